This is an optimization exercise on Yosys and OpenROAD, whose aim is small area, not a production implementation.
RTL that was checked went through simulation tests only; none was proved equivalent to the original.
The runs stand in the order in which they began. Some may have run side by side, so a run need not build on the results above it, and the first need not be the original design.
Not every run is shown, and edits may drop behaviour that the tests do not exercise.
No functional check of the RTL was part of runs 2 and 3.
No activity file was given, so power comes from the tool's default toggle rates.

**design/flow/run.sh**
```bash
#!/bin/bash
# synth_recipe.tcl (not shown) runs the flow's synth.tcl, then flattens the netlist and writes it again
# the make line also repeats each setting of config.mk as NAME=value (left out here)
make -C /OpenROAD-flow-scripts/flow DESIGN_CONFIG=/design/flow/config.mk WORK_HOME=/design/flow/orfs CLKGATE_MAP_FILE= SYNTH_SCRIPT=/design/flow/synth_recipe.tcl finish
```
**design/flow/config.mk**
```make
export PLATFORM = sky130hd
export DESIGN_NAME = interface_omega_damping
export DESIGN_NICKNAME = interface_omega_damping
export VERILOG_FILES = /design/flow/design.v
export SDC_FILE = /design/flow/constraint.sdc
export NUM_CORES = 4
export LEC_CHECK = 0
export CAP_MARGIN = 20
export CORE_MARGIN = 2
export CORE_UTILIZATION = 40
export SETUP_SLACK_MARGIN = 0.4
export SLEW_MARGIN = 20
```
**design/flow/design.v**
```verilog
package iod_pkg;
  localparam int COUNT_WIDTH = 32;
  localparam logic [1:0] REG_LOWER = 2'd0;
  localparam logic [1:0] REG_UPPER = 2'd1;
  localparam logic [1:0] REG_GAIN  = 2'd2;
  localparam logic [1:0] REG_BETA  = 2'd3;
  localparam logic [16:0] LOWER_RESET = 17'd0;
  localparam logic [16:0] UPPER_RESET = 17'd65536;
  localparam logic [15:0] GAIN_RESET  = 16'd256;
  localparam logic [15:0] BETA_RESET  = 16'd5898;
  typedef enum logic [6:0] {
    ST_IDLE = 7'b0000001,
    ST_ROOT = 7'b0000010,
    ST_SQR  = 7'b0000100,
    ST_DEN  = 7'b0001000,
    ST_NUM  = 7'b0010000,
    ST_DIV  = 7'b0100000,
    ST_OUT  = 7'b1000000
  } state_t;
endpackage
module iod_cbrt (
  input  logic        clk,
  input  logic        rst,
  input  logic        start,
  input  logic [63:0] radicand,
  output logic        done,
  output logic [21:0] root
);
  logic [65:0] rem;
  logic [65:0] rem_next;
  logic [63:0] src;
  logic [21:0] y;
  logic [21:0] y_next;
  logic [4:0]  cnt;
  logic        busy;
  logic [22:0] ys;
  logic [66:0] b;
  logic [66:0] cur;
  always_comb begin
    ys = {y, 1'b0};
    b = 67'(3) * 67'(ys) * 67'(ys + 23'd1) + 67'd1;
    if (cnt == 5'd0) begin
      cur = 67'({rem[63:0], src[63]});
    end else begin
      cur = 67'({rem[63:0], src[63:61]});
    end
    if (cur >= b) begin
      rem_next = 66'(cur - b);
      y_next   = ys[21:0] | 22'd1;
    end else begin
      rem_next = 66'(cur);
      y_next   = ys[21:0];
    end
  end
  always_ff @(posedge clk) begin
    if (rst) begin
      busy <= 1'b0;
      done <= 1'b0;
      cnt  <= 5'd0;
    end else begin
      done <= 1'b0;
      if (start) begin
        busy <= 1'b1;
        cnt  <= 5'd0;
        rem  <= '0;
        y    <= '0;
        src  <= radicand;
      end else if (busy) begin
        rem <= rem_next;
        y   <= y_next;
        src <= (cnt == 5'd0) ? {src[62:0], 1'b0} : {src[60:0], 3'b000};
        cnt <= cnt + 5'd1;
        if (cnt == 5'd21) begin
          busy <= 1'b0;
          done <= 1'b1;
        end
      end
    end
  end
  assign root = y;
endmodule
module iod_div (
  input  logic         clk,
  input  logic         rst,
  input  logic         start,
  input  logic [127:0] dividend,
  input  logic [63:0]  divisor,
  output logic         done,
  output logic [63:0]  quotient,
  output logic         overflow
);
  logic [127:0] src;
  logic [64:0]  rem;
  logic [64:0]  shifted;
  logic [6:0]   cnt;
  logic         busy;
  logic         hit;
  assign shifted = {rem[63:0], src[127]};
  assign hit = shifted >= {1'b0, divisor};
  always_ff @(posedge clk) begin
    if (rst) begin
      busy <= 1'b0;
      done <= 1'b0;
      cnt  <= 7'd0;
    end else begin
      done <= 1'b0;
      if (start) begin
        busy     <= 1'b1;
        cnt      <= 7'd0;
        rem      <= '0;
        src      <= dividend;
        overflow <= 1'b0;
      end else if (busy) begin
        rem <= hit ? shifted - {1'b0, divisor} : shifted;
        src <= {src[126:0], 1'b0};
        if (cnt[6] == 1'b0) begin
          overflow <= overflow | hit;
        end else begin
          quotient <= {quotient[62:0], hit};
        end
        cnt <= cnt + 7'd1;
        if (cnt == 7'd127) begin
          busy <= 1'b0;
          done <= 1'b1;
        end
      end
    end
  end
endmodule
module interface_omega_damping (
  input  logic        clk,
  input  logic        rst,
  input  logic        cfg_we,
  input  logic [1:0]  cfg_index,
  input  logic [16:0] cfg_data,
  input  logic        in_valid,
  output logic        in_ready,
  input  logic        start_of_pass,
  input  logic [16:0] phase_fraction,
  input  logic [31:0] eddy_viscosity,
  input  logic [63:0] cell_volume,
  input  logic [63:0] omega_in,
  output logic        out_valid,
  input  logic        out_ready,
  output logic [63:0] omega_out,
  output logic        was_corrected,
  output logic        saturated,
  output logic [31:0] corrected_so_far,
  output logic [31:0] cells_so_far
);
  localparam int CW = iod_pkg::COUNT_WIDTH;
  iod_pkg::state_t state;
  logic [16:0] lower_limit;
  logic [16:0] upper_limit;
  logic [15:0] damping_gain;
  logic [15:0] beta_star;
  logic [CW-1:0] corrected_count;
  logic [CW-1:0] total_count;
  logic [31:0] nut;
  logic [63:0] vol;
  logic [63:0] omega;
  logic        corr;
  logic [43:0] dx2;
  logic [63:0] den;
  logic [50:0] num;
  logic        cbrt_done;
  logic [21:0] root;
  logic        div_start;
  logic        div_done;
  logic        cbrt_start;
  logic [63:0] quo;
  logic        ovf;
  logic        in_window;
  logic [CW-1:0] cc_base;
  logic [CW-1:0] tc_base;
  assign in_ready = (state == iod_pkg::ST_IDLE) && !out_valid;
  assign in_window = (phase_fraction > lower_limit) && (phase_fraction < upper_limit);
  assign cc_base = start_of_pass ? '0 : corrected_count;
  assign tc_base = start_of_pass ? '0 : total_count;
  assign cbrt_start = (state == iod_pkg::ST_ROOT);
  always_ff @(posedge clk) begin
    if (rst) begin
      lower_limit  <= iod_pkg::LOWER_RESET;
      upper_limit  <= iod_pkg::UPPER_RESET;
      damping_gain <= iod_pkg::GAIN_RESET;
      beta_star    <= iod_pkg::BETA_RESET;
    end else if (cfg_we) begin
      case (cfg_index)
        iod_pkg::REG_LOWER: lower_limit  <= cfg_data;
        iod_pkg::REG_UPPER: upper_limit  <= cfg_data;
        iod_pkg::REG_GAIN:  damping_gain <= cfg_data[15:0];
        iod_pkg::REG_BETA:  beta_star    <= cfg_data[15:0];
        default: ;
      endcase
    end
  end
  iod_cbrt u_cbrt (
    .clk      (clk),
    .rst      (rst),
    .start    (cbrt_start),
    .radicand (vol),
    .done     (cbrt_done),
    .root     (root)
  );
  iod_div u_div (
    .clk      (clk),
    .rst      (rst),
    .start    (div_start),
    .dividend ({55'd0, num, 22'd0} << 20),
    .divisor  (den),
    .done     (div_done),
    .quotient (quo),
    .overflow (ovf)
  );
  assign div_start = (state == iod_pkg::ST_NUM) && (den != 64'd0);
  always_ff @(posedge clk) begin
    if (rst) begin
      state           <= iod_pkg::ST_IDLE;
      out_valid       <= 1'b0;
      corrected_count <= '0;
      total_count     <= '0;
    end else begin
      if (out_valid && out_ready) begin
        out_valid <= 1'b0;
      end
      case (state)
        iod_pkg::ST_IDLE: begin
          if (in_valid && in_ready) begin
            nut   <= eddy_viscosity;
            vol   <= cell_volume;
            omega <= omega_in;
            corr  <= in_window;
            total_count <= (&tc_base) ? tc_base : tc_base + 1'b1;
            if (in_window) begin
              corrected_count <= (&cc_base) ? cc_base : cc_base + 1'b1;
              state <= iod_pkg::ST_ROOT;
            end else begin
              corrected_count <= cc_base;
              state <= iod_pkg::ST_OUT;
            end
          end
        end
        iod_pkg::ST_ROOT: begin
          state <= iod_pkg::ST_SQR;
        end
        iod_pkg::ST_SQR: begin
          if (cbrt_done) begin
            dx2   <= 44'(root) * 44'(root);
            state <= iod_pkg::ST_DEN;
          end
        end
        iod_pkg::ST_DEN: begin
          den   <= 64'(dx2) * 64'(beta_star);
          num   <= 51'(nut) * (51'({damping_gain, 2'b00}) + 51'({damping_gain, 1'b0}));
          state <= iod_pkg::ST_NUM;
        end
        iod_pkg::ST_NUM: begin
          if (den == 64'd0) begin
            omega <= '1;
            state <= iod_pkg::ST_OUT;
            saturated <= 1'b1;
          end else begin
            state <= iod_pkg::ST_DIV;
          end
        end
        iod_pkg::ST_DIV: begin
          if (div_done) begin
            omega     <= ovf ? '1 : quo;
            saturated <= ovf;
            state     <= iod_pkg::ST_OUT;
          end
        end
        iod_pkg::ST_OUT: begin
          if (!corr) begin
            saturated <= 1'b0;
          end
          omega_out        <= omega;
          was_corrected    <= corr;
          corrected_so_far <= 32'(corrected_count);
          cells_so_far     <= 32'(total_count);
          state            <= iod_pkg::ST_IDLE;
          out_valid        <= 1'b1;
        end
        default: state <= iod_pkg::ST_IDLE;
      endcase
    end
  end
endmodule
```
**design/flow/constraint.sdc**
```tcl
create_clock -name core_clock -period 13.5 [get_ports {clk}]
set_input_delay 2.7000 -clock core_clock [delete_from_list [all_inputs] [get_ports {clk}]]
set_output_delay 2.7000 -clock core_clock [all_outputs]
set_load 0.01 [all_outputs]
```
==> metrics.csv, run 1 <==
stage,metric,value,unit
status,status,timing/DRC/antenna clean,
clock_network,Post-CTS Hold Buffers,0,
logic_synthesis,register bit total from synthesis,962,
critical_path,CP Launch Type,register,
sta,Slew Limit Fails,0,
clock_network,CTS Buffer Depth,3,
min_path,worst hold path stage count,0,
sta,Slew headroom,24.2,%
sta,setup_tns,0,ns
critical_path,"CP delay by family, top",adder cells,
detailed_routing,Pre-antenna DRT Iters,5,
clock_network,CTS Sinks,962,
logic_synthesis,"Async S/R FF share, synth",0,%
grt,total grt overflow,0,
logic_synthesis,XOR/XNOR share of the synthesized area,2.70,%
logic_synthesis,Post-synth EDFFs,808,
cells_and_area,highest-count cells in the layout ignoring fill and taps,"inv_1 (2146), nand2_1 (2142), fa_1 (1860), ha_1 (829), edfxtp_1 (808)",
grt,pin count of the biggest net entering global routing,112,
sta,Fmax,0.0801,GHz
detailed_routing,drt initial violations,4944,
critical_path,critical path depth,48,
logic_synthesis,compound-gate portion of the synthesized area,7.98,%
detailed_routing,Avg WL per Cell,19.0,um
grt,GRT Total Usage,21.2,%
critical_path,crit end category,register,
sta,endpoints failing setup,0,
logic_synthesis,post-synthesis mux area share,0.838,%
sta,Final Hold Vio Count,0,
min_path,Worst Hold Class,register to register,
sta,clock skew,0.0990,ns
clock_network,CTS tree,built,
critical_path,"Buf+Inv Stages, Crit Path",8,
clock_network,Worst-path clk slew,0.07,ns
logic_synthesis,number of library cell types mapped by synthesis,93,
logic_synthesis,synthesized cell area,116000,sq um
critical_path,Reg2Reg Depth,48,
cells_and_area,fin nets,15100,
critical_path,CP max stage delay,0.55,ns
critical_path,crit-path most repeated cell,fa_1,
grt,initial antenna violation count,7,
critical_path,worst-path maximum fanout,26,
critical_path,CP max stage cell,fa_1,
logic_synthesis,Yosys warning count,3,
logic_synthesis,adder-cell share of the synthesized area,41.0,%
sta,RSZ-0062 raised after global routing,no,
sta,Period minus WS final,12.48,ns
die,std cell rows,197,
logic_synthesis,largest family of logic cells by synthesized area,adder cells,
logic_synthesis,post-synthesis sequential area ratio,23.5,%
logic_synthesis,Syn Inst Count,12200,
detailed_routing,total number of vias,83100,
grt,vias in the first global route,88100,
die,io pins,334,
logic_synthesis,main flop type after synthesis,edfxtp_1,
flow_run,Max Cap Violations,0,
logic_synthesis,post-synthesis simple-gate area fraction,15.1,%
critical_path,Crit path arrival time,12.92,ns
die,Die ar.,295000,sq um
sta,final worst-path cycle share,92.4,%
clock_network,Clock Latency Late Sink,0.81,ns
die,die span in x,543,um
detailed_routing,detailed-route DRC error count,0,
clock_network,CTS buffer count,111,
detailed_routing,DRT antenna net count,0,
clock_network,root buffer cell,clkbuf_16,
clock_network,H-tree depth,3,
placed_design,GPL Wtd Cong,0.888,
placed_design,dpl hpwl,235,mm
placed_design,PortBufs,333,
die,Die Span Y,543,um
logic_synthesis,syn_area_per_cell,9.56,sq um
detailed_routing,Via density,5.14,
critical_path,required time worst endpoint,13.94,ns
grt,first-pass GRT wire length,496,mm
die,Initial Utilization,40.3,%
sta,Worst-Margin Slew,1.14,ns
cells_and_area,share of cells above drive strength 1,4.54,%
cells_and_area,area delta synth->final,10.0,%
critical_path,Setup CP Type,register to register,
die,core area,289000,sq um
cells_and_area,"commonest non-fill, non-tap cell in the layout",inv_1,
detailed_routing,final WL,307,mm
final timing paths:
path                     startpoint           endpoint  slack, ns
setup reg to reg        u_cbrt.y[2]     u_cbrt.rem[16]       1.02
setup / recovery        u_cbrt.y[2]     u_cbrt.rem[16]       1.02
hold reg to reg   u_div.quotient[5]  u_div.quotient[6]       0.40
hold / removal    u_div.quotient[5]  u_div.quotient[6]       0.40
worst register-to-register path, delay by kind of cell (launching register included):
family / cells / cell delay (ns)
xor+xnor: 1 / 0.27
mux: 1 / 0.21
compound gates: 16 / 3.61
fa+ha+maj: 10 / 4.65
buf+inv: 8 / 1.31
simple gates: 12 / 1.74
flops: 1 / 0.41
flip-flops by register name (all words and copies together) (netlist names), 43 cells and up:
signal,count
u_cbrt.src,64
omega_out,64
u_cbrt.rem,64
vol,64
omega,64
u_div.src,85
u_div.rem,64
den,60
num,50
u_div.quotient,64
dx2,43
through the flow:
step           hold WS, ns  setup slack, ns  area, sq um  util [%]  cells
2_1_floorplan        0.400            0.800       116000         -  12200
3_3_place_gp         0.400            0.210       124000      42.9  15900
3_5_place_dp         0.405           0.0430       124000      42.9  15900
4_1_cts              0.417            0.449       128000      44.2  16200
5_1_grt              0.419            0.321       128000      44.3  16200
6_report             0.403             1.02       128000      44.3  16200
kinds of logic after synthesis:
kind of cell               Yosys count
adders and majority gates         2692
muxes                               89
and+or+nand+nor                   3877
other                                1
DFF                                962
AOI/OAI and AO/OA                 1433
xor gates and xnor gates           358
buffers and inverters             2757
cells in the mapped netlist (57+ instances only):
master / n / area share [%]
a211oi_1: 65 / 0.42
a21o_1: 185 / 1.2
a21oi_1: 478 / 2.1
a31oi_1: 108 / 0.58
and2_1: 539 / 2.9
and3_1: 57 / 0.31
clkbuf_1: 568 / 1.8
dfxtp_1: 154 / 2.7
edfxtp_1: 808 / 21
fa_1: 1860 / 32
ha_1: 832 / 9.0
inv_1: 2147 / 6.9
nand2_1: 2144 / 6.9
nand2b_1: 58 / 0.31
nand3_1: 161 / 0.69
nand4_1: 84 / 0.45
nor2_1: 479 / 1.5
nor2b_1: 88 / 0.47
nor3_1: 91 / 0.39
o21ai_0: 194 / 0.83
o21bai_1: 65 / 0.42
o22a_1: 64 / 0.48
xnor2_1: 233 / 1.8
xor2_1: 125 / 0.94
routing by layer:
layer | vias up | track usage [%] | routed length [um] | share of wire [%]
li1 | 38500 | - | - | -
met1 | 42000 | 28.1 | 132000 | 43
met2 | 2174 | 36.6 | 150000 | 49
met3 | 445 | 2.37 | 16100 | 5.3
met4 | 4 | 6.10 | 9220 | 3.0
met5 | - | 0 | 25 | 0.0081
area by class of cell:
type	count	area, sq um
clock buffers	134	2930
well taps	3880	4850
fillers	27800	161000
inverters	2159	8110
flip-flops and latches	962	27300
diodes	4	10.0
multi-input cells	8451	79100
clock inverters	75	923
repair buffers	505	4670
what timing repair did:
action                                  in CTS  in global routing
setup buffers                                3                  5
pin swaps                                    1                  9
endpoints found under the setup margin      63                 65
gates resized for setup                      6                 46
Power of run 1 is left out: the tool's default activity adds up to more than one toggle a clock period on the data nets, which glitch-free logic cannot reach.
==> inputs of run 2 (changes only) <==
==> design/flow/design.v (replaced) <==
package iod_pkg;
  localparam logic [1:0] REG_LOWER = 2'd0;
  localparam logic [1:0] REG_UPPER = 2'd1;
  localparam logic [1:0] REG_GAIN  = 2'd2;
  localparam logic [1:0] REG_BETA  = 2'd3;
  localparam logic [16:0] LOWER_RESET = 17'd0;
  localparam logic [16:0] UPPER_RESET = 17'd65536;
  localparam logic [15:0] GAIN_RESET  = 16'd256;
  localparam logic [15:0] BETA_RESET  = 16'd5898;
  localparam logic [2:0] PH_IDLE = 3'd0;
  localparam logic [2:0] PH_INIT = 3'd1;
  localparam logic [2:0] PH_CMP0 = 3'd2;
  localparam logic [2:0] PH_CMP1 = 3'd3;
  localparam logic [2:0] PH_UPD  = 3'd4;
  localparam logic [2:0] PH_DXL  = 3'd5;
  localparam logic [2:0] PH_DIV  = 3'd6;
endpackage
module interface_omega_damping (
  input  logic        clk,
  input  logic        rst,
  input  logic        cfg_we,
  input  logic [1:0]  cfg_index,
  input  logic [16:0] cfg_data,
  input  logic        in_valid,
  output logic        in_ready,
  input  logic        start_of_pass,
  input  logic [16:0] phase_fraction,
  input  logic [31:0] eddy_viscosity,
  input  logic [63:0] cell_volume,
  input  logic [63:0] omega_in,
  output logic        out_valid,
  input  logic        out_ready,
  output logic [63:0] omega_out,
  output logic        was_corrected,
  output logic        saturated,
  output logic [31:0] corrected_so_far,
  output logic [31:0] cells_so_far
);
  logic [2:0]  ph;
  logic [6:0]  j;
  logic [4:0]  k;
  logic        clrp;
  logic [16:0] lower_limit;
  logic [16:0] upper_limit;
  logic [15:0] damping_gain;
  logic [15:0] beta_star;
  logic [63:0] R;
  logic [63:0] Z;
  logic [45:0] T;
  logic [21:0] y;
  logic        c23r;
  logic        ger;
  logic        d1, d2, d3, e1, e2;
  logic [1:0]  ci;
  logic        co;
  logic        acc;
  logic        win;
  logic        clr;
  assign in_ready  = (ph == iod_pkg::PH_IDLE) && !out_valid;
  assign acc       = in_valid && in_ready && !rst;
  assign omega_out = R;
  assign clr       = start_of_pass | clrp;
  always_ff @(posedge clk) begin
    if (rst) begin
      lower_limit  <= iod_pkg::LOWER_RESET;
      upper_limit  <= iod_pkg::UPPER_RESET;
      damping_gain <= iod_pkg::GAIN_RESET;
      beta_star    <= iod_pkg::BETA_RESET;
    end else if (cfg_we) begin
      case (cfg_index)
        iod_pkg::REG_LOWER: lower_limit  <= cfg_data;
        iod_pkg::REG_UPPER: upper_limit  <= cfg_data;
        iod_pkg::REG_GAIN:  damping_gain <= cfg_data[15:0];
        default:            beta_star    <= cfg_data[15:0];
      endcase
    end
  end
  logic gt_lo, gt_up;
  always_comb begin
    gt_lo = 1'b0;
    gt_up = 1'b0;
    for (int i = 0; i < 17; i++) begin
      gt_lo = (phase_fraction[i] & ~lower_limit[i]) | (phase_fraction[i] & gt_lo) |
              (~lower_limit[i] & gt_lo);
      gt_up = (upper_limit[i] & ~phase_fraction[i]) | (upper_limit[i] & gt_up) |
              (~phase_fraction[i] & gt_up);
    end
  end
  assign win = gt_lo & gt_up;
  logic [32:0] aa;
  logic [32:0] ac;
  always_comb begin
    aa[0] = 1'b1;
    ac[0] = 1'b1;
    for (int i = 0; i < 32; i++) begin
      aa[i+1] = aa[i] & cells_so_far[i];
      ac[i+1] = ac[i] & corrected_so_far[i];
    end
  end
  always_ff @(posedge clk) begin
    if (rst) begin
      clrp <= 1'b1;
    end else if (acc) begin
      clrp <= 1'b0;
    end
  end
  always_ff @(posedge clk) begin
    if (acc) begin
      if (clr) begin
        cells_so_far     <= 32'd1;
        corrected_so_far <= {31'd0, win};
      end else begin
        cells_so_far <= cells_so_far ^ (aa[31:0] & {32{~aa[32]}});
        if (win) begin
          corrected_so_far <= corrected_so_far ^ (ac[31:0] & {32{~ac[32]}});
        end
      end
    end
  end
  logic [47:0] c;
  logic [46:0] D;
  logic        cin23;
  assign cin23 = (ph == iod_pkg::PH_CMP1) ? c23r : 1'b1;
  always_comb begin
    logic cin;
    logic nb;
    c[0] = 1'b1;
    for (int i = 0; i < 47; i++) begin
      cin = (i == 23) ? cin23 : c[i];
      nb = (i < 46) ? ~T[i] : 1'b1;
      D[i] = Z[i] ^ nb ^ cin;
      c[i+1] = (Z[i] & nb) | (Z[i] & cin) | (nb & cin);
    end
  end
  logic [17:0] c3;
  logic [16:0] D3;
  always_comb begin
    logic nb;
    c3[0] = 1'b1;
    for (int i = 0; i < 17; i++) begin
      nb = (i < 16) ? ~beta_star[i] : 1'b1;
      D3[i] = Z[47+i] ^ nb ^ c3[i];
      c3[i+1] = (Z[47+i] & nb) | (Z[47+i] & c3[i]) | (nb & c3[i]);
    end
  end
  logic ge3;
  assign ge3 = c3[17];
  logic gek;
  always_comb begin
    case (k)
      5'd1:    gek = c[1];
      5'd2:    gek = c[4] & ~T[4];
      5'd3:    gek = c[7];
      5'd4:    gek = c[10];
      5'd5:    gek = c[13];
      5'd6:    gek = c[16];
      5'd7:    gek = c[19];
      5'd8:    gek = c[22];
      5'd9:    gek = c[25];
      5'd10:   gek = c[28];
      5'd11:   gek = c[31];
      5'd12:   gek = c[34];
      5'd13:   gek = c[37];
      5'd14:   gek = c[40];
      5'd15:   gek = c[43];
      5'd16:   gek = c[46];
      default: gek = c[47];
    endcase
  end
  logic ge1, ge2;
  assign ge1 = c[23];
  assign ge2 = c[46];
  logic [46:0] W;
  always_comb begin
    for (int i = 0; i < 47; i++) begin
      if (ph == iod_pkg::PH_DIV) begin
        W[i] = ((i < 23) ? ge1 : ge2) ? D[i] : Z[i];
      end else begin
        W[i] = gek ? D[i] : Z[i];
      end
    end
  end
  logic [15:0] W3;
  assign W3 = ge3 ? D3[15:0] : Z[62:47];
  logic din;
  assign din = (j < 7'd50) ? R[49] : 1'b0;
  logic [63:0] zc;
  assign zc = {Z[60:47], W[46:0], Z[63:61]};
  always_ff @(posedge clk) begin
    case (ph)
      iod_pkg::PH_IDLE: Z <= {cell_volume[62:0], cell_volume[63]};
      iod_pkg::PH_CMP1: Z <= zc;
      iod_pkg::PH_DIV:  Z <= {W3, ge2, 1'b0, W[44:23], ge1, W[21:0], din};
      iod_pkg::PH_DXL:  Z <= 64'd0;
      default: ;
    endcase
  end
  logic [17:0] g3;
  always_comb begin
    logic cy;
    cy = 1'b0;
    g3[0] = damping_gain[0];
    for (int i = 1; i < 17; i++) begin
      logic a, b;
      a = (i < 16) ? damping_gain[i] : 1'b0;
      b = damping_gain[i-1];
      g3[i] = a ^ b ^ cy;
      cy = (a & b) | (a & cy) | (b & cy);
    end
    g3[17] = cy;
  end
  logic [18:0] ms;
  always_comb begin
    logic cy;
    logic b;
    cy = 1'b0;
    for (int i = 0; i < 18; i++) begin
      b = g3[i] & R[0];
      ms[i] = R[32+i] ^ b ^ cy;
      cy = (R[32+i] & b) | (R[32+i] & cy) | (b & cy);
    end
    ms[18] = cy;
  end
  always_ff @(posedge clk) begin
    case (ph)
      iod_pkg::PH_IDLE: begin
        if (acc) begin
          R[63:32] <= win ? 32'd0 : omega_in[63:32];
          R[31:0]  <= win ? eddy_viscosity : omega_in[31:0];
        end
      end
      iod_pkg::PH_INIT: begin
        if (j < 7'd32) begin
          R[49:0] <= {ms, R[31:1]};
        end
      end
      iod_pkg::PH_DIV: begin
        R <= {R[62:0], ge3 | saturated};
      end
      default: ;
    endcase
  end
  logic [6:0] idx;
  logic       ubit;
  always_comb begin
    if (ph == iod_pkg::PH_DXL && j >= 7'd23) begin
      idx = j - 7'd23;
    end else begin
      idx = j;
    end
    ubit = 1'b0;
    if ((ph == iod_pkg::PH_UPD || ph == iod_pkg::PH_DXL) && idx < 7'd22) begin
      ubit = y[idx[4:0]];
    end
  end
  logic       ib, b_op, c_op;
  logic [1:0] ci_n;
  logic       ei, kb, tnew_upd, co_n;
  logic       tnew;
  always_comb begin
    logic [2:0] s;
    logic [1:0] s2;
    logic [1:0] cie;
    logic       coe;
    cie  = (j == 7'd0) ? 2'd0 : ci;
    coe  = (j == 7'd0) ? 1'b0 : co;
    b_op = ger ? d3 : ~d1;
    c_op = ger ? ubit : ~ubit;
    s    = 3'(T[0]) + 3'(b_op) + 3'(c_op) + 3'(cie);
    ib   = s[0];
    ci_n = s[2:1];
    ei   = (j >= 7'd2) ? e2 : 1'b0;
    kb   = ger ? (j < 7'd4) : (j == 7'd0 || j == 7'd2);
    s2   = 2'(ei) + 2'(kb) + 2'(coe);
    tnew_upd = s2[0];
    co_n = s2[1];
    case (ph)
      iod_pkg::PH_INIT: tnew = (j == 7'd0);
      iod_pkg::PH_DXL:  tnew = ubit;
      default:          tnew = tnew_upd;
    endcase
  end
  always_ff @(posedge clk) begin
    d1 <= ubit;
    d2 <= d1;
    d3 <= d2;
    e1 <= ib;
    e2 <= e1;
    ci <= ci_n;
    co <= co_n;
    if (ph == iod_pkg::PH_INIT || ph == iod_pkg::PH_UPD || ph == iod_pkg::PH_DXL) begin
      T <= {tnew, T[45:1]};
    end
    if (ph == iod_pkg::PH_INIT) begin
      y <= {y[20:0], 1'b0};
    end else if (ph == iod_pkg::PH_UPD && j == 7'd45) begin
      y <= {y[20:0], ger};
    end
    if (ph == iod_pkg::PH_CMP0) begin
      c23r <= c[23];
    end
    if (ph == iod_pkg::PH_CMP1) begin
      ger <= gek;
    end
  end
  always_ff @(posedge clk) begin
    if (rst) begin
      ph        <= iod_pkg::PH_IDLE;
      out_valid <= 1'b0;
    end else begin
      if (out_valid && out_ready) begin
        out_valid <= 1'b0;
      end
      case (ph)
        iod_pkg::PH_IDLE: begin
          if (acc) begin
            was_corrected <= win;
            saturated     <= 1'b0;
            j             <= 7'd0;
            if (win) begin
              ph <= iod_pkg::PH_INIT;
            end else begin
              out_valid <= 1'b1;
            end
          end
        end
        iod_pkg::PH_INIT: begin
          j <= j + 7'd1;
          if (j == 7'd45) begin
            j  <= 7'd0;
            k  <= 5'd1;
            ph <= iod_pkg::PH_CMP0;
          end
        end
        iod_pkg::PH_CMP0: begin
          ph <= iod_pkg::PH_CMP1;
        end
        iod_pkg::PH_CMP1: begin
          ph <= iod_pkg::PH_UPD;
        end
        iod_pkg::PH_UPD: begin
          j <= j + 7'd1;
          if (j == 7'd45) begin
            j <= 7'd0;
            if (k == 5'd22) begin
              ph <= iod_pkg::PH_DXL;
            end else begin
              k  <= k + 5'd1;
              ph <= iod_pkg::PH_CMP0;
            end
          end
        end
        iod_pkg::PH_DXL: begin
          j <= j + 7'd1;
          if (j == 7'd45) begin
            j  <= 7'd0;
            ph <= iod_pkg::PH_DIV;
          end
        end
        iod_pkg::PH_DIV: begin
          j <= j + 7'd1;
          if (j < 7'd32) begin
            saturated <= saturated | ge3;
          end
          if (j == 7'd95) begin
            ph        <= iod_pkg::PH_IDLE;
            out_valid <= 1'b1;
          end
        end
        default: ph <= iod_pkg::PH_IDLE;
      endcase
    end
  end
endmodule
==> run 2 against run 1 <==
Clock skew decreased by 0.082 ns. Critical endpoint is now Z[23]. Synthesized area decreased by 82%. Highest routed layer unchanged. Final area decreased by 79%. Synthesized cell count decreased by 83%.
==> metrics.csv, run 2 <==
stage,metric,value,unit,change
grt,total grt overflow,0,,unchanged
grt,vias in the first global route,16700,,was 88.1k
detailed_routing,total number of vias,17000,,was 83.1k
logic_synthesis,syn_area_per_cell,10.3,sq um,was 9.56 sq um
critical_path,Reg2Reg Depth,34,,was 48
cells_and_area,highest-count cells in the layout ignoring fill and taps,"clkdlybuf4s50_1 (332), edfxtp_1 (275), nand2_1 (241), nor2_1 (168), a21oi_1 (156)",,"was inv_1 (2146), nand2_1 (2142), fa_1 (1860), ha_1 (829), edfxtp_1 (808)"
logic_synthesis,Syn Inst Count,2048,,was 12.2k
clock_network,Post CTS Setup Buffer Count,0,,was 3
critical_path,"Buf+Inv Stages, Crit Path",4,,was 8
placed_design,placed cell areas,25000,sq um,was 124000 sq um
critical_path,CP Launch Type,register,,unchanged
clock_network,CTS tree,built,,unchanged
critical_path,required time worst endpoint,13.80,ns,was 13.94 ns
clock_network,CTS Buffer Depth,3,,unchanged
logic_synthesis,main flop type after synthesis,edfxtp_1,,unchanged
clock_network,CTS Sinks,355,,was 962
cells_and_area,area of the multi-input gates,10200,sq um,was 79100 sq um
die,io pins,334,,unchanged
clock_network,Clock Latency Late Sink,0.57,ns,was 0.81 ns
sta,RSZ-0062 raised after global routing,no,,unchanged
logic_synthesis,register bit total from synthesis,355,,was 962
detailed_routing,drt initial violations,1497,,was 4944
detailed_routing,Via density,5.56,,was 5.14
logic_synthesis,"Async S/R FF share, synth",0,%,unchanged
sta,endpoints failing setup,0,,unchanged
critical_path,reg2reg setup slack,1.22,ns,was 1.02 ns
detailed_routing,Avg WL per Cell,20.7,um,was 19.0 um
detailed_routing,Pre-antenna DRT Iters,6,,was 5
sta,Period minus WS final,12.28,ns,was 12.48 ns
logic_synthesis,synthesized cell area,21100,sq um,was 116000 sq um
flow_run,Max Cap Violations,0,,unchanged
critical_path,"CP delay by family, top",adder cells,,unchanged
cells_and_area,registers with the most flip-flops,"R x64, Z x64, T x46",,
die,Die Span Y,234,um,was 543 um
cells_and_area,register area,9860,sq um,was 27300 sq um
logic_synthesis,number of library cell types mapped by synthesis,79,,was 93
die,Die ar.,54500,sq um,was 295000 sq um
placed_design,placed cells,2981,,was 15.9k
grt,pin count of the biggest net entering global routing,69,,was 112
logic_synthesis,Synth area leaders,"edfxtp_1 (39%), fa_1 (8.8%), dfxtp_1 (7.6%)",,"was fa_1 (32%), edfxtp_1 (21%), ha_1 (9.0%)"
clock_network,Worst-path clk slew,0.06,ns,was 0.07 ns
sta,hold_ws,0.328,ns,was 0.403 ns
power_and_ir_drop,VDD IR max,0.000148,V,
grt,GRT Total Usage,22.8,%,was 21.2%
cells_and_area,final cell count without fillers,3063,,was 16.2k
sta,Slew Limit Fails,0,,unchanged
sta,Final Hold Vio Count,0,,unchanged
critical_path,Critical R2R Launch,ph[2],,was u_cbrt.y[2]
logic_synthesis,post-synthesis sequential area ratio,46.8,%,was 23.5%
critical_path,Setup CP Type,register to register,,unchanged
clock_network,root buffer cell,clkbuf_16,,unchanged
detailed_routing,DRT antenna net count,0,,unchanged
logic_synthesis,Yosys warning count,1,,was 3
die,Initial Utilization,40.3,%,about the same
cells_and_area,"commonest non-fill, non-tap cell in the layout",clkdlybuf4s50_1,,was inv_1
logic_synthesis,Post-synth EDFFs,275,,was 808
cells_and_area,fin nets,2651,,was 15.1k
min_path,worst hold path stage count,0,,unchanged
clock_network,H-tree depth,2,,was 3
die,die span in x,234,um,was 543 um
cells_and_area,Finished Cell Area,26400,sq um,was 128000 sq um
placed_design,dpl hpwl,44.6,mm,was 235 mm
power_and_ir_drop,Power Dens Cells,205,nW/um^2,
die,core area,52300,sq um,was 289000 sq um
clock_network,Post-CTS Hold Buffers,0,,unchanged
detailed_routing,detailed-route DRC error count,0,,unchanged
cells_and_area,share of cells above drive strength 1,5.40,%,was 4.54%
min_path,Worst Min Path Start,d2,,was u_div.quotient[5]
critical_path,Crit path arrival time,12.57,ns,was 12.92 ns
power_and_ir_drop,Pleak,9.49,nW,
grt,initial antenna violation count,3,,was 7
die,std cell rows,84,,was 197
clock_network,CTS buffer count,43,,was 111
status,status,timing/DRC/antenna clean,,unchanged
critical_path,crit end category,register,,unchanged
power_and_ir_drop,Total Power,5.42,mW,
critical_path,worst reg2reg endpoint,Z[23],,was u_cbrt.rem[16]
cells_and_area,filler instances,4730,,was 27.8k
critical_path,crit-path most repeated cell,fa_1,,unchanged
min_path,Worst Hold End,d3,,was u_div.quotient[6]
logic_synthesis,post-synth top area share,39.2,%,was 32.0%
clock_network,CTS resizes,0,,was 6
sta,Worst-Margin Slew,0.973,ns,was 1.14 ns
placed_design,PortBufs,333,,unchanged
logic_synthesis,most frequent cell after synthesis,edfxtp_1,,was inv_1
grt,first-pass GRT wire length,96.8,mm,was 496 mm
sta,clock skew,0.0166,ns,was 0.0990 ns
sta,setup_tns,0,ns,unchanged
detailed_routing,final WL,63.5,mm,was 307 mm
sta,Slew headroom,35.1,%,was 24.2%
critical_path,CP max stage cell,fa_1,,unchanged
logic_synthesis,Commonest cells post-synth,"edfxtp_1 (275), nand2_1 (242), nor2_1 (173), a21oi_1 (158), inv_1 (153)",,"was inv_1 (2147), nand2_1 (2144), fa_1 (1860), ha_1 (832), edfxtp_1 (808)"
placed_design,GPL Wtd Cong,0.922,,was 0.888
sta,Fmax,0.0815,GHz,was 0.0801 GHz
sta,final worst-path cycle share,90.9,%,was 92.4%
logic_synthesis,top cell type by total area after synthesis,edfxtp_1,,was fa_1
cells_and_area,area delta synth->final,25.2,%,was 10.0%
critical_path,CP max stage delay,0.44,ns,was 0.55 ns
min_path,Worst Hold Class,register to register,,unchanged
critical_path,worst-path maximum fanout,26,,unchanged
run 2: changes by cell type after synthesis, moves of 320 or more:
cell / delta
inv_1: -1994
and2_1: -530
edfxtp_1: -533
a21oi_1: -320
fa_1: -1767
ha_1: -814
nand2_1: -1902
clkbuf_1: -480
run 2: worst reg2reg max path, delay by kind of cell, from the launching register on:
family	cells	cell delay, ns
multiplexers	1	0.27
AND/OR/NAND/NOR	3	0.87
buffers and inverters	4	0.94
AO/OA/AOI/OAI	2	0.18
flip-flops	1	0.31
adder cells (fa/ha/maj)	24	9.45
run 2: where the power goes:
part	leakage, nW	switching (mW)	internal [mW]
clock network	0.660	0.472	0.667
logic	5.52	1.27	0.978
registers	3.30	0.339	1.69
total	9.49	2.08	3.34
run 2: area by class of cell:
class	count	share of cell area, %
Antenna cell	3	0.0284
Inverter	154	2.19
Tap cell	688	3.26
Multi-Input combinational cell	1426	38.7
Sequential cell	355	37.4
Clock buffer	64	4.66
Timing Repair Buffer	358	13.4
Clock inverter	15	0.474
run 2: cells by family (layout without fill, tap and decap cells):
logic type	after synthesis	count (layout)	synth area share [%]
AOI/OAI and AO/OA	472	472	14.6
xor gates and xnor gates	65	65	2.70
adders and majority gates	116	116	10.1
buffers and inverters	267	591	5.11
DFF	355	355	46.8
muxes	145	145	6.99
other	0	3	0
and+or+nand+nor	628	628	13.7
run 2: per-stage QoR:
step | setup WS [ns] | util, %
2_1_floorplan | 2.04 | -
3_3_place_gp | 1.52 | 47.8
3_5_place_dp | 1.22 | 47.8
4_1_cts | 1.16 | 50.4
5_1_grt | 0.680 | 50.4
6_report | 1.22 | 50.4
run 2: worst max-delay path by stage:
| stage | startpoint | to | slack (ns) | cells past startpoint |
|---|---|---|---|---|
| after floorplan | ph[1] | Z[10] | 2.04 | 35 |
| after global placement | ph[2] | Z[23] | 1.52 | 34 |
| after detailed placement | ph[2] | Z[23] | 1.22 | 34 |
| after CTS | ph[2] | Z[23] | 1.16 | 34 |
| after global routing | ph[2] | Z[34] | 0.68 | 34 |
| final | ph[2] | Z[23] | 1.22 | 34 |
run 2: routing by layer:
metal	routed length, um	vias up	track usage, %
li1	-	7927	-
met1	27500	8401	31.6
met2	29500	601	35.8
met3	4590	107	4.58
met4	1840	2	6.88
met5	12	-	0
==> inputs of run 3 (changes only) <==
--- a/design/flow/config.mk
+++ b/design/flow/config.mk
@@ -7,2 +7,3 @@
 export LEC_CHECK = 0
+export ABC_AREA = 1
 export CAP_MARGIN = 20
==> run 3 against run 2 <==
Clock-buffer cell count increased by 1. Worst hold slack worse by 0.0046 ns. Routed wire length down 1.5%. Synthesized cell count up 20%. Critical path depth increased by 3. Final area is 0.48% higher. Critical path type unchanged. Largest cell class is now flip-flops and latches.
==> metrics.csv, run 3 <==
stage,metric,value,unit,change
placed_design,dpl hpwl,44.8,mm,was 44.6 mm
placed_design,placed cell areas,25000,sq um,about the same
power_and_ir_drop,Pleak,11.4,nW,was 9.49 nW
cells_and_area,Finished Cell Area,26500,sq um,was 26400 sq um
die,Die Span Y,233,um,was 234 um
grt,first-pass GRT wire length,96.6,mm,was 96.8 mm
logic_synthesis,number of library cell types mapped by synthesis,53,,was 79
logic_synthesis,Syn Inst Count,2448,,was 2048
logic_synthesis,Synth area leaders,"edfxtp_1 (39%), fa_1 (8.9%), inv_1 (8.1%)",,"was edfxtp_1 (39%), fa_1 (8.8%), dfxtp_1 (7.6%)"
logic_synthesis,top cell type by total area after synthesis,edfxtp_1,,unchanged
grt,GRT Total Usage,22.8,%,about the same
die,std cell rows,84,,unchanged
detailed_routing,Avg WL per Cell,18.0,um,was 20.7 um
logic_synthesis,synthesized cell area,21000,sq um,was 21100 sq um
sta,Period minus WS final,12.50,ns,was 12.28 ns
critical_path,CP max stage delay,0.44,ns,about the same
grt,total grt overflow,0,,unchanged
die,io pins,334,,unchanged
die,core area,52200,sq um,was 52300 sq um
critical_path,crit end category,register,,unchanged
detailed_routing,total number of vias,18000,,was 17.0k
cells_and_area,fin nets,3061,,was 2651
min_path,Worst Hold Class,register to register,,unchanged
cells_and_area,highest-count cells in the layout ignoring fill and taps,"inv_1 (454), nand2_1 (451), clkdlybuf4s50_1 (333), edfxtp_1 (275), nor2_1 (203)",,"was clkdlybuf4s50_1 (332), edfxtp_1 (275), nand2_1 (241), nor2_1 (168), a21oi_1 (156)"
placed_design,GPL Wtd Cong,0.880,,was 0.922
clock_network,Worst-path clk slew,0.06,ns,about the same
clock_network,Clock Latency Late Sink,0.58,ns,was 0.57 ns
detailed_routing,detailed-route DRC error count,0,,unchanged
sta,setup_tns,0,ns,unchanged
logic_synthesis,Yosys warning count,1,,unchanged
sta,Slew Limit Fails,0,,unchanged
power_and_ir_drop,Power Dens Cells,132,nW/um^2,was 205 nW/um^2
clock_network,CTS tree,built,,unchanged
clock_network,CTS Buffer Depth,3,,unchanged
detailed_routing,Via density,5.18,,was 5.56
logic_synthesis,Commonest cells post-synth,"inv_1 (455), nand2_1 (453), edfxtp_1 (275), nor2_1 (207), o21ai_0 (178)",,"was edfxtp_1 (275), nand2_1 (242), nor2_1 (173), a21oi_1 (158), inv_1 (153)"
detailed_routing,drt initial violations,1396,,was 1497
sta,Slew headroom,25.4,%,was 35.1%
critical_path,CP max stage cell,fa_1,,unchanged
sta,RSZ-0062 raised after global routing,no,,unchanged
cells_and_area,area delta synth->final,26.2,%,was 25.2%
critical_path,"Buf+Inv Stages, Crit Path",5,,was 4
cells_and_area,share of cells above drive strength 1,5.61,%,was 5.40%
grt,vias in the first global route,17400,,was 16.7k
sta,endpoints failing setup,0,,unchanged
grt,initial antenna violation count,1,,was 3
logic_synthesis,register bit total from synthesis,355,,unchanged
logic_synthesis,post-synth top area share,39.3,%,was 39.2%
sta,Fmax,0.0800,GHz,was 0.0815 GHz
clock_network,CTS buffer count,44,,was 43
logic_synthesis,"Async S/R FF share, synth",0,%,unchanged
logic_synthesis,most frequent cell after synthesis,inv_1,,was edfxtp_1
grt,pin count of the biggest net entering global routing,90,,was 69
status,status,timing/DRC/antenna clean,,unchanged
critical_path,CP Launch Type,register,,unchanged
die,die span in x,233,um,was 234 um
cells_and_area,"commonest non-fill, non-tap cell in the layout",inv_1,,was clkdlybuf4s50_1
critical_path,"CP delay by family, top",adder cells,,unchanged
critical_path,crit-path most repeated cell,fa_1,,unchanged
flow_run,Max Cap Violations,0,,unchanged
clock_network,root buffer cell,clkbuf_16,,unchanged
logic_synthesis,syn_area_per_cell,8.59,sq um,was 10.3 sq um
critical_path,worst-path maximum fanout,46,,was 26
die,Die ar.,54400,sq um,was 54500 sq um
critical_path,Crit path arrival time,12.94,ns,was 12.57 ns
logic_synthesis,main flop type after synthesis,edfxtp_1,,unchanged
cells_and_area,Diodes inserted,0,,was 3
placed_design,PortBufs,333,,unchanged
detailed_routing,Pre-antenna DRT Iters,6,,unchanged
power_and_ir_drop,VDD IR max,0.0000911,V,was 0.000148 V
die,Initial Utilization,40.2,%,was 40.3%
sta,final worst-path cycle share,92.6,%,was 90.9%
cells_and_area,registers with the most flip-flops,"R x64, Z x64, T x46",,unchanged
sta,clock skew,0.0197,ns,was 0.0166 ns
critical_path,required time worst endpoint,13.94,ns,was 13.80 ns
clock_network,CTS Sinks,355,,unchanged
logic_synthesis,post-synthesis sequential area ratio,46.9,%,was 46.8%
clock_network,Post-CTS Hold Buffers,0,,unchanged
sta,Final Hold Vio Count,0,,unchanged
critical_path,Setup CP Type,register to register,,unchanged
sta,Worst-Margin Slew,1.12,ns,was 0.973 ns
detailed_routing,DRT antenna net count,0,,unchanged
logic_synthesis,Post-synth EDFFs,275,,unchanged
detailed_routing,final WL,62.5,mm,was 63.5 mm
clock_network,H-tree depth,2,,unchanged
## run 3: cell count changes in the layout (fill, tap and decap cells not counted), moves of 28 or more
cell | before | now
inv_1 | 153 | 454
nand2_1 | 241 | 451
mux2i_1 | 127 | 0
nand3_1 | 38 | 128
o21ai_0 | 93 | 178
o211ai_1 | 12 | 68
nor2b_1 | 39 | 0
a22oi_1 | 41 | 3
nor2_1 | 168 | 203
xor2_1 | 35 | 5
nand2b_1 | 28 | 0
## run 3: path summary, 6_finish.rpt
path | cells after the start | slack [ns] | to | from
worst max-delay path | 37 | 1.00 | Z[22] | ph[1]
worst min-delay path | 0 | 0.32 | d3 | d2
worst max register to register | 37 | 1.00 | Z[22] | ph[1]
worst min register to register | 0 | 0.32 | d3 | d2
## run 3: worst register-to-register path, delay by kind of cell (launching register included)
kind	cells	cell delay, ns
flip-flops	1	0.41
AND/OR/NAND/NOR	5	1.10
adder cells (fa/ha/maj)	24	9.35
AO/OA/AOI/OAI	3	0.45
buffers and inverters	5	1.07
## run 3: cell type report
type	count	area [sq um]
multi-input combinational	1516	9020
sequential	355	9860
clock buffer	65	1310
fill	4943	25700
tap	688	861
clock inverter	16	138
inverter	473	1780
timing repair buffer	358	3550
## run 3: power by group
part	internal (mW)	switching [mW]
logic	0.345	0.492
clock network	0.712	0.486
registers	1.36	0.106
## run 3: logic make-up after synthesis
group	synth area share [%]
adder cells (fa/ha/maj)	9.93
AND/OR/NAND/NOR	17.7
AO/OA/AOI/OAI	14.6
flip-flops	46.9
buffers and inverters	10.6
XOR/XNOR	0.292
## run 3: timing repair
action	in CTS	in global routing
setup endpoints to repair	0	19
resized for setup	0	1
setup buffers	0	0
## run 3: per-layer routing
metal | wire length (um) | vias to the layer above | global-route usage [%] | part of all wire (%)
li1 | - | 8619 | - | -
met1 | 27400 | 8608 | 31.4 | 44
met2 | 29000 | 622 | 36.2 | 46
met3 | 4240 | 118 | 4.00 | 6.8
met4 | 1900 | 0 | 7.74 | 3.0
met5 | 0 | - | 0 | 0
## run 3: metrics by stage
step	setup WS (ns)	hold slack [ns]	power, mW	cells	util [%]
after floorplan	1.86	0.310	1.95	2448	-
after global placement	1.18	0.316	2.29	3388	47.9
after detailed placement	0.837	0.319	2.32	3388	47.9
after CTS	0.837	0.322	3.53	3469	50.7
after global routing	0.458	0.330	3.68	3471	50.8
final	1.00	0.324	3.50	3471	50.8
==> inputs of run 4 (changes only) <==
--- a/design/flow/design.v
+++ b/design/flow/design.v
@@ -48,3 +48,3 @@
   logic [63:0] Z;
-  logic [45:0] T;
+  logic [45:0] Tn;     
   logic [21:0] y;
@@ -129,3 +129,3 @@
       cin = (i == 23) ? cin23 : c[i];
-      nb = (i < 46) ? ~T[i] : 1'b1;
+      nb = (i < 46) ? Tn[i] : 1'b1;
       D[i] = Z[i] ^ nb ^ cin;
@@ -151,3 +151,3 @@
       5'd1:    gek = c[1];
-      5'd2:    gek = c[4] & ~T[4];
+      5'd2:    gek = c[4] & Tn[4];
       5'd3:    gek = c[7];
@@ -172,9 +172,23 @@
   assign ge2 = c[46];
-  logic [46:0] W;
+  logic [63:0] W;
+  logic        sel_lo, sel_hi, sel_3;
   always_comb begin
-    for (int i = 0; i < 47; i++) begin
-      if (ph == iod_pkg::PH_DIV) begin
-        W[i] = ((i < 23) ? ge1 : ge2) ? D[i] : Z[i];
+    sel_lo = 1'b0;
+    sel_hi = 1'b0;
+    sel_3  = 1'b0;
+    if (ph == iod_pkg::PH_DIV) begin
+      sel_lo = ge1;
+      sel_hi = ge2;
+      sel_3  = ge3;
+    end else if (ph == iod_pkg::PH_CMP1) begin
+      sel_lo = gek;
+      sel_hi = gek;
+    end
+    for (int i = 0; i < 64; i++) begin
+      if (i < 23) begin
+        W[i] = sel_lo ? D[i] : Z[i];
+      end else if (i < 47) begin
+        W[i] = sel_hi ? D[i] : Z[i];
       end else begin
-        W[i] = gek ? D[i] : Z[i];
+        W[i] = sel_3 ? D3[i-47] : Z[i];
       end
@@ -182,16 +196,22 @@
   end
-  logic [15:0] W3;
-  assign W3 = ge3 ? D3[15:0] : Z[62:47];
   logic din;
   assign din = (j < 7'd50) ? R[49] : 1'b0;
-  logic [63:0] zc;
-  assign zc = {Z[60:47], W[46:0], Z[63:61]};
+  logic [63:0] zn;
+  always_comb begin
+    zn = {W[62:0], W[63]};
+    if (ph == iod_pkg::PH_DIV) begin
+      zn[0]  = din;
+      zn[23] = ge1;
+      zn[47] = ge2;
+    end else if (ph == iod_pkg::PH_DXL) begin
+      zn[0]  = 1'b0;
+    end
+  end
   always_ff @(posedge clk) begin
-    case (ph)
-      iod_pkg::PH_IDLE: Z <= {cell_volume[62:0], cell_volume[63]};
-      iod_pkg::PH_CMP1: Z <= zc;
-      iod_pkg::PH_DIV:  Z <= {W3, ge2, 1'b0, W[44:23], ge1, W[21:0], din};
-      iod_pkg::PH_DXL:  Z <= 64'd0;
-      default: ;
-    endcase
+    if (ph == iod_pkg::PH_IDLE) begin
+      Z <= {cell_volume[62:0], cell_volume[63]};
+    end else if (ph == iod_pkg::PH_CMP1 || ph == iod_pkg::PH_DIV || ph == iod_pkg::PH_DXL ||
+                 (ph == iod_pkg::PH_UPD && j < 7'd2)) begin
+      Z <= zn;
+    end
   end
@@ -255,3 +275,3 @@
   end
-  logic       ib, b_op, c_op;
+  logic       tb, ib, b_op, c_op;
   logic [1:0] ci_n;
@@ -268,3 +288,4 @@
     c_op = ger ? ubit : ~ubit;
-    s    = 3'(T[0]) + 3'(b_op) + 3'(c_op) + 3'(cie);
+    tb   = ~Tn[0];
+    s    = 3'(tb) + 3'(b_op) + 3'(c_op) + 3'(cie);
     ib   = s[0];
@@ -290,4 +311,4 @@
     co <= co_n;
-    if (ph == iod_pkg::PH_INIT || ph == iod_pkg::PH_UPD || ph == iod_pkg::PH_DXL) begin
-      T <= {tnew, T[45:1]};
+    if (ph == iod_pkg::PH_INIT || ph == iod_pkg::PH_UPD || (ph == iod_pkg::PH_DXL && j < 7'd46)) begin
+      Tn <= {~tnew, Tn[45:1]};
     end
@@ -354,3 +375,3 @@
           j <= j + 7'd1;
-          if (j == 7'd45) begin
+          if (j == 7'd63) begin
             j  <= 7'd0;
--- a/design/flow/config.mk
+++ b/design/flow/config.mk
@@ -10,3 +10,3 @@
 export CORE_MARGIN = 2
-export CORE_UTILIZATION = 40
+export CORE_UTILIZATION = 60
 export SETUP_SLACK_MARGIN = 0.4
==> run 4 against run 3 <==
Still clean on timing, DRC and antenna. Routed wire length fell by 20%. Global-route usage increased by 6.2 points. Synthesized cell count is 13% lower. Final cell count decreased by 16%. Synthesized area down 6.5%. Final area fell by 6.9%. Worst hold slack improved by 0.0034 ns. Clock-buffer cell count down 17. Critical path type unchanged. Highest routed layer unchanged.
==> metrics.csv, run 4 <==
stage,metric,value,unit,change
clock_network,root buffer cell,clkbuf_16,,unchanged
min_path,Worst Min Path Start,e1,,was d2
detailed_routing,DRT antenna net count,0,,unchanged
placed_design,PortBufs,333,,unchanged
grt,GRT Total Usage,29.0,%,was 22.8%
clock_network,CTS resizes,0,,unchanged
clock_network,CTS tree,built,,unchanged
critical_path,Critical R2R Launch,ph[0],,was ph[1]
sta,Worst-Margin Slew,1.05,ns,was 1.12 ns
grt,first-pass GRT wire length,79.4,mm,was 96.6 mm
critical_path,CP Launch Type,register,,unchanged
clock_network,Post CTS Setup Buffer Count,0,,unchanged
logic_synthesis,number of library cell types mapped by synthesis,60,,was 53
critical_path,CP max stage delay,0.43,ns,was 0.44 ns
power_and_ir_drop,Power Dens Cells,148,nW/um^2,was 132 nW/um^2
cells_and_area,"commonest non-fill, non-tap cell in the layout",nand2_1,,was inv_1
cells_and_area,Finished Cell Area,24700,sq um,was 26500 sq um
detailed_routing,detailed-route DRC error count,0,,unchanged
sta,final worst-path cycle share,90.0,%,was 92.6%
sta,hold_ws,0.327,ns,was 0.324 ns
clock_network,CTS Sinks,355,,unchanged
logic_synthesis,"Async S/R FF share, synth",0,%,unchanged
die,Die ar.,34200,sq um,was 54400 sq um
placed_design,DP Worst Slack,1.49,ns,was 0.837 ns
placed_design,placed cell areas,23300,sq um,was 25000 sq um
clock_network,CTS buffer count,40,,was 44
clock_network,CTS Buffer Depth,3,,unchanged
sta,Slew Limit Fails,0,,unchanged
detailed_routing,total number of vias,16100,,was 18.0k
cells_and_area,area delta synth->final,25.5,%,was 26.2%
logic_synthesis,post-synthesis sequential area ratio,50.2,%,was 46.9%
logic_synthesis,Synth area leaders,"edfxtp_1 (42%), fa_1 (9.5%), dfxtp_1 (8.1%)",,"was edfxtp_1 (39%), fa_1 (8.9%), inv_1 (8.1%)"
sta,Slew headroom,29.8,%,was 25.4%
clock_network,Clock Latency Late Sink,0.53,ns,was 0.58 ns
die,core area,32400,sq um,was 52200 sq um
clock_network,H-tree depth,2,,unchanged
critical_path,Setup CP Type,register to register,,unchanged
detailed_routing,Pre-antenna DRT Iters,8,,was 6
die,Die Span Y,185,um,was 233 um
sta,final worst setup slack,1.36,ns,was 1.00 ns
detailed_routing,drt initial violations,1299,,was 1396
grt,initial antenna violation count,3,,was 1
logic_synthesis,most frequent cell after synthesis,nand2_1,,was inv_1
critical_path,required time worst endpoint,13.87,ns,was 13.94 ns
critical_path,CP max stage cell,dfxtp_1,,was fa_1
flow_run,Max Cap Violations,0,,unchanged
min_path,Worst Hold End,e2,,was d3
grt,total grt overflow,0,,unchanged
clock_network,Post-CTS Hold Buffers,0,,unchanged
critical_path,worst-path maximum fanout,26,,was 46
min_path,worst hold path stage count,0,,unchanged
cells_and_area,final cell count without fillers,2902,,was 3471
cells_and_area,share of cells above drive strength 1,6.02,%,was 5.61%
placed_design,dpl hpwl,35.1,mm,was 44.8 mm
die,io pins,334,,unchanged
detailed_routing,final WL,50.0,mm,was 62.5 mm
logic_synthesis,main flop type after synthesis,edfxtp_1,,unchanged
power_and_ir_drop,VDD IR max,0.000105,V,was 0.0000911 V
cells_and_area,registers with the most flip-flops,"R x64, Z x64, Tn x46",,"was R x64, Z x64, T x46"
power_and_ir_drop,Total Power,3.66,mW,was 3.50 mW
sta,Fmax,0.0823,GHz,was 0.0800 GHz
logic_synthesis,Commonest cells post-synth,"nand2_1 (402), inv_1 (276), edfxtp_1 (275), nor2_1 (273), o21ai_0 (176)",,"was inv_1 (455), nand2_1 (453), edfxtp_1 (275), nor2_1 (207), o21ai_0 (178)"
detailed_routing,Via density,5.54,,was 5.18
logic_synthesis,Syn Inst Count,2124,,was 2448
critical_path,crit-path most repeated cell,fa_1,,unchanged
critical_path,Reg2Reg Depth,38,,was 37
logic_synthesis,Post-synth EDFFs,275,,unchanged
logic_synthesis,syn_area_per_cell,9.25,sq um,was 8.59 sq um
detailed_routing,Avg WL per Cell,17.2,um,was 18.0 um
sta,endpoints failing setup,0,,unchanged
sta,Period minus WS final,12.14,ns,was 12.50 ns
sta,clock skew,0.0177,ns,was 0.0197 ns
status,status,timing/DRC/antenna clean,,unchanged
logic_synthesis,post-synth top area share,42.0,%,was 39.3%
critical_path,crit end category,register,,unchanged
logic_synthesis,Yosys warning count,1,,unchanged
sta,Final Hold Vio Count,0,,unchanged
placed_design,placed cells,2827,,was 3388
critical_path,reg2reg setup slack,1.36,ns,was 1.00 ns
clock_network,Worst-path clk slew,0.06,ns,about the same
die,die span in x,185,um,was 233 um
grt,vias in the first global route,16100,,was 17.4k
logic_synthesis,top cell type by total area after synthesis,edfxtp_1,,unchanged
logic_synthesis,synthesized cell area,19700,sq um,was 21000 sq um
grt,pin count of the biggest net entering global routing,82,,was 90
critical_path,Crit path arrival time,12.52,ns,was 12.94 ns
critical_path,worst reg2reg endpoint,Z[2],,was Z[22]
cells_and_area,fin util,76.2,%,was 50.8%
die,Initial Utilization,60.7,%,was 40.2%
cells_and_area,fin nets,2741,,was 3061
placed_design,GPL Wtd Cong,0.891,,was 0.880
min_path,Worst Hold Class,register to register,,unchanged
die,std cell rows,66,,was 84
sta,RSZ-0062 raised after global routing,no,,unchanged
power_and_ir_drop,Pleak,10.0,nW,was 11.4 nW
logic_synthesis,register bit total from synthesis,355,,unchanged
sta,setup_tns,0,ns,unchanged
cells_and_area,highest-count cells in the layout ignoring fill and taps,"nand2_1 (401), clkdlybuf4s50_1 (333), edfxtp_1 (275), inv_1 (275), nor2_1 (268)",,"was inv_1 (454), nand2_1 (451), clkdlybuf4s50_1 (333), edfxtp_1 (275), nor2_1 (203)"
cells_and_area,filler instances,2338,,was 4943
-- run 4: area by class of cell --
| type | count | area, sq um | area share [%] |
|---|---|---|---|
| diodes | 1 | 2.50 | 0.0101 |
| clock buffers | 48 | 1090 | 4.44 |
| clock inverters | 26 | 265 | 1.08 |
| inverters | 292 | 1100 | 4.47 |
| multi-input cells | 1390 | 8350 | 33.8 |
| flip-flops and latches | 355 | 9860 | 40.0 |
| well taps | 442 | 553 | 2.24 |
| repair buffers | 348 | 3450 | 14.0 |
-- run 4: per-layer routing --
| layer | track usage (%) | up-vias | part of all wire, % |
|---|---|---|---|
| li1 | - | 7674 | - |
| met1 | 37.0 | 7684 | 40 |
| met2 | 49.1 | 622 | 48 |
| met3 | 6.23 | 101 | 7.8 |
| met4 | 10.6 | 0 | 3.3 |
| met5 | 0 | - | 0 |
-- run 4: logic make-up after synthesis --
logic type	Yosys count	synth area share, %
AO/OA/AOI/OAI	441	12.7
XOR/XNOR	5	0.223
adder cells (fa/ha/maj)	112	10.7
AND/OR/NAND/NOR	831	18.4
multiplexers	1	0.0700
buffers and inverters	379	7.73
flip-flops	355	50.2
-- run 4: worst max-delay path by stage --
stage | start | depth (start not counted) | to
6_report | ph[0] | 38 | Z[2]
5_1_grt | ph[0] | 38 | Z[2]
3_3_place_gp | ph[0] | 38 | Z[2]
3_5_place_dp | ph[0] | 38 | Z[2]
4_1_cts | ph[0] | 38 | Z[2]
2_1_floorplan | ph[0] | 38 | Z[10]
-- run 4: where the power goes --
group	switching [mW]	total (mW)	internal, mW	leakage (nW)
combinational	0.538	0.944	0.406	6.06
clock	0.451	1.13	0.677	0.676
sequential	0.153	1.59	1.44	3.31
total	1.14	3.66	2.52	10.0
-- run 4: worst max-delay path, delay by kind of cell (launching register included) --
kind / cells / cell delay, ns
buf+inv: 5 / 0.71
simple gates: 7 / 1.30
flops: 1 / 0.43
fa+ha+maj: 23 / 9.10
compound gates: 2 / 0.34
mux: 1 / 0.09
==> inputs of run 5 (changes only) <==
--- a/design/flow/design.v
+++ b/design/flow/design.v
@@ -10,3 +10,3 @@
   localparam logic [2:0] PH_IDLE = 3'd0;
-  localparam logic [2:0] PH_INIT = 3'd1;
+  localparam logic [2:0] PH_MUL  = 3'd1;
   localparam logic [2:0] PH_CMP0 = 3'd2;
@@ -16,2 +16,3 @@
   localparam logic [2:0] PH_DIV  = 3'd6;
+  localparam logic [2:0] PH_CNT  = 3'd7;
 endpackage
@@ -49,3 +50,2 @@
   logic [45:0] Tn;     
-  logic [21:0] y;
   logic        c23r;
@@ -57,3 +57,2 @@
   logic        win;
-  logic        clr;
   assign in_ready  = (ph == iod_pkg::PH_IDLE) && !out_valid;
@@ -61,18 +60,14 @@
   assign omega_out = R;
-  assign clr       = start_of_pass | clrp;
-  always_ff @(posedge clk) begin
-    if (rst) begin
-      lower_limit  <= iod_pkg::LOWER_RESET;
-      upper_limit  <= iod_pkg::UPPER_RESET;
-      damping_gain <= iod_pkg::GAIN_RESET;
-      beta_star    <= iod_pkg::BETA_RESET;
-    end else if (cfg_we) begin
-      case (cfg_index)
-        iod_pkg::REG_LOWER: lower_limit  <= cfg_data;
-        iod_pkg::REG_UPPER: upper_limit  <= cfg_data;
-        iod_pkg::REG_GAIN:  damping_gain <= cfg_data[15:0];
-        default:            beta_star    <= cfg_data[15:0];
-      endcase
+  logic [3:0] cfg_en;
+  always_comb begin
+    for (int r = 0; r < 4; r++) begin
+      cfg_en[r] = rst | (cfg_we & (cfg_index == 2'(r)));
     end
   end
+  always_ff @(posedge clk) begin
+    if (cfg_en[0]) lower_limit  <= rst ? iod_pkg::LOWER_RESET : cfg_data;
+    if (cfg_en[1]) upper_limit  <= rst ? iod_pkg::UPPER_RESET : cfg_data;
+    if (cfg_en[2]) damping_gain <= rst ? iod_pkg::GAIN_RESET : cfg_data[15:0];
+    if (cfg_en[3]) beta_star    <= rst ? iod_pkg::BETA_RESET : cfg_data[15:0];
+  end
   logic gt_lo, gt_up;
@@ -89,12 +84,2 @@
   assign win = gt_lo & gt_up;
-  logic [32:0] aa;
-  logic [32:0] ac;
-  always_comb begin
-    aa[0] = 1'b1;
-    ac[0] = 1'b1;
-    for (int i = 0; i < 32; i++) begin
-      aa[i+1] = aa[i] & cells_so_far[i];
-      ac[i+1] = ac[i] & corrected_so_far[i];
-    end
-  end
   always_ff @(posedge clk) begin
@@ -103,2 +88,4 @@
     end else if (acc) begin
+      clrp <= clrp | start_of_pass;
+    end else if (ph == iod_pkg::PH_CNT && j == 7'd63) begin
       clrp <= 1'b0;
@@ -106,12 +93,29 @@
   end
+  logic fa, fc;
+  logic ba, bc;
+  logic cya, cyc;
+  always_comb begin
+    cya = (j == 7'd32) ? ~fa : fa;
+    cyc = (j == 7'd32) ? (was_corrected & ~fc) : fc;
+    if (j < 7'd32) begin
+      ba = cells_so_far[0];
+      bc = corrected_so_far[0];
+    end else if (clrp) begin
+      ba = (j == 7'd32);
+      bc = (j == 7'd32) & was_corrected;
+    end else begin
+      ba = cells_so_far[0] ^ cya;
+      bc = corrected_so_far[0] ^ cyc;
+    end
+  end
   always_ff @(posedge clk) begin
-    if (acc) begin
-      if (clr) begin
-        cells_so_far     <= 32'd1;
-        corrected_so_far <= {31'd0, win};
+    if (ph == iod_pkg::PH_CNT) begin
+      cells_so_far     <= {ba, cells_so_far[31:1]};
+      corrected_so_far <= {bc, corrected_so_far[31:1]};
+      if (j < 7'd32) begin
+        fa <= ((j == 7'd0) | fa) & cells_so_far[0];
+        fc <= ((j == 7'd0) | fc) & corrected_so_far[0];
       end else begin
-        cells_so_far <= cells_so_far ^ (aa[31:0] & {32{~aa[32]}});
-        if (win) begin
-          corrected_so_far <= corrected_so_far ^ (ac[31:0] & {32{~ac[32]}});
-        end
+        fa <= cya & cells_so_far[0];
+        fc <= cyc & corrected_so_far[0];
       end
@@ -217,17 +221,3 @@
   end
-  logic [17:0] g3;
-  always_comb begin
-    logic cy;
-    cy = 1'b0;
-    g3[0] = damping_gain[0];
-    for (int i = 1; i < 17; i++) begin
-      logic a, b;
-      a = (i < 16) ? damping_gain[i] : 1'b0;
-      b = damping_gain[i-1];
-      g3[i] = a ^ b ^ cy;
-      cy = (a & b) | (a & cy) | (b & cy);
-    end
-    g3[17] = cy;
-  end
-  logic [18:0] ms;
+  logic [17:0] ms;
   always_comb begin
@@ -235,9 +225,15 @@
     logic b;
+    logic [16:0] op;
+    logic q1;
+    logic a;
+    q1 = R[1] & (j != 7'd32);
+    op = ({17{R[0] & q1}} & {damping_gain, 1'b0}) | ({17{R[0] ^ q1}} & {1'b0, damping_gain});
     cy = 1'b0;
-    for (int i = 0; i < 18; i++) begin
-      b = g3[i] & R[0];
-      ms[i] = R[32+i] ^ b ^ cy;
-      cy = (R[32+i] & b) | (R[32+i] & cy) | (b & cy);
+    for (int i = 0; i < 17; i++) begin
+      b = op[i];
+      a = R[33+i] & (j != 7'd0);
+      ms[i] = a ^ b ^ cy;
+      cy = (a & b) | (a & cy) | (b & cy);
     end
-    ms[18] = cy;
+    ms[17] = cy;
   end
@@ -247,9 +243,12 @@
         if (acc) begin
-          R[63:32] <= win ? 32'd0 : omega_in[63:32];
-          R[31:0]  <= win ? eddy_viscosity : omega_in[31:0];
+          R[63:33] <= win ? 31'd0 : omega_in[63:33];
+          R[32:0]  <= win ? {eddy_viscosity, 1'b0} : omega_in[32:0];
         end
       end
-      iod_pkg::PH_INIT: begin
-        if (j < 7'd32) begin
-          R[49:0] <= {ms, R[31:1]};
+      iod_pkg::PH_MUL: begin
+        R[49:0] <= {ms, R[32:1]};
+      end
+      iod_pkg::PH_UPD: begin
+        if (j == 7'd45) begin
+          R[63:42] <= {R[62:42], ger};
         end
@@ -272,3 +271,3 @@
     if ((ph == iod_pkg::PH_UPD || ph == iod_pkg::PH_DXL) && idx < 7'd22) begin
-      ubit = y[idx[4:0]];
+      ubit = R[42 + idx[4:0]];
     end
@@ -298,3 +297,3 @@
     case (ph)
-      iod_pkg::PH_INIT: tnew = (j == 7'd0);
+      iod_pkg::PH_CNT:  tnew = (j == 7'd0);
       iod_pkg::PH_DXL:  tnew = ubit;
@@ -311,10 +310,5 @@
     co <= co_n;
-    if (ph == iod_pkg::PH_INIT || ph == iod_pkg::PH_UPD || (ph == iod_pkg::PH_DXL && j < 7'd46)) begin
+    if (ph == iod_pkg::PH_UPD || ((ph == iod_pkg::PH_DXL || ph == iod_pkg::PH_CNT) && j < 7'd46)) begin
       Tn <= {~tnew, Tn[45:1]};
     end
-    if (ph == iod_pkg::PH_INIT) begin
-      y <= {y[20:0], 1'b0};
-    end else if (ph == iod_pkg::PH_UPD && j == 7'd45) begin
-      y <= {y[20:0], ger};
-    end
     if (ph == iod_pkg::PH_CMP0) begin
@@ -340,5 +334,14 @@
             j             <= 7'd0;
-            if (win) begin
-              ph <= iod_pkg::PH_INIT;
+            ph            <= iod_pkg::PH_CNT;
+          end
+        end
+        iod_pkg::PH_CNT: begin
+          j <= j + 7'd1;
+          if (j == 7'd63) begin
+            j <= 7'd0;
+            k <= 5'd1;
+            if (was_corrected) begin
+              ph <= iod_pkg::PH_CMP0;
             end else begin
+              ph        <= iod_pkg::PH_IDLE;
               out_valid <= 1'b1;
@@ -347,8 +350,7 @@
         end
-        iod_pkg::PH_INIT: begin
+        iod_pkg::PH_MUL: begin
           j <= j + 7'd1;
-          if (j == 7'd45) begin
+          if (j == 7'd32) begin
             j  <= 7'd0;
-            k  <= 5'd1;
-            ph <= iod_pkg::PH_CMP0;
+            ph <= iod_pkg::PH_DIV;
           end
@@ -377,3 +379,3 @@
             j  <= 7'd0;
-            ph <= iod_pkg::PH_DIV;
+            ph <= iod_pkg::PH_MUL;
           end
==> design/flow/flow/run.sh (new file) <==
#!/bin/bash
# The standard layout (standard.sh, all steps), with two changes to how
# the layout is made:
#  - the port buffers are the smallest buffer, sky130_fd_sc_hd__buf_1
#  - CTS clusters up to 12 sinks per clkbuf_8 and inserts no dummy loads
set -euo pipefail
cat >> config.mk <<'EOC'
export BUFFER_PORTS_ARGS = -buffer_cell sky130_fd_sc_hd__buf_1
export CTS_ARGS = -sink_clustering_enable -repair_clock_nets -dont_use_dummy_load -sink_clustering_size 12 -sink_clustering_max_diameter 50 -buf_list sky130_fd_sc_hd__clkbuf_8
EOC
bash standard.sh > standard.log 2>&1
==> design/flow/standard.sh (new file) <==
#!/bin/bash
# synth_recipe.tcl (not shown) runs the flow's synth.tcl, then flattens the netlist and writes it again
# the make line also repeats each setting of config.mk as NAME=value (left out here)
make -C /OpenROAD-flow-scripts/flow DESIGN_CONFIG=/design/flow/config.mk WORK_HOME=/design/flow/orfs CLKGATE_MAP_FILE= SYNTH_SCRIPT=/design/flow/synth_recipe.tcl "${@:-finish}"
--- a/design/flow/config.mk
+++ b/design/flow/config.mk
@@ -10,4 +10,6 @@
 export CORE_MARGIN = 2
-export CORE_UTILIZATION = 60
+export CORE_UTILIZATION = 70
 export SETUP_SLACK_MARGIN = 0.4
 export SLEW_MARGIN = 20
+export BUFFER_PORTS_ARGS = -buffer_cell sky130_fd_sc_hd__buf_1
+export CTS_ARGS = -sink_clustering_enable -repair_clock_nets -dont_use_dummy_load -sink_clustering_size 12 -sink_clustering_max_diameter 50 -buf_list sky130_fd_sc_hd__clkbuf_8
removed: design/flow/run.sh
==> run 5 against run 4 <==
Still clean on timing, DRC and antenna. First-iteration DRC count rose by 27%. Total power up 19%. Setup slack got worse by 0.21 ns. Via count decreased by 16%. Sequential power grew about 20%. Die area decreased by 23%. Global-route usage up 3.9 points. Sequential share of layout area increased by 11 points. Critical path type unchanged. Critical endpoint is now Z[9]. Largest cell class unchanged.
==> metrics.csv, run 5 <==
stage,metric,value,unit,change
die,Die ar.,26300,sq um,was 34200 sq um
die,core area,24500,sq um,was 32400 sq um
sta,clock skew,0.0716,ns,was 0.0177 ns
cells_and_area,"commonest non-fill, non-tap cell in the layout",buf_1,,was nand2_1
clock_network,CTS Buffer Depth,3,,unchanged
logic_synthesis,Syn Inst Count,1668,,was 2124
min_path,worst hold path stage count,0,,unchanged
detailed_routing,Via density,5.82,,was 5.54
cells_and_area,area delta synth->final,11.7,%,was 25.5%
die,std cell rows,57,,was 66
critical_path,reg2reg setup slack,1.15,ns,was 1.36 ns
cells_and_area,fin util,79.9,%,was 76.2%
sta,Fmax,0.0810,GHz,was 0.0823 GHz
logic_synthesis,number of library cell types mapped by synthesis,46,,was 60
critical_path,CP max stage delay,0.52,ns,was 0.43 ns
sta,Slew headroom,34.8,%,was 29.8%
logic_synthesis,Post-synth EDFFs,322,,was 275
detailed_routing,DRT antenna net count,0,,unchanged
detailed_routing,detailed-route DRC error count,0,,unchanged
sta,setup_tns,0,ns,unchanged
clock_network,Worst-path clk slew,0.09,ns,was 0.06 ns
clock_network,root buffer cell,clkbuf_8,,was clkbuf_16
clock_network,Post CTS Setup Buffer Count,0,,unchanged
cells_and_area,registers with the most flip-flops,"R x64, Z x64, Tn x46",,unchanged
detailed_routing,Avg WL per Cell,18.7,um,was 17.2 um
grt,vias in the first global route,13100,,was 16.1k
sta,Period minus WS final,12.35,ns,was 12.14 ns
sta,endpoints failing setup,0,,unchanged
detailed_routing,final WL,43.4,mm,was 50.0 mm
logic_synthesis,"Async S/R FF share, synth",0,%,unchanged
die,Die Span Y,162,um,was 185 um
cells_and_area,share of cells above drive strength 1,5.28,%,was 6.02%
logic_synthesis,register bit total from synthesis,335,,was 355
placed_design,dpl hpwl,31.5,mm,was 35.1 mm
grt,initial antenna violation count,2,,was 3
logic_synthesis,most frequent cell after synthesis,edfxtp_1,,was nand2_1
placed_design,GPL Wtd Cong,0.917,,was 0.891
cells_and_area,fin nets,2288,,was 2741
critical_path,CP max stage cell,dfxtp_1,,unchanged
critical_path,required time worst endpoint,13.91,ns,was 13.87 ns
clock_network,CTS Sinks,335,,was 355
grt,total grt overflow,0,,unchanged
flow_run,Max Cap Violations,0,,unchanged
min_path,Worst Hold End,d3,,was e2
detailed_routing,Pre-antenna DRT Iters,6,,was 8
clock_network,CTS tree,built,,unchanged
critical_path,crit end category,register,,unchanged
die,Initial Utilization,71.5,%,was 60.7%
power_and_ir_drop,VDD IR max,0.000157,V,was 0.000105 V
grt,pin count of the biggest net entering global routing,81,,was 82
die,io pins,334,,unchanged
logic_synthesis,post-synthesis sequential area ratio,56.7,%,was 50.2%
critical_path,crit-path most repeated cell,fa_1,,unchanged
detailed_routing,drt initial violations,1650,,was 1299
clock_network,CTS resizes,0,,unchanged
logic_synthesis,syn_area_per_cell,10.5,sq um,was 9.25 sq um
logic_synthesis,top cell type by total area after synthesis,edfxtp_1,,unchanged
detailed_routing,total number of vias,13500,,was 16.1k
placed_design,PortBufs,333,,unchanged
min_path,Worst Min Path Start,d2,,was e1
clock_network,Post-CTS Hold Buffers,0,,unchanged
sta,Final Hold Vio Count,0,,unchanged
grt,first-pass GRT wire length,67.5,mm,was 79.4 mm
logic_synthesis,post-synth top area share,55.2,%,was 42.0%
critical_path,worst-path maximum fanout,25,,was 26
critical_path,Critical R2R Launch,ph[1],,was ph[0]
logic_synthesis,Commonest cells post-synth,"edfxtp_1 (322), nand2_1 (290), inv_1 (271), nand3_1 (132), nor2_1 (131)",,"was nand2_1 (402), inv_1 (276), edfxtp_1 (275), nor2_1 (273), o21ai_0 (176)"
logic_synthesis,synthesized cell area,17500,sq um,was 19700 sq um
sta,final worst-path cycle share,91.5,%,was 90.0%
clock_network,H-tree depth,2,,unchanged
logic_synthesis,main flop type after synthesis,edfxtp_1,,unchanged
critical_path,worst reg2reg endpoint,Z[9],,was Z[2]
logic_synthesis,Yosys warning count,1,,unchanged
clock_network,Clock Latency Late Sink,0.57,ns,was 0.53 ns
cells_and_area,highest-count cells in the layout ignoring fill and taps,"buf_1 (333), edfxtp_1 (322), nand2_1 (289), inv_1 (271), nand3_1 (132)",,"was nand2_1 (401), clkdlybuf4s50_1 (333), edfxtp_1 (275), inv_1 (275), nor2_1 (268)"
power_and_ir_drop,Power Dens Cells,222,nW/um^2,was 148 nW/um^2
sta,Worst-Margin Slew,0.976,ns,was 1.05 ns
critical_path,Reg2Reg Depth,37,,was 38
sta,Slew Limit Fails,0,,unchanged
logic_synthesis,Synth area leaders,"edfxtp_1 (55%), fa_1 (9.0%), nand2_1 (6.2%)",,"was edfxtp_1 (42%), fa_1 (9.5%), dfxtp_1 (8.1%)"
grt,GRT Total Usage,33.0,%,was 29.0%
status,status,timing/DRC/antenna clean,,unchanged
clock_network,CTS buffer count,37,,was 40
sta,RSZ-0062 raised after global routing,no,,unchanged
critical_path,CP Launch Type,register,,unchanged
die,die span in x,162,um,was 185 um
power_and_ir_drop,Pleak,7.83,nW,was 10.0 nW
critical_path,Crit path arrival time,12.77,ns,was 12.52 ns
min_path,Worst Hold Class,register to register,,unchanged
critical_path,Setup CP Type,register to register,,unchanged
## run 5: report_power, final
part | total [mW] | internal, mW | switching [mW]
logic | 1.86 | 0.638 | 1.22
clock network | 0.579 | 0.245 | 0.334
registers | 1.91 | 1.64 | 0.265
total | 4.34 | 2.53 | 1.82
## run 5: worst max path at each step
stage | from | end | depth (start not counted)
5_1_grt | ph[1] | Z[25] | 37
2_1_floorplan | ph[1] | Z[26] | 37
4_1_cts | ph[1] | Z[9] | 37
3_3_place_gp | ph[1] | Z[23] | 39
3_5_place_dp | ph[1] | Z[9] | 37
6_report | ph[1] | Z[9] | 37
## run 5: logic make-up (layout without fill, tap and decap cells)
logic type                 Yosys count  in the layout  share of synthesized area (%)
buffers and inverters              346            668                           8.01
adders and majority gates           94             94                           10.1
and+or+nand+nor                    585            585                           14.2
DFF                                335            335                           56.7
xor gates and xnor gates             6              6                          0.408
other                                0              2                              0
AOI/OAI and AO/OA                  302            302                           10.5
## run 5: area by class of cell
| class | count | area [sq um] |
|---|---|---|
| tap | 324 | 405 |
| timing repair buffer | 349 | 1370 |
| fill | 1582 | 4910 |
| multi-input combinational | 987 | 6270 |
| clock buffer | 37 | 509 |
| antenna | 2 | 5.00 |
| inverter | 282 | 1070 |
| sequential | 335 | 9930 |
## run 5: layer usage
metal / GRT usage [%] / share of wire (%)
met1: 42.5 / 37
met4: 10.7 / 3.0
met3: 6.13 / 9.3
met2: 57.2 / 50
met5: 0 / 0
## run 5: metrics by stage
stage	cells	power [mW]	setup slack (ns)	hold WS, ns	instance area [sq um]
after global placement	2277	3.63	1.73	0.312	19000
after floorplan	1668	3.17	2.55	0.310	17500
after CTS	2314	4.33	1.30	0.330	19500
final	2316	4.34	1.15	0.333	19600
after global routing	2315	4.64	0.578	0.335	19600
after detailed placement	2277	3.74	1.32	0.312	19000
## run 5: critical path: cells and delay by family (launching register included)
kind | cells | cell delay (ns)
adders and majority gates | 23 | 9.13
and+or+nand+nor | 6 | 1.34
AOI/OAI and AO/OA | 4 | 0.61
buffers and inverters | 4 | 0.60
DFF | 1 | 0.52
==> inputs of run 6 (changes only) <==
==> design/flow/flow/run.sh (replaced) <==
#!/bin/bash
# The standard layout (standard.sh, all steps), with two changes to how
# the layout is made:
#  - the port buffers are the smallest buffer, sky130_fd_sc_hd__buf_1
#  - CTS clusters up to 20 sinks per clkbuf_16 and inserts no dummy loads
set -euo pipefail
cat >> config.mk <<'EOC'
export BUFFER_PORTS_ARGS = -buffer_cell sky130_fd_sc_hd__buf_1
export CTS_ARGS = -sink_clustering_enable -repair_clock_nets -dont_use_dummy_load -sink_clustering_size 20 -sink_clustering_max_diameter 60 -buf_list sky130_fd_sc_hd__clkbuf_16
EOC
bash standard.sh > standard.log 2>&1
--- a/design/flow/config.mk
+++ b/design/flow/config.mk
@@ -14,2 +14,2 @@
 export BUFFER_PORTS_ARGS = -buffer_cell sky130_fd_sc_hd__buf_1
-export CTS_ARGS = -sink_clustering_enable -repair_clock_nets -dont_use_dummy_load -sink_clustering_size 12 -sink_clustering_max_diameter 50 -buf_list sky130_fd_sc_hd__clkbuf_8
+export CTS_ARGS = -sink_clustering_enable -repair_clock_nets -dont_use_dummy_load -sink_clustering_size 20 -sink_clustering_max_diameter 60 -buf_list sky130_fd_sc_hd__clkbuf_16
==> run 6 against run 5 <==
Die area did not move. Total power is 3.1% higher. Non-clock buffer count did not move. Sequential cell count unchanged. Worst hold slack lost 0.0052 ns. Synthesized area unchanged. Final area rose by 0.84%. Still clean on timing, DRC and antenna. Fmax fell by 0.58%. Clock-buffer cell count decreased by 10. Clock skew shrank 0.015 ns.
==> metrics.csv, run 6 <==
stage,metric,value,unit,change
detailed_routing,Avg WL per Cell,19.2,um,was 18.7 um
critical_path,"CP delay by family, top",adder cells,,unchanged
critical_path,Crit path arrival time,12.83,ns,was 12.77 ns
critical_path,"Buf+Inv Stages, Crit Path",4,,unchanged
min_path,Worst Hold Class,register to register,,unchanged
clock_network,CTS Sinks,335,,unchanged
grt,initial antenna violation count,2,,unchanged
critical_path,CP max stage delay,0.54,ns,was 0.52 ns
clock_network,CTS resizes,0,,unchanged
logic_synthesis,register bit total from synthesis,335,,unchanged
critical_path,reg2reg setup slack,1.08,ns,was 1.15 ns
critical_path,CP max stage cell,dfxtp_1,,unchanged
logic_synthesis,Yosys warning count,1,,unchanged
critical_path,Critical R2R Launch,ph[1],,unchanged
placed_design,PortBufs,333,,unchanged
logic_synthesis,Post-synth EDFFs,322,,unchanged
power_and_ir_drop,sw frac,41.1,%,was 41.8%
power_and_ir_drop,combinational fraction of design power,41.8,%,was 42.7%
cells_and_area,fin nets,2278,,was 2288
critical_path,Setup CP Type,register to register,,unchanged
clock_network,Worst-path clk slew,0.08,ns,was 0.09 ns
sta,Fmax,0.0805,GHz,was 0.0810 GHz
clock_network,Post CTS Setup Buffer Count,0,,unchanged
die,Die ar.,26300,sq um,unchanged
critical_path,Reg2Reg Depth,37,,unchanged
sta,final worst-path cycle share,92.0,%,was 91.5%
logic_synthesis,post-synth top area share,55.2,%,unchanged
min_path,Worst Min Path Start,d2,,unchanged
power_and_ir_drop,Pleak,7.90,nW,was 7.83 nW
sta,Final Hold Vio Count,0,,unchanged
die,die span in x,162,um,unchanged
detailed_routing,Via density,5.90,,was 5.82
logic_synthesis,synthesized cell area,17500,sq um,unchanged
sta,setup_tns,0,ns,unchanged
grt,first-pass GRT wire length,68.7,mm,was 67.5 mm
flow_run,Max Cap Violations,0,,unchanged
clock_network,root buffer cell,clkbuf_16,,was clkbuf_8
grt,GRT Total Usage,33.6,%,was 33.0%
sta,Worst-Margin Slew,0.982,ns,was 0.976 ns
die,io pins,334,,unchanged
clock_network,CTS Buffer Depth,3,,unchanged
logic_synthesis,number of library cell types mapped by synthesis,46,,unchanged
detailed_routing,Pre-antenna DRT Iters,6,,unchanged
logic_synthesis,Syn Inst Count,1668,,unchanged
logic_synthesis,Commonest cells post-synth,"edfxtp_1 (322), nand2_1 (290), inv_1 (271), nand3_1 (132), nor2_1 (131)",,unchanged
critical_path,crit-path most repeated cell,fa_1,,unchanged
cells_and_area,final cell count without fillers,2305,,was 2316
clock_network,Clock Latency Late Sink,0.57,ns,about the same
die,Die Span Y,162,um,unchanged
sta,Slew headroom,34.4,%,was 34.8%
min_path,Worst Hold End,d3,,unchanged
critical_path,CP Launch Type,register,,unchanged
power_and_ir_drop,sequential share of power,42.7,%,was 44.0%
critical_path,crit end category,register,,unchanged
clock_network,Post-CTS Hold Buffers,0,,unchanged
clock_network,CTS tree,built,,unchanged
power_and_ir_drop,NetSw,1.84,mW,was 1.82 mW
die,core area,24500,sq um,unchanged
sta,RSZ-0062 raised after global routing,no,,unchanged
grt,total grt overflow,0,,unchanged
grt,vias in the first global route,13100,,about the same
grt,pin count of the biggest net entering global routing,81,,unchanged
die,std cell rows,57,,unchanged
clock_network,H-tree depth,1,,was 2
cells_and_area,"commonest non-fill, non-tap cell in the layout",buf_1,,unchanged
power_and_ir_drop,VDD IR max,0.000161,V,was 0.000157 V
power_and_ir_drop,Internal Pwr Total,2.64,mW,was 2.53 mW
sta,Period minus WS final,12.42,ns,was 12.35 ns
sta,clock skew,0.0565,ns,was 0.0716 ns
power_and_ir_drop,clock power share,15.5,%,was 13.3%
sta,endpoints failing setup,0,,unchanged
cells_and_area,share of cells above drive strength 1,4.80,%,was 5.28%
cells_and_area,area delta synth->final,12.7,%,was 11.7%
die,Initial Utilization,71.5,%,unchanged
detailed_routing,final WL,44.3,mm,was 43.4 mm
placed_design,GPL Wtd Cong,0.917,,unchanged
logic_synthesis,top cell type by total area after synthesis,edfxtp_1,,unchanged
logic_synthesis,most frequent cell after synthesis,edfxtp_1,,unchanged
logic_synthesis,"Async S/R FF share, synth",0,%,unchanged
min_path,worst hold path stage count,0,,unchanged
logic_synthesis,main flop type after synthesis,edfxtp_1,,unchanged
critical_path,worst reg2reg endpoint,Z[9],,unchanged
detailed_routing,total number of vias,13600,,was 13.5k
detailed_routing,DRT antenna net count,0,,unchanged
clock_network,CTS buffer count,27,,was 37
critical_path,required time worst endpoint,13.90,ns,was 13.91 ns
detailed_routing,detailed-route DRC error count,0,,unchanged
logic_synthesis,Synth area leaders,"edfxtp_1 (55%), fa_1 (9.0%), nand2_1 (6.2%)",,unchanged
logic_synthesis,syn_area_per_cell,10.5,sq um,unchanged
cells_and_area,registers with the most flip-flops,"R x64, Z x64, Tn x46",,unchanged
placed_design,placed cells,2277,,unchanged
detailed_routing,drt initial violations,1728,,was 1650
placed_design,dpl hpwl,31.5,mm,unchanged
critical_path,worst-path maximum fanout,25,,unchanged
power_and_ir_drop,Power Dens Cells,227,nW/um^2,was 222 nW/um^2
status,status,timing/DRC/antenna clean,,unchanged
sta,Slew Limit Fails,0,,unchanged
logic_synthesis,post-synthesis sequential area ratio,56.7,%,unchanged
cells_and_area,highest-count cells in the layout ignoring fill and taps,"buf_1 (333), edfxtp_1 (322), nand2_1 (289), inv_1 (271), nand3_1 (132)",,unchanged
-- run 6: worst max-delay path by stage --
stage / from / end / slack (ns) / cells past startpoint
2_1_floorplan: ph[1] / Z[26] / 2.55 / 37
3_3_place_gp: ph[1] / Z[23] / 1.73 / 39
3_5_place_dp: ph[1] / Z[9] / 1.32 / 37
4_1_cts: ph[1] / Z[9] / 1.25 / 37
5_1_grt: ph[1] / Z[25] / 0.51 / 37
6_report: ph[1] / Z[9] / 1.08 / 37
-- run 6: final cells by class --
type	count	area, sq um
timing repair buffer	349	1370
antenna	1	2.50
sequential	335	9930
clock buffer	27	676
tap	324	405
multi-input combinational	987	6270
fill	1524	4740
inverter	282	1070
-- run 6: through the flow --
| stage | total power [mW] | hold slack, ns | utilization, % | area, sq um | setup slack (ns) |
|---|---|---|---|---|---|
| global placement | 3.63 | 0.312 | 77.8 | 19000 | 1.73 |
| floorplan | 3.17 | 0.310 | - | 17500 | 2.55 |
| detailed placement | 3.74 | 0.312 | 77.8 | 19000 | 1.32 |
| CTS | 4.46 | 0.326 | 80.5 | 19700 | 1.25 |
| finish | 4.48 | 0.328 | 80.6 | 19700 | 1.08 |
| global route | 4.78 | 0.331 | 80.6 | 19700 | 0.515 |
-- run 6: layer usage --
layer	global-route usage, %	wire length, um	part of all wire [%]
met5	0	13	0.029
met4	11.1	1530	3.4
met3	5.90	4330	9.8
met2	58.3	22100	50
met1	43.3	16300	37
-- run 6: power groups by stage --
stage | clock network [mW] | logic [mW] | registers, mW
after floorplan | 0 | 1.24 | 1.93
after global routing | 0.725 | 2.10 | 1.95
final | 0.693 | 1.87 | 1.91
after CTS | 0.694 | 1.86 | 1.91
after detailed placement | 0 | 1.82 | 1.92
after global placement | 0 | 1.71 | 1.92
-- run 6: worst reg2reg max path, delay by kind of cell, from the launching register on --
kind | cells | cell delay (ns)
flip-flops | 1 | 0.54
AND/OR/NAND/NOR | 6 | 1.35
buffers and inverters | 4 | 0.61
adder cells (fa/ha/maj) | 23 | 9.16
AO/OA/AOI/OAI | 4 | 0.63
-- run 6: cell families (layout without fill, tap and decap cells) --
kind of cell	after synthesis	count (layout)	synth area share, %
adders and majority gates	94	94	10.1
buffers and inverters	346	658	8.01
AOI/OAI and AO/OA	302	302	10.5
DFF	335	335	56.7
and+or+nand+nor	585	585	14.2
other	0	1	0
xor gates and xnor gates	6	6	0.408
==> inputs of run 7 (changes only) <==
==> design/flow/flow/run.sh (replaced) <==
#!/bin/bash
# The standard layout (standard.sh, all steps), with two changes to how
# the layout is made:
#  - the port buffers are the smallest buffer, sky130_fd_sc_hd__buf_1
#  - CTS clusters up to 12 sinks per clkbuf_8 and inserts no dummy loads
set -euo pipefail
cat >> config.mk <<'EOC'
export BUFFER_PORTS_ARGS = -buffer_cell sky130_fd_sc_hd__buf_1
export CTS_ARGS = -sink_clustering_enable -repair_clock_nets -dont_use_dummy_load -sink_clustering_size 12 -sink_clustering_max_diameter 50 -buf_list sky130_fd_sc_hd__clkbuf_8
EOC
bash standard.sh > standard.log 2>&1
--- a/design/flow/config.mk
+++ b/design/flow/config.mk
@@ -7,3 +7,2 @@
 export LEC_CHECK = 0
-export ABC_AREA = 1
 export CAP_MARGIN = 20
@@ -14,2 +13,2 @@
 export BUFFER_PORTS_ARGS = -buffer_cell sky130_fd_sc_hd__buf_1
-export CTS_ARGS = -sink_clustering_enable -repair_clock_nets -dont_use_dummy_load -sink_clustering_size 20 -sink_clustering_max_diameter 60 -buf_list sky130_fd_sc_hd__clkbuf_16
+export CTS_ARGS = -sink_clustering_enable -repair_clock_nets -dont_use_dummy_load -sink_clustering_size 12 -sink_clustering_max_diameter 50 -buf_list sky130_fd_sc_hd__clkbuf_8
==> run 7 against run 6 <==
Non-clock buffer count rose by 3. Combinational power up 4%. Via count fell by 9.6%. Sequential power rose by 3%. Final area fell by 1.6%. Clock power is 18% lower. Synthesized cell count shrank 19%. Largest cell class unchanged. Largest power group unchanged.
==> metrics.csv, run 7 <==
stage,metric,value,unit,change
status,status,timing/DRC/antenna clean,,unchanged
sta,Fmax,0.0808,GHz,was 0.0805 GHz
logic_synthesis,Post-synth EDFFs,322,,unchanged
critical_path,reg2reg setup slack,1.13,ns,was 1.08 ns
critical_path,CP max stage delay,0.52,ns,was 0.54 ns
logic_synthesis,number of library cell types mapped by synthesis,75,,was 46
cells_and_area,fin nets,1967,,was 2278
die,Initial Utilization,71.3,%,was 71.5%
clock_network,Clock Latency Late Sink,0.54,ns,was 0.57 ns
min_path,Worst Hold Class,register to register,,unchanged
logic_synthesis,Commonest cells post-synth,"edfxtp_1 (322), nand2_1 (145), o21ai_0 (123), mux2i_1 (84), fa_1 (79)",,"was edfxtp_1 (322), nand2_1 (290), inv_1 (271), nand3_1 (132), nor2_1 (131)"
critical_path,worst-path maximum fanout,22,,was 25
min_path,Worst Hold End,d3,,unchanged
power_and_ir_drop,Pleak,6.73,nW,was 7.90 nW
detailed_routing,Pre-antenna DRT Iters,5,,was 6
cells_and_area,"commonest non-fill, non-tap cell in the layout",buf_1,,unchanged
sta,setup_tns,0,ns,unchanged
min_path,worst hold path stage count,0,,unchanged
grt,first-pass GRT wire length,64.8,mm,was 68.7 mm
die,io pins,334,,unchanged
logic_synthesis,Yosys warning count,1,,unchanged
sta,endpoints failing setup,0,,unchanged
detailed_routing,Avg WL per Cell,20.9,um,was 19.2 um
grt,total grt overflow,0,,unchanged
critical_path,crit end category,register,,unchanged
cells_and_area,area delta synth->final,11.9,%,was 12.7%
clock_network,Post CTS Setup Buffer Count,0,,unchanged
cells_and_area,fin util,79.8,%,was 80.6%
logic_synthesis,Synth area leaders,"edfxtp_1 (56%), fa_1 (9.1%), mux2i_1 (4.9%)",,"was edfxtp_1 (55%), fa_1 (9.0%), nand2_1 (6.2%)"
placed_design,GPL Wtd Cong,0.917,,about the same
critical_path,Setup CP Type,register to register,,unchanged
grt,global route hottest layer,met2,,unchanged
clock_network,CTS tree,built,,unchanged
clock_network,root buffer cell,clkbuf_8,,was clkbuf_16
min_path,Worst Min Path Start,d2,,unchanged
logic_synthesis,top cell type by total area after synthesis,edfxtp_1,,unchanged
clock_network,Post-CTS Hold Buffers,0,,unchanged
placed_design,dpl hpwl,30.0,mm,was 31.5 mm
grt,met2 GRT Util,54.0,%,was 58.3%
sta,Slew Limit Fails,0,,unchanged
logic_synthesis,post-synth top area share,55.8,%,was 55.2%
clock_network,H-tree depth,2,,was 1
logic_synthesis,main flop type after synthesis,edfxtp_1,,unchanged
sta,Period minus WS final,12.37,ns,was 12.42 ns
placed_design,PortBufs,333,,unchanged
clock_network,CTS Buffer Depth,3,,unchanged
die,Die Span Y,161,um,was 162 um
die,std cell rows,57,,unchanged
clock_network,Worst-path clk slew,0.08,ns,about the same
die,die span in x,161,um,was 162 um
sta,final worst-path cycle share,91.6,%,was 92.0%
clock_network,CTS Sinks,335,,unchanged
detailed_routing,drt initial violations,1200,,was 1728
logic_synthesis,syn_area_per_cell,12.8,sq um,was 10.5 sq um
clock_network,CTS resizes,0,,unchanged
power_and_ir_drop,Power Dens Cells,231,nW/um^2,was 227 nW/um^2
flow_run,Max Cap Violations,0,,unchanged
power_and_ir_drop,VDD IR max,0.000184,V,was 0.000161 V
cells_and_area,registers with the most flip-flops,"R x64, Z x64, Tn x46",,unchanged
grt,pin count of the biggest net entering global routing,104,,was 81
detailed_routing,final WL,41.7,mm,was 44.3 mm
detailed_routing,Via density,6.17,,was 5.90
die,core area,24300,sq um,was 24500 sq um
cells_and_area,share of cells above drive strength 1,5.99,%,was 4.80%
critical_path,Reg2Reg Depth,36,,was 37
clock_network,CTS buffer count,37,,was 27
critical_path,Critical R2R Launch,ph[2],,was ph[1]
logic_synthesis,most frequent cell after synthesis,edfxtp_1,,unchanged
grt,met3 GRT Util,5.78,%,was 5.90%
critical_path,Crit path arrival time,12.75,ns,was 12.83 ns
grt,initial antenna violation count,1,,was 2
detailed_routing,detailed-route DRC error count,0,,unchanged
sta,Slew headroom,27.1,%,was 34.4%
critical_path,CP Launch Type,register,,unchanged
logic_synthesis,Syn Inst Count,1356,,was 1668
grt,vias in the first global route,12100,,was 13.1k
sta,clock skew,0.0344,ns,was 0.0565 ns
die,Die ar.,26000,sq um,was 26300 sq um
detailed_routing,DRT antenna net count,0,,unchanged
logic_synthesis,synthesized cell area,17300,sq um,was 17500 sq um
grt,GRT Total Usage,31.9,%,was 33.6%
logic_synthesis,register bit total from synthesis,335,,unchanged
logic_synthesis,"Async S/R FF share, synth",0,%,unchanged
sta,Worst-Margin Slew,1.09,ns,was 0.982 ns
critical_path,crit-path most repeated cell,fa_1,,unchanged
detailed_routing,total number of vias,12300,,was 13.6k
logic_synthesis,post-synthesis sequential area ratio,57.3,%,was 56.7%
cells_and_area,highest-count cells in the layout ignoring fill and taps,"buf_1 (333), edfxtp_1 (322), nand2_1 (145), o21ai_0 (123), mux2i_1 (84)",,"was buf_1 (333), edfxtp_1 (322), nand2_1 (289), inv_1 (271), nand3_1 (132)"
sta,Final Hold Vio Count,0,,unchanged
critical_path,worst reg2reg endpoint,Z[1],,was Z[9]
grt,M1 GR Usage,42.9,%,was 43.3%
critical_path,CP max stage cell,dfxtp_1,,unchanged
sta,RSZ-0062 raised after global routing,no,,unchanged
critical_path,required time worst endpoint,13.88,ns,was 13.90 ns
run 7: power by group:
group	total [mW]	switching, mW	leakage [nW]	internal (mW)
sequential	1.96	0.290	3.19	1.67
combinational	1.95	1.19	3.27	0.756
clock	0.571	0.327	0.266	0.245
total	4.48	1.81	6.73	2.67
run 7: area by class of cell:
type | instances | area [sq um]
timing repair buffer | 352 | 1400
inverter | 75 | 282
multi-input combinational | 870 | 6870
clock buffer | 37 | 509
antenna | 1 | 2.50
fill | 1441 | 4920
tap | 324 | 405
sequential | 335 | 9930
run 7: kinds of logic (layout without fill, tap and decap cells):
kind of cell / after synthesis / after routing / synth area share, %
buffers and inverters: 151 / 464 / 3.53
AOI/OAI and AO/OA: 337 / 337 / 13.1
xor gates and xnor gates: 9 / 9 / 0.455
other: 0 / 1 / 0
DFF: 335 / 335 / 57.3
muxes: 95 / 95 / 5.83
and+or+nand+nor: 324 / 324 / 8.91
adders and majority gates: 105 / 105 / 10.9
run 7: how the worst max path moves through the flow:
stage	from	cells after the start	to
2_1_floorplan	ph[1]	38	Z[28]
3_3_place_gp	ph[2]	36	Z[1]
3_5_place_dp	ph[2]	36	Z[1]
4_1_cts	ph[2]	36	Z[1]
5_1_grt	ph[2]	36	Z[1]
6_report	ph[2]	36	Z[1]
run 7: critical path: cells and delay by family (launching register included):
kind / cells / cell delay [ns]
AND/OR/NAND/NOR: 5 / 0.92
buffers and inverters: 2 / 0.33
AO/OA/AOI/OAI: 5 / 0.87
flip-flops: 1 / 0.52
adder cells (fa/ha/maj): 23 / 9.22
multiplexers: 1 / 0.31
run 7: metrics by stage:
stage | hold WS (ns) | worst slack, ns | cell area (sq um) | power (mW) | cells
floorplan | 0.310 | 2.10 | 17300 | 3.29 | 1356
global placement | 0.312 | 1.43 | 18900 | 3.80 | 1955
detailed placement | 0.314 | 1.14 | 18900 | 3.89 | 1955
CTS | 0.333 | 1.07 | 19400 | 4.48 | 1992
global route | 0.336 | 0.605 | 19400 | 4.78 | 1993
finish | 0.331 | 1.13 | 19400 | 4.48 | 1994
run 7: metal layers:
layer | vias up | part of all wire, %
li1 | 5621 | -
met4 | 2 | 2.7
met2 | 622 | 50
met5 | - | 0.026
met3 | 93 | 8.2
met1 | 5961 | 39
==> inputs of run 8 (changes only) <==
==> design/flow/flow/run.sh (replaced) <==
#!/bin/bash
# The standard layout (standard.sh, all steps), with two changes to how
# the layout is made:
#  - the port buffers are the smallest buffer, sky130_fd_sc_hd__buf_1
#  - CTS clusters up to 16 sinks per clkbuf_8 and inserts no dummy loads
set -euo pipefail
cat >> config.mk <<'EOC'
export BUFFER_PORTS_ARGS = -buffer_cell sky130_fd_sc_hd__buf_1
export CTS_ARGS = -sink_clustering_enable -repair_clock_nets -dont_use_dummy_load -sink_clustering_size 16 -sink_clustering_max_diameter 60 -buf_list sky130_fd_sc_hd__clkbuf_8
EOC
bash standard.sh > standard.log 2>&1
--- a/design/flow/config.mk
+++ b/design/flow/config.mk
@@ -13,2 +13,2 @@
 export BUFFER_PORTS_ARGS = -buffer_cell sky130_fd_sc_hd__buf_1
-export CTS_ARGS = -sink_clustering_enable -repair_clock_nets -dont_use_dummy_load -sink_clustering_size 12 -sink_clustering_max_diameter 50 -buf_list sky130_fd_sc_hd__clkbuf_8
+export CTS_ARGS = -sink_clustering_enable -repair_clock_nets -dont_use_dummy_load -sink_clustering_size 16 -sink_clustering_max_diameter 60 -buf_list sky130_fd_sc_hd__clkbuf_8
==> run 8 against run 7 <==
Clock power is 13% lower. Global-route usage is 0.12 points lower. Routed wire length is 0.55% lower. Final area is 0.73% lower. Setup slack worse by 0.042 ns. Core utilization is 0.58 points lower. Still clean. Highest routed layer unchanged. Critical endpoint is now Z[18]. Synthesized area stayed put.
==> metrics.csv, run 8 <==
stage,metric,value,unit,change
status,status,timing/DRC/antenna clean,,unchanged
sta,hold_ws,0.305,ns,was 0.331 ns
power_and_ir_drop,Pleak,6.65,nW,was 6.73 nW
power_and_ir_drop,Power Dens Cells,229,nW/um^2,was 231 nW/um^2
detailed_routing,Pre-antenna DRT Iters,5,,unchanged
detailed_routing,DRT antenna net count,0,,unchanged
grt,total grt overflow,0,,unchanged
sta,Final Hold Vio Count,0,,unchanged
cells_and_area,filler instances,1464,,was 1441
detailed_routing,met3 routed WL,3.22,mm,was 3.43 mm
logic_synthesis,post-synthesis mux area share,5.83,%,unchanged
critical_path,Reg2Reg Depth,36,,unchanged
cells_and_area,fin util,79.2,%,was 79.8%
grt,first-pass GRT wire length,64.5,mm,was 64.8 mm
critical_path,CP Launch Type,register,,unchanged
placed_design,dpl hpwl,30.0,mm,unchanged
logic_synthesis,post-synthesis simple-gate area fraction,8.91,%,unchanged
logic_synthesis,Synth area leaders,"edfxtp_1 (56%), fa_1 (9.1%), mux2i_1 (4.9%)",,unchanged
logic_synthesis,post-synth top area share,55.8,%,unchanged
logic_synthesis,register bit total from synthesis,335,,unchanged
logic_synthesis,number of library cell types mapped by synthesis,75,,unchanged
grt,pin count of the biggest net entering global routing,104,,unchanged
cells_and_area,"commonest non-fill, non-tap cell in the layout",buf_1,,unchanged
logic_synthesis,"Async S/R FF share, synth",0,%,unchanged
sta,clock skew,0.0395,ns,was 0.0344 ns
logic_synthesis,most frequent cell after synthesis,edfxtp_1,,unchanged
clock_network,Worst-path clk slew,0.10,ns,was 0.08 ns
sta,Slew Limit Fails,0,,unchanged
logic_synthesis,adder-cell share of the synthesized area,10.9,%,unchanged
die,die span in x,161,um,unchanged
clock_network,Post CTS Setup Buffer Count,0,,unchanged
detailed_routing,total number of vias,12100,,was 12.3k
logic_synthesis,synthesized cell area,17300,sq um,unchanged
logic_synthesis,largest family of logic cells by synthesized area,compound AO/OA/AOI/OAI gates,,unchanged
sta,final worst setup slack,1.09,ns,was 1.13 ns
grt,GRT Total Usage,31.7,%,was 31.9%
cells_and_area,highest-count cells in the layout ignoring fill and taps,"buf_1 (333), edfxtp_1 (322), nand2_1 (145), o21ai_0 (123), mux2i_1 (84)",,unchanged
clock_network,CTS tree,built,,unchanged
logic_synthesis,XOR/XNOR share of the synthesized area,0.455,%,unchanged
clock_network,root buffer cell,clkbuf_8,,unchanged
logic_synthesis,compound-gate portion of the synthesized area,13.1,%,unchanged
placed_design,DP Worst Slack,1.14,ns,unchanged
critical_path,crit-path most repeated cell,fa_1,,unchanged
sta,endpoints failing setup,0,,unchanged
logic_synthesis,Syn Inst Count,1356,,unchanged
cells_and_area,register area,9930,sq um,unchanged
sta,Fmax,0.0805,GHz,was 0.0808 GHz
detailed_routing,detailed-route DRC error count,0,,unchanged
sta,Period minus WS final,12.41,ns,was 12.37 ns
die,io pins,334,,unchanged
grt,vias in the first global route,12100,,about the same
flow_run,Max Cap Violations,0,,unchanged
detailed_routing,final WL,41.4,mm,was 41.7 mm
clock_network,CTS Buffer Depth,3,,unchanged
min_path,Worst Hold Class,register to register,,unchanged
logic_synthesis,Yosys warning count,1,,unchanged
cells_and_area,fin nets,1957,,was 1967
logic_synthesis,Commonest cells post-synth,"edfxtp_1 (322), nand2_1 (145), o21ai_0 (123), mux2i_1 (84), fa_1 (79)",,unchanged
grt,initial antenna violation count,1,,unchanged
die,Die ar.,26000,sq um,unchanged
critical_path,crit end category,register,,unchanged
cells_and_area,share of cells above drive strength 1,5.42,%,was 5.99%
die,Die Span Y,161,um,unchanged
min_path,worst hold path stage count,0,,unchanged
sta,setup_tns,0,ns,unchanged
die,core area,24300,sq um,unchanged
logic_synthesis,main flop type after synthesis,edfxtp_1,,unchanged
logic_synthesis,Post-synth EDFFs,322,,unchanged
detailed_routing,drt initial violations,1143,,was 1200
clock_network,H-tree depth,1,,was 2
critical_path,CP max stage delay,0.53,ns,was 0.52 ns
critical_path,worst-path maximum fanout,22,,unchanged
critical_path,CP max stage cell,dfxtp_1,,unchanged
critical_path,"CP delay by family, top",adder cells,,unchanged
sta,final worst-path cycle share,92.0,%,was 91.6%
die,std cell rows,57,,unchanged
clock_network,CTS buffer count,28,,was 37
cells_and_area,registers with the most flip-flops,"R x64, Z x64, Tn x46",,unchanged
critical_path,Crit path arrival time,12.70,ns,was 12.75 ns
detailed_routing,WL met1,16.2,mm,was 16.3 mm
logic_synthesis,post-synthesis sequential area ratio,57.3,%,unchanged
clock_network,Clock Latency Late Sink,0.59,ns,was 0.54 ns
die,Initial Utilization,71.3,%,unchanged
cells_and_area,area delta synth->final,11.1,%,was 11.9%
sta,RSZ-0062 raised after global routing,no,,unchanged
power_and_ir_drop,VDD IR max,0.000184,V,about the same
placed_design,PortBufs,333,,unchanged
detailed_routing,top layer in use,met5,,unchanged
cells_and_area,Diodes inserted,0,,was 1
detailed_routing,Via density,6.13,,was 6.17
logic_synthesis,syn_area_per_cell,12.8,sq um,unchanged
detailed_routing,Avg WL per Cell,20.9,um,about the same
cells_and_area,area of the multi-input gates,6870,sq um,unchanged
detailed_routing,met2 wire length,21.0,mm,was 20.9 mm
placed_design,GPL Wtd Cong,0.917,,unchanged
sta,Slew headroom,26.6,%,was 27.1%
logic_synthesis,top cell type by total area after synthesis,edfxtp_1,,unchanged
sta,Worst-Margin Slew,1.10,ns,was 1.09 ns
critical_path,"Buf+Inv Stages, Crit Path",2,,unchanged
clock_network,CTS Sinks,335,,unchanged
critical_path,Setup CP Type,register to register,,unchanged
critical_path,required time worst endpoint,13.79,ns,was 13.88 ns
critical_path,critical path depth,36,,unchanged
run 8: final timing paths:
path                            startpoint     to  slack, ns
worst max-delay path                 ph[2]  Z[18]       1.09
worst min-delay path                    e1     e2       0.31
worst max register to register       ph[2]  Z[18]       1.09
worst min register to register          e1     e2       0.31
run 8: final cells by class:
cell class | instances | area share (%)
clock buffers | 28 | 2.00
repair buffers | 351 | 7.19
multi-input cells | 870 | 35.7
inverters | 75 | 1.46
flip-flops and latches | 335 | 51.6
well taps | 324 | 2.11
run 8: stage by stage:
stage,power [mW],area (sq um),cells
2_1_floorplan,3.29,17300,1356
3_5_place_dp,3.89,18900,1955
4_1_cts,4.40,19200,1983
6_report,4.40,19300,1983
3_3_place_gp,3.80,18900,1955
5_1_grt,4.70,19300,1983
run 8: per-layer routing:
| layer | vias to the layer above | GRT usage, % |
|---|---|---|
| li1 | 5602 | - |
| met1 | 5885 | 42.8 |
| met2 | 580 | 54.7 |
| met3 | 80 | 5.68 |
| met4 | 2 | 7.51 |
| met5 | - | 0 |
run 8: cells by family after synthesis:
family	count (synthesis)
multiplexers	95
adder cells (fa/ha/maj)	105
XOR/XNOR	9
AND/OR/NAND/NOR	324
flip-flops	335
buffers and inverters	151
AO/OA/AOI/OAI	337
run 8: report_power, final:
group	internal (mW)	leakage, nW	total (mW)	switching, mW
Sequential	1.67	3.19	1.96	0.290
Clock	0.185	0.201	0.494	0.310
Combinational	0.752	3.26	1.95	1.19
run 8: what timing repair did:
action | in CTS | in global routing
hold buffers | 0 | 0
gates resized for setup | 0 | 1
setup endpoints to repair | 0 | 3
run 8: worst reg2reg max path: cells and delay by family, from the launching register on:
family / cells / cell delay, ns
AOI/OAI and AO/OA: 5 / 0.85
and+or+nand+nor: 5 / 0.92
adders and majority gates: 23 / 9.19
buffers and inverters: 2 / 0.34
muxes: 1 / 0.28
DFF: 1 / 0.53

==> separate check: timing with driven ports <==
How much do the figures lean on ideal ports? The routed layouts below were timed once more, with nothing changed but the port constraints.
Step 1 sets driving cells, clkbuf_16 on the clock port and buf_2 on the other inputs (assumed; they add their load-dependent delay and slew).
Step 2 times the ports against the registers' clock, not the clock port: input delays grow and output delays shrink by t, the midpoint of the rising clock arrivals with the driver on.
Three values: ideal ports, drivers, drivers and shift; two values: the first two.
| run | t, ns | setup slack, ns | slew at the worst register clock pin (ns) |
|---|---|---|---|
| run 1 | 0.853 | 1.021 / 1.021 / 1.021 | 0.08 / 0.08 |
| run 2 | 0.617 | 1.225 / 1.225 / 1.225 | 0.06 / 0.06 |
| run 3 | 0.629 | 1.004 / 1.004 / 1.004 | 0.06 / 0.06 |
| run 4 | 0.580 | 1.356 / 1.356 / 1.356 | 0.06 / 0.06 |
| run 5 | 0.582 | 1.148 / 1.148 / 1.148 | 0.09 / 0.09 |
| run 6 | 0.591 | 1.076 / 1.076 / 1.076 | 0.09 / 0.09 |
| run 7 | 0.576 | 1.127 / 1.127 / 1.127 | 0.08 / 0.08 |
| run 8 | 0.613 | 1.085 / 1.085 / 1.085 | 0.10 / 0.10 |
After both steps setup and hold are still met in every run listed.
